Context: an optimization exercise on an open-source flow, tuned for small area, a short achievable clock period and few clock cycles per item. The choices shown serve that exercise and are no tape-out recipe.
The RTL was checked by simulation tests, not by an equivalence proof against the original design.
The runs stand in the order in which they began. Some may have run side by side, so a run need not build on the results above it, and the first need not be the original design.
Some runs may be left out. An edit can pass the tests and still lose a function that they never use.
Power figures rest on the tool's default switching activity, not on a simulated workload.

## flow/config.mk

```make
export PLATFORM = sky130hd
export DESIGN_NAME = box_semantic_label_painter_core
export DESIGN_NICKNAME = box_semantic_label_painter_core
export VERILOG_FILES = /design/flow/design.v
export SDC_FILE = /design/flow/constraint.sdc
export NUM_CORES = 4
export LEC_CHECK = 0
export CAP_MARGIN = 20
export CORE_MARGIN = 2
export CORE_UTILIZATION = 40
export SLEW_MARGIN = 20
```

## flow/constraint.sdc

```tcl
create_clock -name core_clock -period 5.0 [get_ports {clk}]
set_input_delay 1.0000 -clock core_clock [delete_from_list [all_inputs] [get_ports {clk}]]
set_output_delay 1.0000 -clock core_clock [all_outputs]
set_load 0.01 [all_outputs]
```

## flow/design.v

```verilog
package bslp_pkg;
	localparam int unsigned BSLP_MAX_DET = 32;
	localparam int unsigned BOX_POS_W  = 13;
	localparam int unsigned BOX_SIZE_W = 12;
	localparam int unsigned CLASS_W    = 10;
	localparam int unsigned CONF_W     = 16;
	localparam int unsigned PIX_W      = 12;
	localparam int unsigned IMG_DIM_W  = 13;
	localparam int unsigned PCLASS_W   = 11;
	localparam int unsigned CODE_W     = 2;
	localparam int unsigned S_TDATA_W  = 104;
	localparam int unsigned M_TDATA_W  = 32;
	localparam int unsigned CFG_IDX_W  = 2;
	localparam int unsigned CFG_DATA_W = 16;
	localparam logic [CODE_W-1:0] CMD_CLEAR = 2'd0;
	localparam logic [CODE_W-1:0] CMD_ADD   = 2'd1;
	localparam logic [CODE_W-1:0] CMD_QUERY = 2'd2;
	localparam logic [CODE_W-1:0] STAT_OK       = 2'd0;
	localparam logic [CODE_W-1:0] STAT_LOW_CONF = 2'd1;
	localparam logic [CODE_W-1:0] STAT_FULL     = 2'd2;
	localparam logic [CFG_IDX_W-1:0] CFG_MIN_CONF = 2'd0;
	localparam logic [CFG_IDX_W-1:0] CFG_IMG_W    = 2'd1;
	localparam logic [CFG_IDX_W-1:0] CFG_IMG_H    = 2'd2;
	localparam logic [IMG_DIM_W-1:0] IMG_W_RST = 13'd640;
	localparam logic [IMG_DIM_W-1:0] IMG_H_RST = 13'd480;
	typedef struct packed {
		logic signed [BOX_POS_W-1:0] x;
		logic signed [BOX_POS_W-1:0] y;
		logic [BOX_SIZE_W-1:0]       w;
		logic [BOX_SIZE_W-1:0]       h;
		logic [CLASS_W-1:0]          cls;
		logic [CONF_W-1:0]           conf;
	} bslp_entry_t;
	typedef enum logic [1:0] {
		S_IDLE,
		S_SCAN,
		S_FLUSH,
		S_PUT
	} bslp_state_t;
	typedef struct packed {
		logic accept;
		logic scan_rd;
		logic put;
	} bslp_cmd_t;
	typedef struct packed {
		logic go_scan;
		logic scan_last;
		logic out_free;
	} bslp_sts_t;
endpackage
module bslp_dp #(
	parameter int unsigned MAX_DETECTIONS = bslp_pkg::BSLP_MAX_DET
) (
	input  logic                             clk,
	input  logic                             arst_n,
	input  bslp_pkg::bslp_cmd_t              cmd,
	output bslp_pkg::bslp_sts_t              sts,
	input  logic [bslp_pkg::CODE_W-1:0]      s_tuser,
	input  logic [bslp_pkg::S_TDATA_W-1:0]   s_tdata,
	output logic                             m_tvalid,
	input  logic                             m_tready,
	output logic [bslp_pkg::M_TDATA_W-1:0]   m_tdata,
	output logic [bslp_pkg::CODE_W-1:0]      m_tuser,
	input  logic                             cfg_valid,
	output logic                             cfg_ready,
	input  logic [bslp_pkg::CFG_IDX_W-1:0]   cfg_index,
	input  logic [bslp_pkg::CFG_DATA_W-1:0]  cfg_data
);
	localparam int unsigned IDX_W = (MAX_DETECTIONS > 1) ? $clog2(MAX_DETECTIONS) : 1;
	localparam int unsigned CNT_W = $clog2(MAX_DETECTIONS + 1);
	localparam logic [CNT_W-1:0] CNT_MAX = CNT_W'(MAX_DETECTIONS);
	logic signed [bslp_pkg::BOX_POS_W-1:0] in_x, in_y;
	logic [bslp_pkg::BOX_SIZE_W-1:0]       in_w, in_h;
	logic [bslp_pkg::CLASS_W-1:0]          in_cls;
	logic [bslp_pkg::CONF_W-1:0]           in_conf;
	logic [bslp_pkg::PIX_W-1:0]            in_px, in_py;
	assign in_x    = s_tdata[12:0];
	assign in_y    = s_tdata[25:13];
	assign in_w    = s_tdata[37:26];
	assign in_h    = s_tdata[49:38];
	assign in_cls  = s_tdata[59:50];
	assign in_conf = s_tdata[75:60];
	assign in_px   = s_tdata[87:76];
	assign in_py   = s_tdata[99:88];
	logic [bslp_pkg::CONF_W-1:0]    min_conf_q;
	logic [bslp_pkg::IMG_DIM_W-1:0] img_w_q, img_h_q;
	assign cfg_ready = 1'b1;
	always_ff @(posedge clk or negedge arst_n) begin
		if (!arst_n) begin
			min_conf_q <= '0;
			img_w_q    <= bslp_pkg::IMG_W_RST;
			img_h_q    <= bslp_pkg::IMG_H_RST;
		end else if (cfg_valid && cfg_ready) begin
			case (cfg_index)
				bslp_pkg::CFG_MIN_CONF: min_conf_q <= cfg_data;
				bslp_pkg::CFG_IMG_W:    img_w_q    <= cfg_data[bslp_pkg::IMG_DIM_W-1:0];
				bslp_pkg::CFG_IMG_H:    img_h_q    <= cfg_data[bslp_pkg::IMG_DIM_W-1:0];
				default: ;
			endcase
		end
	end
	logic [CNT_W-1:0] count_q;
	logic             is_add, low_conf, full, add_ok, is_cmd;
	assign is_cmd   = cmd.accept;
	assign is_add   = (s_tuser == bslp_pkg::CMD_ADD);
	assign low_conf = (in_conf < min_conf_q);
	assign full     = (count_q == CNT_MAX);
	assign add_ok   = is_cmd && is_add && !low_conf && !full;
	always_ff @(posedge clk or negedge arst_n) begin
		if (!arst_n) begin
			count_q <= '0;
		end else if (is_cmd && s_tuser == bslp_pkg::CMD_CLEAR) begin
			count_q <= '0;
		end else if (add_ok) begin
			count_q <= count_q + CNT_W'(1);
		end
	end
	logic [75:0] mem [0:MAX_DETECTIONS-1];
	bslp_pkg::bslp_entry_t      rd_s1;
	logic [IDX_W-1:0] scan_idx_q;
	always_ff @(posedge clk) begin
		if (add_ok) begin
			mem[count_q[IDX_W-1:0]] <= {in_x, in_y, in_w, in_h, in_cls, in_conf};
		end
		if (cmd.scan_rd) begin
			rd_s1 <= mem[scan_idx_q];
		end
	end
	logic rd_vld_s1;
	always_ff @(posedge clk or negedge arst_n) begin
		if (!arst_n) begin
			scan_idx_q <= '0;
			rd_vld_s1  <= 1'b0;
		end else begin
			rd_vld_s1 <= cmd.scan_rd;
			if (is_cmd) begin
				scan_idx_q <= '0;
			end else if (cmd.scan_rd) begin
				scan_idx_q <= scan_idx_q + IDX_W'(1);
			end
		end
	end
	assign sts.go_scan   = (s_tuser == bslp_pkg::CMD_QUERY)
	                    && ({1'b0, in_px} < img_w_q)
	                    && ({1'b0, in_py} < img_h_q)
	                    && (count_q != '0);
	assign sts.scan_last = ((CNT_W'(scan_idx_q) + CNT_W'(1)) == count_q);
	assign sts.out_free  = !m_tvalid || m_tready;
	logic [bslp_pkg::PIX_W-1:0]    px_q, py_q;
	logic [bslp_pkg::CODE_W-1:0]   status_q;
	logic [bslp_pkg::PCLASS_W-1:0] best_cls_q;
	logic [bslp_pkg::CONF_W-1:0]   best_conf_q;
	logic signed [13:0]  px_e, py_e, x_lo, y_lo, x_hi, y_hi;
	logic                hit;
	assign px_e = signed'({2'b00, px_q});
	assign py_e = signed'({2'b00, py_q});
	assign x_lo = {rd_s1.x[bslp_pkg::BOX_POS_W-1], rd_s1.x};
	assign y_lo = {rd_s1.y[bslp_pkg::BOX_POS_W-1], rd_s1.y};
	assign x_hi = x_lo + signed'({2'b00, rd_s1.w});
	assign y_hi = y_lo + signed'({2'b00, rd_s1.h});
	assign hit  = (px_e >= x_lo) && (px_e < x_hi) && (py_e >= y_lo) && (py_e < y_hi)
	           && (rd_s1.conf > best_conf_q);
	always_ff @(posedge clk) begin
		if (is_cmd) begin
			px_q        <= in_px;
			py_q        <= in_py;
			best_cls_q  <= '1;
			best_conf_q <= '0;
			if (!is_add) begin
				status_q <= bslp_pkg::STAT_OK;
			end else if (low_conf) begin
				status_q <= bslp_pkg::STAT_LOW_CONF;
			end else if (full) begin
				status_q <= bslp_pkg::STAT_FULL;
			end else begin
				status_q <= bslp_pkg::STAT_OK;
			end
		end else if (rd_vld_s1 && hit) begin
			best_cls_q  <= {1'b0, rd_s1.cls};
			best_conf_q <= rd_s1.conf;
		end
	end
	logic [bslp_pkg::CODE_W-1:0]   out_status_q;
	logic [bslp_pkg::PCLASS_W-1:0] out_cls_q;
	logic [bslp_pkg::CONF_W-1:0]   out_conf_q;
	logic                out_vld_q;
	always_ff @(posedge clk) begin
		if (cmd.put) begin
			out_status_q <= status_q;
			out_cls_q    <= best_cls_q;
			out_conf_q   <= best_conf_q;
		end
	end
	always_ff @(posedge clk or negedge arst_n) begin
		if (!arst_n) begin
			out_vld_q <= 1'b0;
		end else if (cmd.put) begin
			out_vld_q <= 1'b1;
		end else if (m_tready) begin
			out_vld_q <= 1'b0;
		end
	end
	assign m_tvalid = out_vld_q;
	assign m_tuser  = out_status_q;
	assign m_tdata  = {{(bslp_pkg::M_TDATA_W - bslp_pkg::CONF_W - bslp_pkg::PCLASS_W){1'b0}}, out_conf_q, out_cls_q};
endmodule
module bslp_ctrl (
	input  logic                clk,
	input  logic                arst_n,
	input  logic                s_tvalid,
	output logic                s_tready,
	input  bslp_pkg::bslp_sts_t sts,
	output bslp_pkg::bslp_cmd_t cmd
);
	bslp_pkg::bslp_state_t state_q, state_nxt;
	always_ff @(posedge clk or negedge arst_n) begin
		if (!arst_n) begin
			state_q <= bslp_pkg::S_IDLE;
		end else begin
			state_q <= state_nxt;
		end
	end
	always_comb begin
		state_nxt = state_q;
		cmd       = '0;
		s_tready  = 1'b0;
		case (state_q)
			bslp_pkg::S_IDLE: begin
				s_tready   = 1'b1;
				cmd.accept = s_tvalid;
				if (s_tvalid) begin
					state_nxt = sts.go_scan ? bslp_pkg::S_SCAN : bslp_pkg::S_PUT;
				end
			end
			bslp_pkg::S_SCAN: begin
				cmd.scan_rd = 1'b1;
				if (sts.scan_last) begin
					state_nxt = bslp_pkg::S_FLUSH;
				end
			end
			bslp_pkg::S_FLUSH: begin
				state_nxt = bslp_pkg::S_PUT;
			end
			bslp_pkg::S_PUT: begin
				if (sts.out_free) begin
					cmd.put   = 1'b1;
					state_nxt = bslp_pkg::S_IDLE;
				end
			end
			default: begin
				state_nxt = bslp_pkg::S_IDLE;
			end
		endcase
	end
endmodule
module box_semantic_label_painter_core #(
	parameter int unsigned MAX_DETECTIONS = bslp_pkg::BSLP_MAX_DET
) (
	input  logic                             clk,
	input  logic                             arst_n,
	input  logic                             s_tvalid,
	output logic                             s_tready,
	input  logic [bslp_pkg::S_TDATA_W-1:0]   s_tdata,
	input  logic [bslp_pkg::CODE_W-1:0]      s_tuser,
	output logic                             m_tvalid,
	input  logic                             m_tready,
	output logic [bslp_pkg::M_TDATA_W-1:0]   m_tdata,
	output logic [bslp_pkg::CODE_W-1:0]      m_tuser,
	input  logic                             cfg_valid,
	output logic                             cfg_ready,
	input  logic [bslp_pkg::CFG_IDX_W-1:0]   cfg_index,
	input  logic [bslp_pkg::CFG_DATA_W-1:0]  cfg_data
);
	bslp_pkg::bslp_cmd_t cmd;
	bslp_pkg::bslp_sts_t sts;
	bslp_ctrl u_ctrl (
		.clk      (clk),
		.arst_n   (arst_n),
		.s_tvalid (s_tvalid),
		.s_tready (s_tready),
		.sts      (sts),
		.cmd      (cmd)
	);
	bslp_dp #(
		.MAX_DETECTIONS (MAX_DETECTIONS)
	) u_dp (
		.clk       (clk),
		.arst_n    (arst_n),
		.cmd       (cmd),
		.sts       (sts),
		.s_tuser   (s_tuser),
		.s_tdata   (s_tdata),
		.m_tvalid  (m_tvalid),
		.m_tready  (m_tready),
		.m_tdata   (m_tdata),
		.m_tuser   (m_tuser),
		.cfg_valid (cfg_valid),
		.cfg_ready (cfg_ready),
		.cfg_index (cfg_index),
		.cfg_data  (cfg_data)
	);
endmodule
```

## flow/run.sh

```bash
#!/bin/bash
# synth_recipe.tcl (not shown) runs the flow's synth.tcl, then flattens the netlist and writes it again
# the make line also repeats each setting of config.mk as NAME=value (left out here)
make -C /OpenROAD-flow-scripts/flow DESIGN_CONFIG=/design/flow/config.mk WORK_HOME=/design/flow/orfs CLKGATE_MAP_FILE= SYNTH_SCRIPT=/design/flow/synth_recipe.tcl finish
```

==> results.cfg, run 1 <==
[floorplanning]
start_util_pct = 40.12
core_area_um2 = 258800
dieArea_um2 = 263700
die_x_um = 513.5
die-height_um = 513.5
num_rows = 187
ios = 166

[logic_synthesis]
synth_cells = 5115
ys_seq_elements = 2647
synth_area_leader_cell = edfxtp_1
synth.avg_cell_area_um2 = 20.30
synthFlopType = edfxtp_1
synthTopCellsByArea = edfxtp_1, mux4_2, mux2i_1, o221ai_1, ha_1
yosysTopAreaCellShare_pct = 74.13
syn_area_um2 = 103800
synth_edf_count = 2563
yosysUniqueCellTypes = 74
yosysWarnings = 2
ys_seq_area_share_pct = 76.03
async_flop_share_pct = 2.153

[cts]
clkSlewWorstSetupHoldPaths_ns = 0.06
htreeDepth = 5
cts_tree = done
cts.path.max_buffers = 4
cts_resized = 0
clock_latency_ns = 0.92
cts_made_buffers = 288
cts_sinks = 2647
cts-hold-fix-buffers = 0
cts_setup_buffers = 0
cts_root_buffer = clkbuf_16

[timing]
min_period_ns = 4.168
hold_violations = 0
timing.setup.tns_ns = 0
fin_crit_sh_pct = 83.36
drv_slew = 0
max_slew_margin_pct = 27.24
fin_skew_ns = 0.06794
setup_viol = 0
worst_pin_slew_ns = 1.090
fmax_mhz = 239.9
whs_ns = 0.2058
rsz0062_at_grt = no

[place]
dp.cells = 8601
place_area_um2 = 111500
place_hpwl_um = 155100
portBuffers = 155
gp_congestion = 0.8169

[drt]
routed_wirelength_um = 270100
drt-initial-drc-count = 5294
vias_per_cell = 5.733
firstDrtPassIters = 8
wl_per_cell_um = 29.65
ant_nets = 0
vias = 52240
drc = 0

[power_and_ir_drop]
leakagePower_nw = 38.21
ir_worst_vdd_v = 0.0004550
clkPwrFrac_pct = 33.1
power.switching_mw = 17.19
power_frac_seq_pct = 42.4
power_frac_comb_pct = 24.5
internal_power_mw = 43.29
power_density_nw_per_um2 = 504.0
swShare_pct = 28.43

[critical_path]
criticalPathCategory = flip-flop to flip-flop
required_ns = 5.84
r2r_cells = 16
r2r_slack_ns = 0.83
crit_path_end = u_dp.best_conf_q[15]
r2r-end = u_dp.best_conf_q[15]
crit_fanout = 15
cp_data_arrival_time_ns = 5.01
worst_setup_path_end_kind = flip-flop
crit_start = u_dp.rd_s1[53]
r2r_start = u_dp.rd_s1[53]
worstSetupStartpointType = flip-flop

[global_routing]
grt-ovfl-total = 0
grt_pass1_vias = 53100
grt.total_usage_pct = 20.32
grt_max_degree = 125
grt_pass1_wl_um = 386200
antenna_found_initial = 28

[final_layout]
drive_gt1_share_pct = 21.57
postLayoutCoreUtil_pct = 46.38
seq_area_um2 = 78960
fin_nets = 5755
final_cells = 9112
post-route-cell-area_um2 = 120000
fill_cells = 21460
multi_input_comb_area_um2 = 23600
area_delta_synth_final_pct = 15.60

[status]
outcome = finished clean

[worst_hold_path]
hold_path_class = input pin to asynchronous set/reset pin

[run]
cap_violations = 0
-- power groups by stage --
stage	registers [mW]	clock network [mW]	logic, mW
2_1_floorplan	25.9	0	10.2
3_3_place_gp	26.1	0	14.8
3_5_place_dp	26.2	0	14.9
4_1_cts	25.7	20.4	15.0
5_1_grt	25.7	21.3	16.0
6_report	25.7	20.0	14.8
-- worst max-delay path, cell delays in order, from the launching register on --
cell	delay (ns)
edfxtp_1	0.42
ha_1	0.36
a21o_1	0.19
a221oi_2	0.38
a22oi_1	0.23
a211oi_2	0.33
inv_1	0.07
a21oi_1	0.18
xor2_1	0.17
ha_1	0.26
o211a_1	0.15
o31ai_1	0.07
o211a_1	0.25
o21a_2	0.46
buf_4	0.35
nand3_1	0.12
a21oi_1	0.13
-- sequential cells by signal, indices dropped and copies added (netlist names) --
name / flops
u_dp.img_h_q: 13
u_ctrl.state_q: 2
u_dp.scan_idx_q: 5
u_dp.status_q: 2
u_dp.min_conf_q: 16
u_dp.out_status_q: 2
u_dp.rd_vld_s1: 1
u_dp.out_cls_q: 11
u_dp.img_w_q: 13
u_dp.py_q: 12
u_dp.count_q: 6
u_dp.best_cls_q: 11
u_dp.px_q: 12
u_dp.rd_s1: 76
u_dp.out_vld_q: 1
u_dp.best_conf_q: 16
u_dp.out_conf_q: 16
u_dp.mem: 2432
-- cell usage in the layout, fill, tap and decap left out, types with 16 or more instances in the layout --
cell	synthesis	layout
clkinv_1	1	53
nand2_1	228	227
mux2_2	56	56
a21oi_1	109	109
nor2_1	60	28
buf_2	97	48
buf_4	14	90
o221ai_1	235	235
ha_1	134	133
mux2i_1	376	376
clkdlybuf4s50_1	0	106
a21o_1	23	23
o22ai_1	52	52
clkinv_2	0	40
diode_2	0	18
bufinv_16	0	17
dfrtp_1	51	46
nor2_4	0	32
dfxtp_1	27	27
buf_12	1	103
clkbuf_16	0	294
nand3_1	34	34
o21ai_0	113	112
inv_1	97	96
nand4_1	16	16
nand3_2	21	21
mux4_2	475	475
edfxtp_1	2563	2563
clkbuf_1	114	65
-- per-layer routing --
layer	global-route usage [%]	wire length (µm)
met5	0	13
met4	7.392	9483
met3	2.800	14420
met2	33.43	132700
met1	27.68	113600
-- cell families after synthesis --
| kind of cell | share of synthesized area [%] |
|---|---|
| adders and majority gates | 1.653 |
| AOI/OAI and AO/OA | 4.121 |
| and+or+nand+nor | 1.891 |
| xor gates and xnor gates | 0.2362 |
| buffers and inverters | 1.524 |
| other | 0.007233 |
| DFF | 76.03 |
| muxes | 14.54 |
-- synth_stat cells, drive strengths merged (3+ instances only) --
master / n
a211o: 4
a211oi: 6
a21o: 23
a21oi: 109
a31oi: 7
and2: 4
and3: 6
and3b: 3
buf: 153
clkbuf: 114
dfrtp: 51
dfstp: 6
dfxtp: 27
edfxtp: 2563
ha: 134
inv: 97
mux2: 56
mux2i: 376
mux4: 475
nand2: 228
nand2b: 12
nand3: 55
nand3b: 5
nand4: 16
nor2: 60
nor2b: 9
nor3: 9
o2111ai: 3
o211a: 4
o211ai: 3
o21a: 8
o21ai: 125
o21bai: 3
o221ai: 235
o22ai: 53
o31ai: 7
or3: 5
or4: 4
xnor2: 14
xor2: 14
-- per-stage QoR --
stage | total power, mW | setup WS, ns
5_1_grt | 62.93 | 0.5355
4_1_cts | 61.07 | 0.8805
3_3_place_gp | 40.95 | 0.08852
6_report | 60.49 | 0.8319
2_1_floorplan | 36.02 | -0.9789
3_5_place_dp | 41.09 | 0.1011
-- area by class of cell --
type                       instances  area share [%]
inverter                          98          0.3127
clock inverter                   129          0.8986
tap                             3402           3.546
antenna                           18         0.03753
clock buffer                     363           6.379
timing repair buffer             348           3.378
sequential                      2647           65.78
multi-input combinational       2107           19.67
-- worst min-delay path by stage --
stage | startpoint | to | slack (ns) | depth (start not counted)
floorplan | u_dp.status_q[0] | u_dp.out_status_q[0] | 0.40 | 0
global placement | u_dp.status_q[0] | u_dp.out_status_q[0] | 0.41 | 0
detailed placement | u_dp.status_q[1] | u_dp.out_status_q[1] | 0.41 | 0
CTS | arst_n | u_dp.img_w_q[1] | 0.18 | 1
global route | arst_n | u_dp.img_w_q[6] | 0.23 | 1
finish | arst_n | u_dp.img_w_q[6] | 0.21 | 1
Testbench counts, summed over its fixed seeds: cycles 32,864, transactions 2,235.
==> run 2: changes to the inputs <==
==> flow/design.v (replaced) <==
package bslp_pkg;
	localparam int unsigned BSLP_MAX_DET = 32;
	localparam logic [1:0] CMD_CLEAR = 2'd0;
	localparam logic [1:0] CMD_ADD   = 2'd1;
	localparam logic [1:0] CMD_QUERY = 2'd2;
	localparam logic [1:0] STAT_OK       = 2'd0;
	localparam logic [1:0] STAT_LOW_CONF = 2'd1;
	localparam logic [1:0] STAT_FULL     = 2'd2;
	localparam logic [1:0] CFG_MIN_CONF = 2'd0;
	localparam logic [1:0] CFG_IMG_W    = 2'd1;
	localparam logic [1:0] CFG_IMG_H    = 2'd2;
	localparam logic [12:0] IMG_W_RST = 13'd640;
	localparam logic [12:0] IMG_H_RST = 13'd480;
endpackage
module bslp_dp #(
	parameter int unsigned MAX_DETECTIONS = bslp_pkg::BSLP_MAX_DET
) (
	input  logic         clk,
	input  logic         arst_n,
	input  logic         s_fire,
	input  logic [1:0]   s_tuser,
	input  logic [103:0] s_tdata,
	input  logic         cfg_valid,
	input  logic [1:0]   cfg_index,
	input  logic [15:0]  cfg_data,
	output logic         r_v,
	output logic [28:0]  r_d
);
	localparam int unsigned N = MAX_DETECTIONS;
	function automatic logic gt_u16(input logic [15:0] a, input logic [15:0] b);
		logic [15:0] g, l;    
		g = a & ~b;
		l = ~a & b;
		for (int w = 1; w < 16; w = w * 2) begin
			for (int k = 0; k < 16; k = k + 2 * w) begin
				g[k] = g[k+w] | (~l[k+w] & g[k]);
				l[k] = l[k+w] | (~g[k+w] & l[k]);
			end
		end
		gt_u16 = g[0];
	endfunction
	function automatic logic le_u12(input logic [11:0] a, input logic [11:0] b);
		le_u12 = !gt_u16({4'd0, a}, {4'd0, b});
	endfunction
	logic [12:0] in_x, in_y;
	logic [11:0] in_w, in_h;
	logic [9:0]  in_cls;
	logic [15:0] in_conf;
	logic [11:0] in_px, in_py;
	assign in_x    = s_tdata[12:0];
	assign in_y    = s_tdata[25:13];
	assign in_w    = s_tdata[37:26];
	assign in_h    = s_tdata[49:38];
	assign in_cls  = s_tdata[59:50];
	assign in_conf = s_tdata[75:60];
	assign in_px   = s_tdata[87:76];
	assign in_py   = s_tdata[99:88];
	logic [15:0] min_conf_q;
	logic [12:0] img_w_q, img_h_q;
	always_ff @(posedge clk or negedge arst_n) begin
		if (!arst_n) begin
			min_conf_q <= '0;
			img_w_q    <= bslp_pkg::IMG_W_RST;
			img_h_q    <= bslp_pkg::IMG_H_RST;
		end else if (cfg_valid) begin
			case (cfg_index)
				bslp_pkg::CFG_MIN_CONF: min_conf_q <= cfg_data;
				bslp_pkg::CFG_IMG_W:    img_w_q    <= cfg_data[12:0];
				bslp_pkg::CFG_IMG_H:    img_h_q    <= cfg_data[12:0];
				default: ;
			endcase
		end
	end
	logic       is_clr, is_add, is_qry;
	logic       low_conf, full, add_ok;
	logic [5:0] count_q;
	assign is_clr   = s_fire && (s_tuser == bslp_pkg::CMD_CLEAR);
	assign is_add   = s_fire && (s_tuser == bslp_pkg::CMD_ADD);
	assign is_qry   = (s_tuser == bslp_pkg::CMD_QUERY);
	assign low_conf = (in_conf < min_conf_q);
	assign full     = count_q[5];
	assign add_ok   = is_add && !low_conf && !full;
	always_ff @(posedge clk or negedge arst_n) begin
		if (!arst_n) begin
			count_q <= '0;
		end else if (is_clr) begin
			count_q <= '0;
		end else if (add_ok) begin
			count_q <= count_q + 6'd1;
		end
	end
	logic [13:0] x_last, y_last;    
	logic [11:0]        nx_lo, nx_hi, ny_lo, ny_hi;
	logic               n_live;
	assign x_last = {in_x[12], in_x} + {2'b00, in_w} - 14'd1;
	assign y_last = {in_y[12], in_y} + {2'b00, in_h} - 14'd1;
	assign nx_lo  = in_x[12] ? 12'd0 : in_x[11:0];
	assign ny_lo  = in_y[12] ? 12'd0 : in_y[11:0];
	assign nx_hi  = (!x_last[13] && x_last[12]) ? 12'hFFF : x_last[11:0];
	assign ny_hi  = (!y_last[13] && y_last[12]) ? 12'hFFF : y_last[11:0];
	assign n_live = (in_w != 12'd0) && !x_last[13] && (in_h != 12'd0) && !y_last[13]
	             && (in_conf != 16'd0) && !low_conf;
	logic q_ok;
	assign q_ok = is_qry && ({1'b0, in_px} < img_w_q) && ({1'b0, in_py} < img_h_q);
	localparam int unsigned GS = 8;         
	localparam int unsigned NG = N / GS;    
	logic [N*16-1:0] conf_all;
	logic [N*10-1:0] cls_all;
	logic [N*GS-1:0] beats;      
	logic [N-1:0]    hit;
	logic [N-1:0]    gwin_d;
	for (genvar i = 0; i < N; i++) begin : gen_e
		localparam int unsigned B = (i / GS) * GS;    
		logic [11:0] x_lo_q, x_hi_q, y_lo_q, y_hi_q;
		logic [9:0]  cls_q;
		logic [15:0] conf_q;
		logic        live_q;
		logic        we;
		assign we = is_add && !full && (count_q[4:0] == 5'(i));
		always_ff @(posedge clk) begin
			if (we) begin
				x_lo_q <= nx_lo;
				x_hi_q <= nx_hi;
				y_lo_q <= ny_lo;
				y_hi_q <= ny_hi;
				cls_q  <= in_cls;
				conf_q <= in_conf;
			end
		end
		always_ff @(posedge clk or negedge arst_n) begin
			if (!arst_n) begin
				live_q <= 1'b0;
			end else if (is_clr) begin
				live_q <= 1'b0;
			end else if (we) begin
				live_q <= n_live;
			end
		end
		assign conf_all[i*16 +: 16] = conf_q;
		assign cls_all[i*10 +: 10]  = cls_q;
		assign hit[i] = q_ok && live_q
		             && le_u12(x_lo_q, in_px) && le_u12(in_px, x_hi_q)
		             && le_u12(y_lo_q, in_py) && le_u12(in_py, y_hi_q);
		if (i > B) begin : gen_row
			logic [i-B-1:0] gt_q;    
			always_ff @(posedge clk) begin
				if (we) begin
					for (int j = B; j < i; j++) begin
						gt_q[j-B] <= gt_u16(in_conf, conf_all[j*16 +: 16]);
					end
				end
			end
			for (genvar j = B; j < i; j++) begin : gen_pair
				assign beats[i*GS+(j-B)] = gt_q[j-B];
				assign beats[j*GS+(i-B)] = !gt_q[j-B];
			end
		end
		assign beats[i*GS+(i-B)] = 1'b1;
		assign gwin_d[i] = hit[i] && &(~hit[B +: GS] | beats[i*GS +: GS]);
	end
	logic [NG*16-1:0] g_conf_d, g_conf;
	logic [NG*10-1:0] g_cls_d, g_cls;
	logic [NG-1:0]    g_any_d, g_any;
	always_comb begin
		g_conf_d = '0;
		g_cls_d  = '0;
		for (int i = 0; i < N; i++) begin
			g_conf_d[(i/GS)*16 +: 16] = g_conf_d[(i/GS)*16 +: 16] | (conf_all[i*16 +: 16] & {16{gwin_d[i]}});
			g_cls_d[(i/GS)*10 +: 10]  = g_cls_d[(i/GS)*10 +: 10]  | (cls_all[i*10 +: 10]  & {10{gwin_d[i]}});
		end
		for (int g = 0; g < NG; g++) begin
			g_any_d[g] = |gwin_d[g*GS +: GS];
		end
	end
	logic [1:0] status_q;
	logic       v_q;
	always_ff @(posedge clk or negedge arst_n) begin
		if (!arst_n) begin
			v_q <= 1'b0;
		end else begin
			v_q <= s_fire;
		end
	end
	always_ff @(posedge clk) begin
		g_conf <= g_conf_d;
		g_cls  <= g_cls_d;
		g_any  <= g_any_d;
		if (!is_add) begin
			status_q <= bslp_pkg::STAT_OK;
		end else if (low_conf) begin
			status_q <= bslp_pkg::STAT_LOW_CONF;
		end else if (full) begin
			status_q <= bslp_pkg::STAT_FULL;
		end else begin
			status_q <= bslp_pkg::STAT_OK;
		end
	end
	logic [NG-1:0] g_win;
	logic [15:0]   sel_conf;
	logic [9:0]    sel_cls;
	logic          any_hit;
	for (genvar g = 0; g < NG; g++) begin : gen_g
		logic [NG-1:0] ok;
		for (genvar o = 0; o < NG; o++) begin : gen_o
			if (o < g) begin : gen_lt
				assign ok[o] = gt_u16(g_conf[g*16 +: 16], g_conf[o*16 +: 16]);
			end else if (o > g) begin : gen_gt
				assign ok[o] = !gt_u16(g_conf[o*16 +: 16], g_conf[g*16 +: 16]);
			end else begin : gen_eq
				assign ok[o] = 1'b1;
			end
		end
		assign g_win[g] = &ok;
	end
	always_comb begin
		sel_conf = '0;
		sel_cls  = '0;
		for (int g = 0; g < NG; g++) begin
			sel_conf = sel_conf | (g_conf[g*16 +: 16] & {16{g_win[g]}});
			sel_cls  = sel_cls  | (g_cls[g*10 +: 10]  & {10{g_win[g]}});
		end
	end
	assign any_hit = |g_any;
	assign r_v = v_q;
	assign r_d = {status_q, sel_conf, any_hit ? {1'b0, sel_cls} : 11'h7FF};
endmodule
module bslp_ctrl (
	input  logic        clk,
	input  logic        arst_n,
	input  logic        s_tvalid,
	output logic        s_tready,
	output logic        s_fire,
	input  logic        r_v,        
	input  logic [28:0] r_d,        
	output logic        m_tvalid,
	input  logic        m_tready,
	output logic [31:0] m_tdata,
	output logic [1:0]  m_tuser
);
	logic        rdy_q, vld_q;
	logic [1:0]  n_q, n_after, n_nxt;
	logic [28:0] s0_q, s1_q, s2_q;
	logic        deliver;
	assign s_tready = rdy_q;
	assign s_fire   = s_tvalid && rdy_q;
	assign deliver  = vld_q && m_tready;
	assign n_after  = n_q - {1'b0, deliver};
	assign n_nxt    = n_after + {1'b0, r_v};
	always_ff @(posedge clk or negedge arst_n) begin
		if (!arst_n) begin
			rdy_q <= 1'b1;
			vld_q <= 1'b0;
			n_q   <= '0;
		end else begin
			n_q   <= n_nxt;
			vld_q <= (n_nxt != 2'd0);
			rdy_q <= ({1'b0, n_nxt} + {2'b00, s_fire}) <= 3'd2;
		end
	end
	always_ff @(posedge clk) begin
		if (deliver) begin
			s0_q <= (n_q >= 2'd2) ? s1_q : r_d;
			s1_q <= (n_q == 2'd3) ? s2_q : r_d;
			s2_q <= r_d;
		end else begin
			if (n_q == 2'd0) s0_q <= r_d;
			if (n_q <= 2'd1) s1_q <= r_d;
			if (n_q <= 2'd2) s2_q <= r_d;
		end
	end
	assign m_tvalid = vld_q;
	assign m_tuser  = s0_q[28:27];
	assign m_tdata  = {5'b0, s0_q[26:0]};
endmodule
module box_semantic_label_painter_core #(
	parameter int unsigned MAX_DETECTIONS = bslp_pkg::BSLP_MAX_DET
) (
	input  logic         clk,
	input  logic         arst_n,
	input  logic         s_tvalid,
	output logic         s_tready,
	input  logic [103:0] s_tdata,
	input  logic [1:0]   s_tuser,
	output logic         m_tvalid,
	input  logic         m_tready,
	output logic [31:0]  m_tdata,
	output logic [1:0]   m_tuser,
	input  logic         cfg_valid,
	output logic         cfg_ready,
	input  logic [1:0]   cfg_index,
	input  logic [15:0]  cfg_data
);
	logic        s_fire;
	logic        r_v;
	logic [28:0] r_d;
	assign cfg_ready = 1'b1;
	bslp_ctrl u_ctrl (
		.clk      (clk),
		.arst_n   (arst_n),
		.s_tvalid (s_tvalid),
		.s_tready (s_tready),
		.s_fire   (s_fire),
		.r_v      (r_v),
		.r_d      (r_d),
		.m_tvalid (m_tvalid),
		.m_tready (m_tready),
		.m_tdata  (m_tdata),
		.m_tuser  (m_tuser)
	);
	bslp_dp #(
		.MAX_DETECTIONS (MAX_DETECTIONS)
	) u_dp (
		.clk       (clk),
		.arst_n    (arst_n),
		.s_fire    (s_fire),
		.s_tuser   (s_tuser),
		.s_tdata   (s_tdata),
		.cfg_valid (cfg_valid),
		.cfg_index (cfg_index),
		.cfg_data  (cfg_data),
		.r_v       (r_v),
		.r_d       (r_d)
	);
endmodule
--- a/flow/config.mk
+++ b/flow/config.mk
@@ -7,2 +7,3 @@
 export LEC_CHECK = 0
+export ABC_AREA = 1
 export CAP_MARGIN = 20
@@ -10,2 +11,3 @@
 export CORE_UTILIZATION = 40
+export SETUP_SLACK_MARGIN = 2.3
 export SLEW_MARGIN = 20
==> results.cfg, run 2 <==
[status]
outcome = finished clean

[critical_path]
worst_setup_path_end_kind = flip-flop
path_buf_inv = 9
critical_path.top_delay_family = simple AND/OR/NAND/NOR gates
slowest_delay_ns = 0.54
required_ns = 5.78
crit_fanout = 27
cpMostUsedCell = nand2_2
worstSetupStartpointType = flip-flop
cp_data_arrival_time_ns = 4.19
criticalPathCategory = flip-flop to flip-flop
cp_slowest_cell = dfstp_2

[logic_synthesis]
synth_cells = 15550
yosysTopAreaCellShare_pct = 55.60
synth_edf_count = 2567
syn_area_um2 = 138600
synthTopCellsByArea = edfxtp_1, nand2_1, nor2_1, nand3_1, inv_1
async_flop_share_pct = 3.077
ys_seq_area_share_pct = 58.73
synth.most_common_cell = nand2_1
yosysUniqueCellTypes = 61
synth.avg_cell_area_um2 = 8.916
ys_seq_elements = 2762
synthFlopType = edfxtp_1
synth_area_leader_cell = edfxtp_1
yosysWarnings = 2
synthTopCellsByCount = nand2_1, edfxtp_1, nor2_1, inv_1, nand3_1

[place]
place_worst_setup_slack_ns = 0.02674
dp.cells = 20330
portBuffers = 155
place_area_um2 = 150800
gp_congestion = 0.9334
place_hpwl_um = 327700

[drt]
ant_nets = 0
firstDrtPassIters = 8
wl_per_cell_um = 25.48
drc = 0
vias_per_cell = 5.609
drt-initial-drc-count = 15950
routed_wirelength_um = 547700
vias = 120600

[power_and_ir_drop]
ir_worst_vdd_v = 0.0003469
power_density_nw_per_um2 = 335.6
leakagePower_nw = 72.20
power_mw = 58.82

[timing]
fin_skew_ns = 0.08272
finalWorstSetupSlack_ns = 1.594
min_period_ns = 3.406
fin_crit_sh_pct = 68.12
fmax_mhz = 293.6
setup_viol = 0
worst_pin_slew_ns = 1.282
hold_violations = 0
timing.setup.tns_ns = 0
rsz0062_at_grt = yes
max_slew_margin_pct = 14.31
drv_slew = 0

[global_routing]
grt_pass1_wl_um = 729300
antenna_found_initial = 43
grt_pass1_vias = 107400
grt.total_usage_pct = 28.48
grt_max_degree = 82
grt-ovfl-total = 0

[final_layout]
largest_reg_flops = 512
final_cell_mix = nand2_1, edfxtp_1, nor2_1
post-route-cell-area_um2 = 175200
final_cells = 21500
drive_gt1_share_pct = 17.56
layout_commonest_cell = nand2_1
fill_cells = 30240
fin_nets = 16870
area_delta_synth_final_pct = 26.40

[cts]
clock_latency_ns = 0.97
cts.path.max_buffers = 4
cts_made_buffers = 308
cts_sinks = 2762
clkSlewWorstSetupHoldPaths_ns = 0.06
cts-hold-fix-buffers = 0
cts_tree = done
htreeDepth = 5
cts_root_buffer = clkbuf_16

[floorplanning]
die_x_um = 592.7
core_area_um2 = 345700
start_util_pct = 40.11
die-height_um = 592.7
ios = 166
num_rows = 216
dieArea_um2 = 351300

[run]
cap_violations = 0

[worst_hold_path]
hold_path_class = input pin to asynchronous set/reset pin
run 2: cell count changes after synthesis, moves of 233 or more:
cell / before / now
a21oi_1: 109 / 560
mux2i_1: 376 / 0
nor2_1: 60 / 1928
nand2_1: 228 / 4551
o221ai_1: 235 / 2
o21ai_0: 113 / 822
mux4_2: 475 / 0
inv_1: 97 / 1463
nand3_1: 34 / 1433
run 2: per-layer routing:
layer  global-route usage (%)  up-vias  wire length [µm]
li1                         -    54700                 -
met3                    5.523     1497             64880
met1                    37.48    57410            207500
met4                    15.59       22             39080
met5                        0        -               138
met2                    44.30     6936            236100
run 2: power breakdown:
group	internal, mW	total [mW]	switching, mW
logic	3.53	9.78	6.25
registers	26.4	26.7	0.235
clock network	12.6	22.4	9.76
total	42.6	58.8	16.3
run 2: layout make-up:
cell class | instances | area [µm²] | area share, %
timing repair inverter | 1 | 20.02 | 0.01142
inverter | 1509 | 5887 | 3.359
sequential | 2762 | 81510 | 46.52
clock inverter | 143 | 1235 | 0.7047
multi-input combinational | 10700 | 54070 | 30.85
clock buffer | 419 | 8483 | 4.841
antenna | 24 | 60.06 | 0.03427
tap | 4578 | 5728 | 3.269
timing repair buffer | 1363 | 18240 | 10.41
run 2: path summary, 6_finish.rpt:
path	endpoint	slack [ns]	depth (start not counted)	start
worst max-delay path	u_dp.g_conf[51]	1.59	25	u_dp.img_w_q[7]
worst min-delay path	u_dp.gen_e[11].live_q	0.15	1	arst_n
worst max register to register	u_dp.g_conf[51]	1.59	25	u_dp.img_w_q[7]
worst min register to register	u_ctrl.s2_q[28]	0.44	0	u_dp.status_q[1]
max in group asynchronous	u_dp.v_q	3.54	2	arst_n
min in group core_clock	u_dp.gen_e[23].conf_q[3]	0.42	1	s_tdata[63]
run 2: logic make-up (layout without fill, tap and decap cells):
| kind of cell | after synthesis | count (layout) | share of synthesized area, % |
|---|---|---|---|
| simple gates | 8452 | 8489 | 25.28 |
| flops | 2762 | 2762 | 58.73 |
| buf+inv | 2131 | 3435 | 6.398 |
| compound gates | 2086 | 2086 | 8.578 |
| fa+ha+maj | 98 | 98 | 0.8953 |
| xor+xnor | 18 | 18 | 0.1137 |
| other cells | 2 | 30 | 0.005417 |
run 2: worst register-to-register path, cell delays in order, from the launching register on:
cell	delay (ns)
dfstp_2	0.54
inv_2	0.05
ha_4	0.20
nand2_2	0.05
inv_2	0.04
nand2_2	0.05
nand2_2	0.06
a21oi_4	0.18
nand3_4	0.15
nor2_4	0.17
buf_12	0.14
buf_16	0.14
buf_12	0.13
nand2_4	0.05
nor2_4	0.18
buf_6	0.14
buf_6	0.09
buf_4	0.10
nand4_1	0.07
nand2_1	0.09
nor2_2	0.06
buf_12	0.16
nand3_1	0.17
nand2_2	0.05
nor2_2	0.14
nand2_1	0.08
run 2: per-stage QoR:
step                hold WS [ns]  util [%]
finish                    0.1512     50.70
global route              0.1804     50.68
CTS                       0.1295     48.85
detailed placement        0.4254     43.63
global placement          0.4180     43.62
floorplan                 0.4082         -
run 2: repair_timing:
action	CTS	global route
pin swaps	299	422
resized for setup	1064	885
setup buffers	267	125
cloned	99	91
setup endpoints to repair	2602	2254
Testbench counts for the RTL of run 2, summed over its fixed seeds: cycles 2,251, transactions 2,235.
==> run 3: changes to the inputs <==
--- a/flow/design.v
+++ b/flow/design.v
@@ -25,2 +25,3 @@
 	input  logic [15:0]  cfg_data,
+	output logic         busy,
 	output logic         r_v,
@@ -29,17 +30,2 @@
 	localparam int unsigned N = MAX_DETECTIONS;
-	function automatic logic gt_u16(input logic [15:0] a, input logic [15:0] b);
-		logic [15:0] g, l;    
-		g = a & ~b;
-		l = ~a & b;
-		for (int w = 1; w < 16; w = w * 2) begin
-			for (int k = 0; k < 16; k = k + 2 * w) begin
-				g[k] = g[k+w] | (~l[k+w] & g[k]);
-				l[k] = l[k+w] | (~g[k+w] & l[k]);
-			end
-		end
-		gt_u16 = g[0];
-	endfunction
-	function automatic logic le_u12(input logic [11:0] a, input logic [11:0] b);
-		le_u12 = !gt_u16({4'd0, a}, {4'd0, b});
-	endfunction
 	logic [12:0] in_x, in_y;
@@ -79,3 +65,3 @@
 	assign is_qry   = (s_tuser == bslp_pkg::CMD_QUERY);
-	assign low_conf = (in_conf < min_conf_q);
+	bslp_gt #(.W(16)) u_low_conf (.a(min_conf_q), .b(in_conf), .gt(low_conf));
 	assign full     = count_q[5];
@@ -103,3 +89,6 @@
 	logic q_ok;
-	assign q_ok = is_qry && ({1'b0, in_px} < img_w_q) && ({1'b0, in_py} < img_h_q);
+	logic in_w_ok, in_h_ok;
+	bslp_gt #(.W(13)) u_in_w (.a(img_w_q), .b({1'b0, in_px}), .gt(in_w_ok));
+	bslp_gt #(.W(13)) u_in_h (.a(img_h_q), .b({1'b0, in_py}), .gt(in_h_ok));
+	assign q_ok = is_qry && in_w_ok && in_h_ok;
 	localparam int unsigned GS = 8;         
@@ -110,3 +99,2 @@
 	logic [N-1:0]    hit;
-	logic [N-1:0]    gwin_d;
 	for (genvar i = 0; i < N; i++) begin : gen_e
@@ -140,12 +128,16 @@
 		assign cls_all[i*10 +: 10]  = cls_q;
-		assign hit[i] = q_ok && live_q
-		             && le_u12(x_lo_q, in_px) && le_u12(in_px, x_hi_q)
-		             && le_u12(y_lo_q, in_py) && le_u12(in_py, y_hi_q);
+		logic x_lo_gt, x_hi_lt, y_lo_gt, y_hi_lt;
+		bslp_gt #(.W(12)) u_xl (.a(x_lo_q), .b(in_px), .gt(x_lo_gt));
+		bslp_gt #(.W(12)) u_xh (.a(in_px), .b(x_hi_q), .gt(x_hi_lt));
+		bslp_gt #(.W(12)) u_yl (.a(y_lo_q), .b(in_py), .gt(y_lo_gt));
+		bslp_gt #(.W(12)) u_yh (.a(in_py), .b(y_hi_q), .gt(y_hi_lt));
+		assign hit[i] = live_q && !x_lo_gt && !x_hi_lt && !y_lo_gt && !y_hi_lt;
 		if (i > B) begin : gen_row
-			logic [i-B-1:0] gt_q;    
+			logic [i-B-1:0] gt_d, gt_q;    
+			for (genvar j = B; j < i; j++) begin : gen_cmp
+				bslp_gt #(.W(16)) u_cmp (.a(in_conf), .b(conf_all[j*16 +: 16]), .gt(gt_d[j-B]));
+			end
 			always_ff @(posedge clk) begin
 				if (we) begin
-					for (int j = B; j < i; j++) begin
-						gt_q[j-B] <= gt_u16(in_conf, conf_all[j*16 +: 16]);
-					end
+					gt_q <= gt_d;
 				end
@@ -158,4 +150,27 @@
 		assign beats[i*GS+(i-B)] = 1'b1;
-		assign gwin_d[i] = hit[i] && &(~hit[B +: GS] | beats[i*GS +: GS]);
 	end
+	logic [N-1:0] hit_q;
+	logic [1:0]   status1_q;
+	logic         qok1_q, v1_q;
+	always_ff @(posedge clk or negedge arst_n) begin
+		if (!arst_n) begin
+			v1_q <= 1'b0;
+		end else begin
+			v1_q <= s_fire;
+		end
+	end
+	always_ff @(posedge clk) begin
+		hit_q  <= hit;
+		qok1_q <= q_ok;
+		if (!is_add) begin
+			status1_q <= bslp_pkg::STAT_OK;
+		end else if (low_conf) begin
+			status1_q <= bslp_pkg::STAT_LOW_CONF;
+		end else if (full) begin
+			status1_q <= bslp_pkg::STAT_FULL;
+		end else begin
+			status1_q <= bslp_pkg::STAT_OK;
+		end
+	end
+	logic [N-1:0]     gwin;
 	logic [NG*16-1:0] g_conf_d, g_conf;
@@ -163,2 +178,6 @@
 	logic [NG-1:0]    g_any_d, g_any;
+	for (genvar i = 0; i < N; i++) begin : gen_gw
+		localparam int unsigned B = (i / GS) * GS;
+		assign gwin[i] = hit_q[i] && &(~hit_q[B +: GS] | beats[i*GS +: GS]);
+	end
 	always_comb begin
@@ -167,16 +186,16 @@
 		for (int i = 0; i < N; i++) begin
-			g_conf_d[(i/GS)*16 +: 16] = g_conf_d[(i/GS)*16 +: 16] | (conf_all[i*16 +: 16] & {16{gwin_d[i]}});
-			g_cls_d[(i/GS)*10 +: 10]  = g_cls_d[(i/GS)*10 +: 10]  | (cls_all[i*10 +: 10]  & {10{gwin_d[i]}});
+			g_conf_d[(i/GS)*16 +: 16] = g_conf_d[(i/GS)*16 +: 16] | (conf_all[i*16 +: 16] & {16{gwin[i]}});
+			g_cls_d[(i/GS)*10 +: 10]  = g_cls_d[(i/GS)*10 +: 10]  | (cls_all[i*10 +: 10]  & {10{gwin[i]}});
 		end
 		for (int g = 0; g < NG; g++) begin
-			g_any_d[g] = |gwin_d[g*GS +: GS];
+			g_any_d[g] = |hit_q[g*GS +: GS];
 		end
 	end
-	logic [1:0] status_q;
-	logic       v_q;
+	logic [1:0] status2_q;
+	logic       qok2_q, v2_q;
 	always_ff @(posedge clk or negedge arst_n) begin
 		if (!arst_n) begin
-			v_q <= 1'b0;
+			v2_q <= 1'b0;
 		end else begin
-			v_q <= s_fire;
+			v2_q <= v1_q;
 		end
@@ -184,14 +203,7 @@
 	always_ff @(posedge clk) begin
-		g_conf <= g_conf_d;
-		g_cls  <= g_cls_d;
-		g_any  <= g_any_d;
-		if (!is_add) begin
-			status_q <= bslp_pkg::STAT_OK;
-		end else if (low_conf) begin
-			status_q <= bslp_pkg::STAT_LOW_CONF;
-		end else if (full) begin
-			status_q <= bslp_pkg::STAT_FULL;
-		end else begin
-			status_q <= bslp_pkg::STAT_OK;
-		end
+		g_conf    <= g_conf_d;
+		g_cls     <= g_cls_d;
+		g_any     <= g_any_d;
+		qok2_q    <= qok1_q;
+		status2_q <= status1_q;
 	end
@@ -200,3 +212,3 @@
 	logic [9:0]    sel_cls;
-	logic          any_hit;
+	logic          found;
 	for (genvar g = 0; g < NG; g++) begin : gen_g
@@ -205,5 +217,7 @@
 			if (o < g) begin : gen_lt
-				assign ok[o] = gt_u16(g_conf[g*16 +: 16], g_conf[o*16 +: 16]);
+				bslp_gt_fast #(.W(16)) u_cmp (.a(g_conf[g*16 +: 16]), .b(g_conf[o*16 +: 16]), .gt(ok[o]));
 			end else if (o > g) begin : gen_gt
-				assign ok[o] = !gt_u16(g_conf[o*16 +: 16], g_conf[g*16 +: 16]);
+				logic o_gt;
+				bslp_gt_fast #(.W(16)) u_cmp (.a(g_conf[o*16 +: 16]), .b(g_conf[g*16 +: 16]), .gt(o_gt));
+				assign ok[o] = !o_gt;
 			end else begin : gen_eq
@@ -222,7 +236,47 @@
 	end
-	assign any_hit = |g_any;
-	assign r_v = v_q;
-	assign r_d = {status_q, sel_conf, any_hit ? {1'b0, sel_cls} : 11'h7FF};
+	assign found = qok2_q && |g_any;
+	assign busy  = v1_q;
+	assign r_v   = v2_q;
+	assign r_d   = {status2_q, found ? sel_conf : 16'd0, found ? {1'b0, sel_cls} : 11'h7FF};
 endmodule
-module bslp_ctrl (
+module bslp_gt #(
+	parameter int unsigned W = 16
+) (
+	input  logic [W-1:0] a,
+	input  logic [W-1:0] b,
+	output logic         gt
+);
+	logic [W:0] c;    
+	assign c[0] = 1'b0;
+	for (genvar k = 0; k < W; k++) begin : gen_bit
+		assign c[k+1] = (a[k] && !b[k]) || ((a[k] || !b[k]) && c[k]);
+	end
+	assign gt = c[W];
+endmodule
+module bslp_gt_fast #(
+	parameter int unsigned W = 16
+) (
+	input  logic [W-1:0] a,
+	input  logic [W-1:0] b,
+	output logic         gt
+);
+	localparam int unsigned P = (W <= 1) ? 1 : (1 << $clog2(W));
+	logic [P-1:0] aa, bb, g, l;
+	assign aa = P'(a);
+	assign bb = P'(b);
+	always_comb begin
+		g = aa & ~bb;    
+		l = ~aa & bb;    
+		for (int w = 1; w < P; w = w * 2) begin
+			for (int k = 0; k < P; k = k + 2 * w) begin
+				g[k] = g[k+w] | (~l[k+w] & g[k]);
+				l[k] = l[k+w] | (~g[k+w] & l[k]);
+			end
+		end
+	end
+	assign gt = g[0];
+endmodule
+module bslp_ctrl #(
+	parameter int unsigned NSLOT = 4
+) (
 	input  logic        clk,
@@ -232,2 +286,3 @@
 	output logic        s_fire,
+	input  logic [1:0]  busy,       
 	input  logic        r_v,        
@@ -239,14 +294,14 @@
 );
-	logic        rdy_q, vld_q;
-	logic [1:0]  n_q, n_after, n_nxt;
-	logic [28:0] s0_q, s1_q, s2_q;
+	logic        nrdy_q, vld_q;    
+	logic [2:0]  n_q, n_after, n_nxt;
+	logic [NSLOT*29-1:0] slot_q;
 	logic        deliver;
-	assign s_tready = rdy_q;
-	assign s_fire   = s_tvalid && rdy_q;
+	assign s_tready = !nrdy_q;
+	assign s_fire   = s_tvalid && !nrdy_q;
 	assign deliver  = vld_q && m_tready;
-	assign n_after  = n_q - {1'b0, deliver};
-	assign n_nxt    = n_after + {1'b0, r_v};
+	assign n_after  = n_q - {2'b00, deliver};
+	assign n_nxt    = n_after + {2'b00, r_v};
 	always_ff @(posedge clk or negedge arst_n) begin
 		if (!arst_n) begin
-			rdy_q <= 1'b1;
+			nrdy_q <= 1'b0;
 			vld_q <= 1'b0;
@@ -255,15 +310,21 @@
 			n_q   <= n_nxt;
-			vld_q <= (n_nxt != 2'd0);
-			rdy_q <= ({1'b0, n_nxt} + {2'b00, s_fire}) <= 3'd2;
+			vld_q <= (n_nxt != 3'd0);
+			nrdy_q <= ({1'b0, n_nxt} + {2'b00, busy} + {3'b000, s_fire}) >= 4'(NSLOT);
 		end
 	end
-	always_ff @(posedge clk) begin
-		if (deliver) begin
-			s0_q <= (n_q >= 2'd2) ? s1_q : r_d;
-			s1_q <= (n_q == 2'd3) ? s2_q : r_d;
-			s2_q <= r_d;
-		end else begin
-			if (n_q == 2'd0) s0_q <= r_d;
-			if (n_q <= 2'd1) s1_q <= r_d;
-			if (n_q <= 2'd2) s2_q <= r_d;
+	for (genvar k = 0; k < NSLOT; k++) begin : gen_slot
+		if (k + 1 < NSLOT) begin : gen_mid
+			always_ff @(posedge clk) begin
+				if (deliver) begin
+					slot_q[k*29 +: 29] <= (n_q > 3'(k + 1)) ? slot_q[(k+1)*29 +: 29] : r_d;
+				end else if (n_q <= 3'(k)) begin
+					slot_q[k*29 +: 29] <= r_d;
+				end
+			end
+		end else begin : gen_last
+			always_ff @(posedge clk) begin
+				if (deliver || n_q <= 3'(k)) begin
+					slot_q[k*29 +: 29] <= r_d;
+				end
+			end
 		end
@@ -271,4 +332,4 @@
 	assign m_tvalid = vld_q;
-	assign m_tuser  = s0_q[28:27];
-	assign m_tdata  = {5'b0, s0_q[26:0]};
+	assign m_tuser  = slot_q[28:27];
+	assign m_tdata  = {5'b0, slot_q[26:0]};
 endmodule
@@ -293,2 +354,3 @@
 	logic        s_fire;
+	logic        busy;
 	logic        r_v;
@@ -302,2 +364,3 @@
 		.s_fire   (s_fire),
+		.busy     ({1'b0, busy}),
 		.r_v      (r_v),
@@ -320,2 +383,3 @@
 		.cfg_data  (cfg_data),
+		.busy      (busy),
 		.r_v       (r_v),
--- a/flow/config.mk
+++ b/flow/config.mk
@@ -11,3 +11,3 @@
 export CORE_UTILIZATION = 40
-export SETUP_SLACK_MARGIN = 2.3
+export SETUP_SLACK_MARGIN = 2.4
 export SLEW_MARGIN = 20
==> results.cfg, run 3 <==
[cts]
cts_tree = done
htreeDepth = 5
clkSlewWorstSetupHoldPaths_ns = 0.06
cts_sinks = 2829
cts.path.max_buffers = 4
clock_latency_ns = 0.95
cts_root_buffer = clkbuf_16
cts_made_buffers = 308

[final_layout]
layout_commonest_cell = nand2_1
drive_gt1_share_pct = 14.71
fin_nets = 12800
final_cell_mix = nand2_1, edfxtp_1, inv_1
largest_reg_flops = 512
area_delta_synth_final_pct = 21.71
final_cells = 17010

[critical_path]
required_ns = 5.74
r2r_slack_ns = 2.40
criticalPathCategory = input pin to flip-flop
r2r_cells = 8
worst_setup_path_end_kind = flip-flop
cp_data_arrival_time_ns = 4.02
worstSetupStartpointType = input pin
r2r-end = u_dp.g_conf[60]
crit_fanout = 12
r2r_start = u_dp.hit_q[29]

[place]
gp_congestion = 0.9195
portBuffers = 155
place_hpwl_um = 245600
dp.cells = 15990

[floorplanning]
dieArea_um2 = 318400
start_util_pct = 40.22
die_x_um = 564.2
ios = 166
num_rows = 205
core_area_um2 = 312200
die-height_um = 564.2

[logic_synthesis]
ys_seq_area_share_pct = 66.16
syn_area_um2 = 125500
synthTopCellsByCount = nand2_1, edfxtp_1, inv_1, o22ai_1, o21ai_0
synth_area_leader_cell = edfxtp_1
synth.avg_cell_area_um2 = 10.50
synthTopCellsByArea = edfxtp_1, nand2_1, inv_1, o22ai_1, dfxtp_1
yosysWarnings = 3
ys_seq_elements = 2829
synth.most_common_cell = nand2_1
yosysUniqueCellTypes = 68
synthFlopType = edfxtp_1
synth_edf_count = 2596
yosysTopAreaCellShare_pct = 62.09
synth_cells = 11950
async_flop_share_pct = 3.075

[power_and_ir_drop]
power_frac_seq_pct = 46.2
power_mw = 59.64
clkPwrFrac_pct = 37.7
ir_worst_vdd_v = 0.0002679
power_frac_comb_pct = 16.0
power_density_nw_per_um2 = 390.3
swShare_pct = 26.57
leakagePower_nw = 59.59
internal_power_mw = 43.80
power.switching_mw = 15.85

[drt]
routed_wirelength_um = 422200
wl_per_cell_um = 24.83
ant_nets = 0
vias_per_cell = 5.566
drc = 0
wl_met3_um = 42670
drt-initial-drc-count = 12360
highest_layer = met5
wl_met2_um = 191500
wl_met1_um = 166800
vias = 94640
firstDrtPassIters = 6

[global_routing]
grt.total_usage_pct = 25.43
grt-ovfl-total = 0
antenna_found_initial = 25
grt_max_degree = 88
grt_pass1_wl_um = 592800
grt_pass1_vias = 87190

[timing]
drv_slew = 0
hold_violations = 0
fmax_mhz = 304.8
worst_pin_slew_ns = 1.206
rsz0062_at_grt = yes
max_slew_margin_pct = 19.44
timing.setup.tns_ns = 0
fin_crit_sh_pct = 65.62
fin_skew_ns = 0.07201
min_period_ns = 3.281
setup_viol = 0

[worst_hold_path]
hold_path_class = flip-flop to flip-flop
whs_path_depth = 0
min_to = u_dp.qok2_q
hold_start = u_dp.qok1_q

[status]
outcome = finished clean

[run]
cap_violations = 0
## run 3: how the worst max path moves through the flow
stage	startpoint	slack (ns)	cells past startpoint	end
floorplan	s_tdata[14]	1.39	18	u_dp.gen_e[0].y_hi_q[5]
global placement	s_tdata[27]	0.29	19	u_dp.gen_e[19].x_hi_q[4]
detailed placement	s_tdata[27]	0.31	19	u_dp.gen_e[27].x_hi_q[6]
CTS	s_tdata[39]	1.94	25	u_dp.gen_e[5].y_hi_q[11]
global route	s_tdata[1]	1.61	25	u_dp.gen_e[7].live_q
finish	s_tdata[1]	1.72	22	u_dp.gen_e[15].x_hi_q[3]
## run 3: worst max-delay path: stages
cell	delay, ns
buf_6	0.10
inv_4	0.06
ha_4	0.20
inv_4	0.06
ha_4	0.14
inv_2	0.04
fa_2	0.33
nand3b_1	0.18
nand2_2	0.11
a21oi_2	0.06
o21bai_1	0.17
nand2_1	0.08
nand2_2	0.13
a21oi_4	0.07
o21a_1	0.20
o21ai_2	0.22
nand2_4	0.10
buf_12	0.14
buf_16	0.14
buf_12	0.12
nand3_4	0.16
buf_12	0.19
## run 3: layer usage
metal,vias up,GRT usage [%]
met3,850,4.403
met4,14,10.83
met5,-,0
met2,4763,40.76
li1,43060,-
met1,45960,34.09
## run 3: kinds of logic after synthesis
logic type | Yosys count | synth area share (%)
flip-flops | 2829 | 66.16
multiplexers | 1 | 0.008969
AO/OA/AOI/OAI | 2320 | 12.05
buffers and inverters | 2066 | 6.383
AND/OR/NAND/NOR | 4654 | 14.61
adder cells (fa/ha/maj) | 63 | 0.6458
XOR/XNOR | 19 | 0.1325
other | 2 | 0.005982
## run 3: final cells by class
type / instances / area, µm²
Tap cell: 4140 / 5180
Inverter: 1505 / 6175
Clock inverter: 145 / 1364
Fill cell: 27180 / 159400
Antenna cell: 6 / 15.01
Sequential cell: 2829 / 83150
Timing Repair Buffer: 841 / 10450
Timing Repair inverter: 22 / 177.7
Multi-Input combinational cell: 7105 / 37770
Clock buffer: 412 / 8526
## run 3: power groups by stage
stage          clock network (mW)  logic (mW)  registers (mW)
5_1_grt                      23.6        10.1            27.6
2_1_floorplan                   0        3.71            27.9
3_3_place_gp                    0        6.12            28.0
4_1_cts                      22.7        8.75            27.6
3_5_place_dp                    0        6.18            28.1
6_report                     22.5        9.57            27.6
## run 3: through the flow
step	hold WS, ns	worst slack (ns)	area [µm²]	utilization, %
after floorplan	0.3096	1.386	126200	-
after global placement	0.3114	0.2871	133800	42.86
after detailed placement	0.3198	0.3136	133800	42.86
after CTS	0.3330	1.938	150600	48.24
after global routing	0.3453	1.608	152800	48.95
final	0.3352	1.719	152800	48.95
## run 3: timing repair
item	4_1_cts	5_1_grt
gates resized for setup	733	394
pin swaps	121	84
gates cloned	111	24
setup buffers	250	67
hold endpoints to repair	1	0
setup endpoints to repair	3417	1667
hold buffers	1	0
Testbench counts for the RTL of run 3, summed over its fixed seeds: cycles 2,259, transactions 2,235.
==> run 4: changes to the inputs <==
--- a/flow/design.v
+++ b/flow/design.v
@@ -65,3 +65,3 @@
 	assign is_qry   = (s_tuser == bslp_pkg::CMD_QUERY);
-	bslp_gt #(.W(16)) u_low_conf (.a(min_conf_q), .b(in_conf), .gt(low_conf));
+	bslp_gt_fast #(.W(16)) u_low_conf (.a(min_conf_q), .b(in_conf), .gt(low_conf));
 	assign full     = count_q[5];
@@ -80,4 +80,4 @@
 	logic               n_live;
-	assign x_last = {in_x[12], in_x} + {2'b00, in_w} - 14'd1;
-	assign y_last = {in_y[12], in_y} + {2'b00, in_h} - 14'd1;
+	bslp_add_m1 u_x_last (.a({in_x[12], in_x}), .b({2'b00, in_w}), .s(x_last));
+	bslp_add_m1 u_y_last (.a({in_y[12], in_y}), .b({2'b00, in_h}), .s(y_last));
 	assign nx_lo  = in_x[12] ? 12'd0 : in_x[11:0];
@@ -278,2 +278,27 @@
 endmodule
+module bslp_add_m1 (
+	input  logic [13:0] a,
+	input  logic [13:0] b,
+	output logic [13:0] s
+);
+	logic [13:0] u, v;      
+	logic [15:0] g, p;      
+	logic [13:0] c;         
+	assign u = ~(a ^ b);
+	assign v = {(a[12:0] | b[12:0]), 1'b0};
+	always_comb begin
+		g = {2'b00, u & v};
+		p = {2'b00, u | v};
+		for (int w = 1; w < 16; w = w * 2) begin
+			for (int k = 15; k >= 0; k--) begin
+				if (k >= w) begin
+					g[k] = g[k] | (p[k] & g[k-w]);
+					p[k] = p[k] & p[k-w];
+				end
+			end
+		end
+	end
+	assign c = {g[12:0], 1'b0};
+	assign s = u ^ v ^ c;
+endmodule
 module bslp_ctrl #(
--- a/flow/config.mk
+++ b/flow/config.mk
@@ -11,2 +11,4 @@
 export CORE_UTILIZATION = 40
+export CTS_CLUSTER_DIAMETER = 100
+export CTS_CLUSTER_SIZE = 30
 export SETUP_SLACK_MARGIN = 2.4
==> results.cfg, run 4 <==
[final_layout]
postLayoutCoreUtil_pct = 46.47
final_cell_mix = nand2_1, edfxtp_1, inv_1
layout_commonest_cell = nand2_1
fill_cells = 28290
post-route-cell-area_um2 = 146300
area_delta_synth_final_pct = 15.65
drive_gt1_share_pct = 13.22
final_cells = 16790
largest_reg_flops = 512
fin_nets = 12750

[cts]
cts.path.max_buffers = 4
clkSlewWorstSetupHoldPaths_ns = 0.11
htreeDepth = 3
cts_sinks = 2829
cts_made_buffers = 116
cts_tree = done
cts_root_buffer = clkbuf_16
clock_latency_ns = 0.97

[logic_synthesis]
synth_area_leader_cell = edfxtp_1
synthTopCellsByArea = edfxtp_1, nand2_1, inv_1, o22ai_1, dfxtp_1
yosysUniqueCellTypes = 60
async_flop_share_pct = 3.075
synth.most_common_cell = nand2_1
synthTopCellsByCount = nand2_1, edfxtp_1, inv_1, o22ai_1, o21ai_0
synth.avg_cell_area_um2 = 10.45
synth_edf_count = 2596
yosysWarnings = 4
ys_seq_area_share_pct = 65.68
synth_cells = 12100
ys_seq_elements = 2829
yosysTopAreaCellShare_pct = 61.64
synthFlopType = edfxtp_1
syn_area_um2 = 126500

[critical_path]
cp_data_arrival_time_ns = 3.50
worst_setup_path_end_kind = flip-flop
crit_fanout = 8
path_buf_inv = 7
cp_slowest_cell = fa_2
criticalPathCategory = input pin to flip-flop
worstSetupStartpointType = input pin
required_ns = 5.58
critical_path.top_delay_family = adder cells
slowest_delay_ns = 0.37
crit_chain = buf_6, inv_4, ha_4, inv_2, ha_4, fa_2, nand2_2, nand2_4, a21oi_4, o21ai_2, a21boi_2, inv_1, a21oi_2, o21bai_2, nand2_2, buf_6, buf_12, buf_16, nand2_8

[place]
portBuffers = 155
dp.cells = 16170
place_worst_setup_slack_ns = 0.5137
gp_congestion = 0.9112
place_hpwl_um = 248900
place_area_um2 = 134800

[power_and_ir_drop]
power.switching_mw = 14.76
ir_worst_vdd_v = 0.0003157
swShare_pct = 29.27
power_mw = 50.44
clkPwrFrac_pct = 24.6
power_frac_seq_pct = 54.9
power_density_nw_per_um2 = 344.9
leakagePower_nw = 56.69
internal_power_mw = 35.68
power_frac_comb_pct = 20.5

[timing]
max_slew_margin_pct = 15.13
hold_violations = 0
timing.setup.tns_ns = 0
fin_skew_ns = 0.08638
min_period_ns = 2.924
rsz0062_at_grt = yes
drv_slew = 0
fin_crit_sh_pct = 58.47
worst_pin_slew_ns = 1.267
finalWorstSetupSlack_ns = 2.076
fmax_mhz = 342.0
whs_ns = 0.3466
setup_viol = 0

[floorplanning]
core_area_um2 = 314700
die_x_um = 566.3
num_rows = 206
dieArea_um2 = 320700
die-height_um = 566.3
ios = 166
start_util_pct = 40.19

[drt]
vias = 93160
ant_nets = 0
drc = 0
highest_layer = met5
firstDrtPassIters = 6
wl_met2_um = 185000
wl_met3_um = 38370
vias_per_cell = 5.550
wl_met1_um = 172200
drt-initial-drc-count = 12010
routed_wirelength_um = 413900
wl_per_cell_um = 24.66

[global_routing]
grt_max_degree = 83
grt_pass1_vias = 83820
grt-ovfl-total = 0
antenna_found_initial = 22
grt_pass1_wl_um = 576000
grt.total_usage_pct = 24.27

[status]
outcome = finished clean

[worst_hold_path]
hold_path_class = flip-flop to flip-flop

[run]
cap_violations = 0
## run 4: changes by cell type after synthesis, moves of 53 or more
| cell | before | now |
|---|---|---|
| o21ai_0 | 478 | 558 |
| nor2_1 | 469 | 411 |
| nand3_1 | 237 | 313 |
| a21oi_1 | 227 | 174 |
| inv_1 | 1462 | 1585 |
| nand2_1 | 3719 | 3633 |
## run 4: path summary, 6_finish.rpt
check	startpoint	end	slack, ns	cells past startpoint
hold / removal	u_dp.qok1_q	u_dp.qok2_q	0.35	0
setup reg to reg	u_ctrl.nrdy_q	u_dp.gen_e[2].live_q	2.39	13
hold reg to reg	u_dp.qok1_q	u_dp.qok2_q	0.35	0
min in group asynchronous	arst_n	u_dp.v1_q	0.59	2
setup / recovery	s_tdata[27]	u_dp.gen_e[19].x_hi_q[5]	2.08	19
max in group asynchronous	arst_n	u_dp.gen_e[2].live_q	3.37	3
## run 4: kinds of logic (layout without fill, tap and decap cells)
family                   count (synthesis)  after routing  synth area share, %
buffers and inverters                 2195           2664                6.675
other                                    2             10             0.005938
flip-flops                            2829           2829                65.68
adder cells (fa/ha/maj)                 85             85               0.8587
AO/OA/AOI/OAI                         2323           2323                11.97
XOR/XNOR                                19             19               0.1316
multiplexers                             2              2              0.01781
AND/OR/NAND/NOR                       4646           4693                14.66
## run 4: what timing repair did
action | 4_1_cts | 5_1_grt
hold buffers | 1 | 0
setup endpoints to repair | 2586 | 1685
hold endpoints to repair | 1 | 0
cloned | 75 | 44
setup buffers | 173 | 106
pin swaps | 119 | 124
resized for setup | 716 | 456
## run 4: cell type report
| type | count | area, µm² | area share, % |
|---|---|---|---|
| Clock inverter | 31 | 406.6 | 0.2780 |
| Inverter | 1622 | 6471 | 4.424 |
| Clock buffer | 177 | 3269 | 2.235 |
| Antenna cell | 4 | 10.01 | 0.006844 |
| Tap cell | 4160 | 5205 | 3.559 |
| Timing Repair Buffer | 817 | 9225 | 6.307 |
| Timing Repair inverter | 17 | 138.9 | 0.09496 |
| Sequential cell | 2829 | 83210 | 56.89 |
| Multi-Input combinational cell | 7128 | 38320 | 26.20 |
## run 4: power groups by stage
stage | logic, mW | registers [mW] | clock network [mW]
detailed placement | 7.00 | 28.2 | 0
finish | 10.4 | 27.7 | 12.4
floorplan | 4.32 | 28.0 | 0
global placement | 6.95 | 28.2 | 0
CTS | 8.71 | 27.7 | 12.6
global route | 11.0 | 27.8 | 13.3
## run 4: routing by layer
| layer | vias to the layer above | track usage, % |
|---|---|---|
| li1 | 42780 | - |
| met2 | 4236 | 38.07 |
| met4 | 10 | 8.943 |
| met3 | 579 | 3.379 |
| met1 | 45560 | 34.31 |
| met5 | - | 0 |
Testbench counts for the RTL of run 4, summed over its fixed seeds: cycles 2,259, transactions 2,235.
==> run 5: changes to the inputs <==
--- a/flow/design.v
+++ b/flow/design.v
@@ -99,2 +99,26 @@
 	logic [N-1:0]    hit;
+	logic        st_v, st_live;
+	logic [4:0]  st_idx;
+	logic [11:0] st_x_lo, st_x_hi, st_y_lo, st_y_hi;
+	logic        st_xl_gt, st_xh_lt, st_yl_gt, st_yh_lt, st_hit;
+	always_ff @(posedge clk or negedge arst_n) begin
+		if (!arst_n) begin
+			st_v <= 1'b0;
+		end else begin
+			st_v <= is_add && !full;
+		end
+	end
+	always_ff @(posedge clk) begin
+		st_idx  <= count_q[4:0];
+		st_live <= n_live;
+		st_x_lo <= nx_lo;
+		st_x_hi <= nx_hi;
+		st_y_lo <= ny_lo;
+		st_y_hi <= ny_hi;
+	end
+	bslp_gt #(.W(12)) u_st_xl (.a(st_x_lo), .b(in_px), .gt(st_xl_gt));
+	bslp_gt #(.W(12)) u_st_xh (.a(in_px), .b(st_x_hi), .gt(st_xh_lt));
+	bslp_gt #(.W(12)) u_st_yl (.a(st_y_lo), .b(in_py), .gt(st_yl_gt));
+	bslp_gt #(.W(12)) u_st_yh (.a(in_py), .b(st_y_hi), .gt(st_yh_lt));
+	assign st_hit = st_v && st_live && !st_xl_gt && !st_xh_lt && !st_yl_gt && !st_yh_lt;
 	for (genvar i = 0; i < N; i++) begin : gen_e
@@ -105,10 +129,7 @@
 		logic        live_q;
-		logic        we;
-		assign we = is_add && !full && (count_q[4:0] == 5'(i));
+		logic        we, st_we;
+		assign we    = is_add && !full && (count_q[4:0] == 5'(i));
+		assign st_we = st_v && (st_idx == 5'(i));
 		always_ff @(posedge clk) begin
 			if (we) begin
-				x_lo_q <= nx_lo;
-				x_hi_q <= nx_hi;
-				y_lo_q <= ny_lo;
-				y_hi_q <= ny_hi;
 				cls_q  <= in_cls;
@@ -116,2 +137,8 @@
 			end
+			if (st_we) begin
+				x_lo_q <= st_x_lo;
+				x_hi_q <= st_x_hi;
+				y_lo_q <= st_y_lo;
+				y_hi_q <= st_y_hi;
+			end
 		end
@@ -122,4 +149,4 @@
 				live_q <= 1'b0;
-			end else if (we) begin
-				live_q <= n_live;
+			end else if (st_we) begin
+				live_q <= st_live;
 			end
@@ -133,3 +160,4 @@
 		bslp_gt #(.W(12)) u_yh (.a(in_py), .b(y_hi_q), .gt(y_hi_lt));
-		assign hit[i] = live_q && !x_lo_gt && !x_hi_lt && !y_lo_gt && !y_hi_lt;
+		assign hit[i] = (live_q && !x_lo_gt && !x_hi_lt && !y_lo_gt && !y_hi_lt)
+		             || (st_hit && (st_idx == 5'(i)));
 		if (i > B) begin : gen_row
@@ -339,3 +367,14 @@
 	end
-	for (genvar k = 0; k < NSLOT; k++) begin : gen_slot
+	logic        h_hold, h_next, h_new;
+	logic [28:0] head_d;
+	assign h_hold = !deliver && (n_q != 3'd0);
+	assign h_next = deliver && (n_q >= 3'd2);
+	assign h_new  = !h_hold && !h_next;
+	assign head_d = ({29{h_hold}} & slot_q[28:0])
+	              | ({29{h_next}} & slot_q[57:29])
+	              | ({29{h_new}}  & r_d);
+	always_ff @(posedge clk) begin
+		slot_q[28:0] <= head_d;
+	end
+	for (genvar k = 1; k < NSLOT; k++) begin : gen_slot
 		if (k + 1 < NSLOT) begin : gen_mid
--- a/flow/config.mk
+++ b/flow/config.mk
@@ -11,4 +11,4 @@
 export CORE_UTILIZATION = 40
-export CTS_CLUSTER_DIAMETER = 100
-export CTS_CLUSTER_SIZE = 30
+export CTS_CLUSTER_DIAMETER = 80
+export CTS_CLUSTER_SIZE = 20
 export SETUP_SLACK_MARGIN = 2.4
==> results.cfg, run 5 <==
[logic_synthesis]
synth_area_leader_cell = edfxtp_1
ys_seq_elements = 2884
synth.avg_cell_area_um2 = 10.13
syn_area_um2 = 129700
synth.most_common_cell = nand2_1
synthTopCellsByCount = nand2_1, edfxtp_1, inv_1, o22ai_1, o21ai_0
synth_edf_count = 2567
yosysUniqueCellTypes = 67
synthFlopType = edfxtp_1
yosysWarnings = 4
synth_cells = 12800
async_flop_share_pct = 3.051
yosysTopAreaCellShare_pct = 59.45
synthTopCellsByArea = edfxtp_1, nand2_1, inv_1, o22ai_1, dfxtp_1
ys_seq_area_share_pct = 64.69

[cts]
clock_latency_ns = 0.91
cts.path.max_buffers = 4
htreeDepth = 4
cts_root_buffer = clkbuf_16
cts_sinks = 2884
cts_made_buffers = 177
clkSlewWorstSetupHoldPaths_ns = 0.08
cts_tree = done

[global_routing]
grt-ovfl-total = 0
grt_pass1_vias = 87060
antenna_found_initial = 20
grt_pass1_wl_um = 588500
grt_max_degree = 93
grt.total_usage_pct = 24.07

[final_layout]
final_cells = 17560
area_delta_synth_final_pct = 13.53
drive_gt1_share_pct = 11.06
final_cell_mix = nand2_1, edfxtp_1, inv_1
largest_reg_flops = 512
layout_commonest_cell = nand2_1
fin_nets = 13310
fill_cells = 29740

[critical_path]
critical_path.top_delay_family = compound AO/OA/AOI/OAI gates
worst_setup_path_end_kind = flip-flop
crit_fanout = 6
worstSetupStartpointType = input pin
r2r_start = u_dp.hit_q[23]
r2r-end = u_dp.g_cls[27]
cp_data_arrival_time_ns = 3.48
slowest_delay_ns = 0.39
cp_slowest_cell = fa_2
crit_cells = 16
criticalPathCategory = input pin to flip-flop
path_buf_inv = 6
r2r_slack_ns = 2.38
crit_chain = buf_8, inv_12, ha_4, inv_4, ha_4, fa_2, a221oi_4, o21ai_2, a31oi_4, o21ai_2, a21oi_2, buf_4, nand3b_1, buf_4, buf_12, nand2_2
r2r_cells = 9
crit_path_end = u_dp.st_x_hi[3]
crit_start = s_tdata[1]
required_ns = 5.80

[timing]
timing.setup.tns_ns = 0
max_slew_margin_pct = 25.50
hold_violations = 0
whs_ns = 0.3265
fmax_mhz = 373.8
setup_viol = 0
fin_crit_sh_pct = 53.51
finalWorstSetupSlack_ns = 2.325
min_period_ns = 2.675
worst_pin_slew_ns = 1.116
drv_slew = 0
rsz0062_at_grt = yes
fin_skew_ns = 0.05424

[floorplanning]
die-height_um = 573.4
dieArea_um2 = 328700
die_x_um = 573.4
num_rows = 209
ios = 166
start_util_pct = 40.09
core_area_um2 = 323500

[worst_hold_path]
hold_start = s_tdata[1]
hold_path_class = input pin to flip-flop

[place]
gp_congestion = 0.9489
dp.cells = 17020
place_worst_setup_slack_ns = 0.6318
place_hpwl_um = 263000
portBuffers = 155

[run]
cap_violations = 0

[power_and_ir_drop]
ir_worst_vdd_v = 0.0003312
power_density_nw_per_um2 = 335.7
power_mw = 49.42
leakagePower_nw = 58.73

[drt]
wl_per_cell_um = 23.54
firstDrtPassIters = 8
vias_per_cell = 5.451
ant_nets = 0
drt-initial-drc-count = 11390
drc = 0
routed_wirelength_um = 413200
vias = 95690

[status]
outcome = finished clean
-- run 5: metal layers --
layer	track usage [%]	vias to the layer above	part of all wire, %
li1	-	44270	-
met1	33.61	46590	42
met2	38.19	4180	45
met3	3.253	649	9.0
met4	9.089	6	4.3
met5	0	-	0.0097
-- run 5: how the worst min path moves through the flow --
| stage | to | slack [ns] | cells past startpoint |
|---|---|---|---|
| 6_report | u_dp.st_x_lo[1] | 0.33 | 3 |
| 5_1_grt | u_dp.st_x_lo[1] | 0.31 | 3 |
| 4_1_cts | u_dp.qok2_q | 0.33 | 0 |
| 3_5_place_dp | u_dp.qok2_q | 0.31 | 0 |
| 3_3_place_gp | u_dp.qok2_q | 0.31 | 0 |
| 2_1_floorplan | u_dp.qok2_q | 0.31 | 0 |
-- run 5: cells by family after synthesis --
| logic type | after synthesis | share of synthesized area (%) |
|---|---|---|
| xor+xnor | 19 | 0.1283 |
| fa+ha+maj | 85 | 0.8376 |
| other cells | 2 | 0.005792 |
| mux | 2 | 0.01737 |
| compound gates | 2313 | 11.47 |
| simple gates | 5118 | 15.77 |
| buf+inv | 2380 | 7.080 |
| flops | 2884 | 64.69 |
-- run 5: tightest hold or removal path, stage by stage --
cell and delay [ns]:
buf_8 0.11, inv_12 0.04, nor2_1 0.04
-- run 5: final cells by class --
type / instances / area (µm²) / share of cell area, %
timing repair buffer: 661 / 6511 / 4.423
sequential: 2884 / 84010 / 57.07
clock inverter: 39 / 483.0 / 0.3281
clock buffer: 270 / 4926 / 3.346
tap: 4325 / 5411 / 3.676
multi-input combinational: 7551 / 38420 / 26.10
timing repair inverter: 20 / 161.4 / 0.1096
inverter: 1798 / 7273 / 4.941
antenna: 7 / 17.52 / 0.01190
-- run 5: timing repair --
item | in CTS | in global routing
cloned | 25 | 15
setup buffers | 115 | 60
hold endpoints to repair | 7 | 0
pin swaps | 71 | 94
gates resized for setup | 421 | 353
hold buffers | 1 | 0
setup endpoints to repair | 1486 | 1237
-- run 5: per-stage QoR --
step / cell area, µm² / utilization [%]
final: 147200 / 45.51
after global routing: 147200 / 45.51
after CTS: 145500 / 44.98
after detailed placement: 137600 / 42.54
after global placement: 137600 / 42.54
after floorplan: 130300 / -
-- run 5: power breakdown --
group	internal, mW	total [mW]	switching, mW
registers	27.4	28.0	0.614
clock network	7.21	15.5	8.28
logic	1.82	5.93	4.11
total	36.4	49.4	13.0
Testbench counts for the RTL of run 5, summed over its fixed seeds: cycles 2,259, transactions 2,235.
==> run 6: changes to the inputs <==
--- a/flow/config.mk
+++ b/flow/config.mk
@@ -11,4 +11,2 @@
 export CORE_UTILIZATION = 40
-export CTS_CLUSTER_DIAMETER = 80
-export CTS_CLUSTER_SIZE = 20
 export SETUP_SLACK_MARGIN = 2.4
==> results.cfg, run 6 <==
[timing]
max_slew_margin_pct = 25.32
min_period_ns = 2.735
timing.setup.tns_ns = 0
drv_slew = 0
fin_skew_ns = 0.05936
fmax_mhz = 365.6
worst_pin_slew_ns = 1.120
fin_crit_sh_pct = 54.71
rsz0062_at_grt = yes
hold_violations = 0
finalWorstSetupSlack_ns = 2.265
setup_viol = 0

[power_and_ir_drop]
leakagePower_nw = 61.06
power_density_nw_per_um2 = 376.6
power_mw = 57.21
ir_worst_vdd_v = 0.0003089

[critical_path]
cp_data_arrival_time_ns = 3.52
path_buf_inv = 6
r2r_start = u_dp.hit_q[0]
required_ns = 5.79
crit_chain = buf_8, inv_12, ha_4, inv_2, ha_4, fa_2, a221oi_4, o21ai_2, a31oi_2, buf_4, o21ai_2, a21oi_1, buf_4, nand3b_1, clkbuf_16, nand2_2
critical_path.top_delay_family = compound AO/OA/AOI/OAI gates
worst_setup_path_end_kind = flip-flop
r2r_cells = 10
crit_start = s_tdata[1]
crit_cells = 16
worstSetupStartpointType = input pin
criticalPathCategory = input pin to flip-flop
slowest_delay_ns = 0.39
crit_fanout = 6
cp_slowest_cell = fa_2

[logic_synthesis]
syn_area_um2 = 129700
yosysUniqueCellTypes = 67
synthTopCellsByArea = edfxtp_1, nand2_1, inv_1, o22ai_1, dfxtp_1
synth_cells = 12800
async_flop_share_pct = 3.051
yosysTopAreaCellShare_pct = 59.45
synthFlopType = edfxtp_1
synth_edf_count = 2567
ys_seq_elements = 2884
synthTopCellsByCount = nand2_1, edfxtp_1, inv_1, o22ai_1, o21ai_0
synth.avg_cell_area_um2 = 10.13
yosysWarnings = 4
synth.most_common_cell = nand2_1
ys_seq_area_share_pct = 64.69
synth_area_leader_cell = edfxtp_1

[worst_hold_path]
whs_path_depth = 3
hold_path_class = input pin to flip-flop
hold_start = s_tdata[1]

[floorplanning]
ios = 166
start_util_pct = 40.09
num_rows = 209
die_x_um = 573.4
dieArea_um2 = 328700
core_area_um2 = 323500
die-height_um = 573.4

[global_routing]
grt.total_usage_pct = 24.24
grt_pass1_vias = 88850
grt-ovfl-total = 0
grt_pass1_wl_um = 593300
antenna_found_initial = 20
grt_max_degree = 93

[drt]
wl_per_cell_um = 23.29
drt-initial-drc-count = 11190
vias_per_cell = 5.420
ant_nets = 0
vias = 96630
wl_met1_um = 171300
routed_wirelength_um = 415300
drc = 0
wl_met3_um = 38550
wl_met2_um = 186200
highest_layer = met5
firstDrtPassIters = 6

[place]
place_hpwl_um = 263000
portBuffers = 155
gp_congestion = 0.9489
dp.cells = 17020
place_worst_setup_slack_ns = 0.6318

[final_layout]
drive_gt1_share_pct = 12.50
seq_area_um2 = 83990
area_delta_synth_final_pct = 17.15
fill_cells = 29300
layout_commonest_cell = nand2_1
multi_input_comb_area_um2 = 38340
largest_reg_flops = 512
final_cells = 17830
fin_nets = 13440
final_cell_mix = nand2_1, edfxtp_1, inv_1

[cts]
cts_made_buffers = 314
htreeDepth = 5
cts_sinks = 2884
cts_root_buffer = clkbuf_16
cts.path.max_buffers = 4
clock_latency_ns = 0.93
cts_tree = done
clkSlewWorstSetupHoldPaths_ns = 0.06

[status]
outcome = finished clean

[run]
cap_violations = 0
-- run 6: cells by family (layout without fill, tap and decap cells) --
family | count (synthesis) | in the layout | synth area share (%)
buffers and inverters | 2380 | 3057 | 7.080
adders and majority gates | 85 | 85 | 0.8376
muxes | 2 | 2 | 0.01737
AOI/OAI and AO/OA | 2313 | 2313 | 11.47
xor gates and xnor gates | 19 | 19 | 0.1283
other | 2 | 19 | 0.005792
and+or+nand+nor | 5118 | 5123 | 15.77
DFF | 2884 | 2884 | 64.69
-- run 6: area by class of cell --
type / instances / area share, %
timing repair buffer: 660 / 4.251
tap: 4325 / 3.562
clock inverter: 157 / 0.9554
timing repair inverter: 21 / 0.1120
clock buffer: 421 / 5.778
sequential: 2884 / 55.29
inverter: 1798 / 4.791
multi-input combinational: 7548 / 25.24
antenna: 13 / 0.02142
-- run 6: what timing repair did --
| action | CTS | global route |
|---|---|---|
| pin swaps | 78 | 59 |
| cloned | 22 | 14 |
| endpoints found under the setup margin | 1431 | 1115 |
| setup buffers | 117 | 59 |
| hold endpoints to repair | 7 | 0 |
| hold buffers | 1 | 0 |
| gates resized for setup | 476 | 278 |
-- run 6: metal layers --
metal | GRT usage (%) | vias to the layer above
met3 | 3.945 | 733
met1 | 33.38 | 46830
li1 | - | 44700
met4 | 9.974 | 6
met2 | 38.13 | 4351
met5 | 0 | -
-- run 6: metrics by stage --
stage          utilization (%)  cell area [µm²]  hold WS, ns
2_1_floorplan                -           130300       0.3096
5_1_grt                  46.95           151900       0.2932
3_5_place_dp             42.54           137600       0.3136
6_report                 46.96           151900       0.3154
3_3_place_gp             42.54           137600       0.3118
4_1_cts                  46.51           150500       0.2632
-- run 6: worst reg2reg max path, cell delays in order, from the launching register on --
cell and delay (ns):
dfxtp_1 0.41, inv_1 0.16, o22ai_1 0.25, a221oi_1 0.10, nand2_2 0.20, inv_1 0.22, buf_4 0.29, nand2_1 0.09
o21ai_0 0.08, a221oi_1 0.31, nand2_1 0.30
-- run 6: path summary, 6_finish.rpt --
path                       slack, ns                  end
max                             2.26      u_dp.st_x_hi[7]
min                             0.32      u_dp.st_x_lo[1]
max reg2reg                     2.39        u_dp.g_cls[2]
min reg2reg                     0.33    u_dp.status2_q[1]
max in group asynchronous       3.62  u_dp.min_conf_q[14]
min in group asynchronous       0.46        u_ctrl.nrdy_q
-- run 6: report_power, final --
group	internal, mW	switching [mW]
combinational	1.84	4.09
sequential	27.4	0.617
clock	13.3	9.87
total	42.6	14.6

afterwards: timing with drivers on the ports:
No port has a modelled driver above. Below, the same layouts with a new extraction and two added sets of constraints. Step 1 assumes that a clkbuf_16 drives the clock port and a buf_2 every other input. Step 2 also shifts input and output timing later by t, the mid clock arrival at the registers, as if the neighbouring blocks saw the same clock. Three values: ideal, step 1, step 2; two values: the first two.
run | t (ns) | setup WS [ns] | worst hold slack (ns)
run 1 | 0.989 | 0.832 / 0.832 / 0.063 | 0.206 / 0.138 / 0.429
run 2 | 1.043 | 1.594 / 1.537 / 0.494 | 0.151 / 0.068 / 0.441
run 3 | 1.016 | 1.719 / 1.785 / 0.769 | 0.335 / 0.335 / 0.335
run 4 | 1.022 | 2.076 / 2.137 / 1.115 | 0.347 / 0.347 / 0.347
run 5 | 1.003 | 2.325 / 2.339 / 1.378 | 0.327 / 0.239 / 0.332
run 6 | 1.014 | 2.265 / 2.324 / 1.310 | 0.315 / 0.243 / 0.325
After both steps setup and hold are still met in every run listed. The setup slack of run 2, which loses most, moves by -0.057 ns with the drivers and by -1.100 ns with both steps.
